This design comes from an exercise in tuning for small area on the open sky130 flow, not from production work. The RTL was checked by simulation tests, not by an equivalence proof against the original design. Runs are listed by start time; runs that overlapped did not see each other's results, and the first one shown may already differ from the original design. The series may have gaps, and a smaller design here may also do less where the tests do not look. No driver is modelled on the clock port, so clocking that relies on it looks cheaper here than on a real chip. Power figures rest on the tool's default switching activity, not on a simulated workload.

## flow/run.sh

```bash
#!/bin/bash
# synth_recipe.tcl (not shown) runs the flow's synth.tcl, then flattens the netlist and writes it again
# the make line also repeats each setting of config.mk as NAME=value (left out here)
make -C /OpenROAD-flow-scripts/flow DESIGN_CONFIG=/design/flow/config.mk WORK_HOME=/design/flow/orfs CLKGATE_MAP_FILE= SYNTH_SCRIPT=/design/flow/synth_recipe.tcl finish
```

## flow/config.mk

```make
export PLATFORM = sky130hd
export DESIGN_NAME = rps_game
export DESIGN_NICKNAME = rps_game
export VERILOG_FILES = /design/flow/design.v
export SDC_FILE = /design/flow/constraint.sdc
export NUM_CORES = 8
export LEC_CHECK = 0
export CAP_MARGIN = 20
export CORE_MARGIN = 2
export CORE_UTILIZATION = 25
export PLACE_DENSITY = 0.5
export SLEW_MARGIN = 20
```

## flow/constraint.sdc

```tcl
create_clock -name core_clock -period 10.0 [get_ports {clock}]
set_input_delay 2.0000 -clock core_clock [delete_from_list [all_inputs] [get_ports {clock}]]
set_output_delay 2.0000 -clock core_clock [all_outputs]
set_load 0.01 [all_outputs]
```

## flow/design.v

```verilog
`timescale 1ns/1ps
`default_nettype none
package game_pkg;
	typedef enum logic [2-1:0] {
		ROCK    = 2'd0,
		SCISSOR = 2'd1,
		PAPER   = 2'd2
	} move_t;
	typedef struct packed {
		logic user_win;
		logic com_win;
		logic draw;
	} outcome_t;
	typedef enum logic {
		STRAT_CYCLER = 1'b0,
		STRAT_MARKOV = 1'b1
	} strategy_t;
	typedef union packed {
		struct packed {
			move_t user;  
			move_t com;
		} moves;
		logic [2*2-1:0] row;
	} round_key_u;
endpackage
`default_nettype wire
`timescale 1ns/1ps
`default_nettype none
package score_pkg;
	typedef logic [8-1:0] score_t;
	typedef logic [3:0] nibble_t;
	typedef logic [6:0] seg_t;
endpackage
`default_nettype wire
`timescale 1ns/1ps
`default_nettype none
module markov_predictor (
	input  logic             clock,
	input  logic             reset,
	input  logic             play,
	input  game_pkg::move_t  user_move,
	input  game_pkg::move_t  com_move,
	input  game_pkg::move_t  cyc_move,
	output game_pkg::move_t  choice
);
	localparam int ROWS = 1 << (2*2);  
	logic [8-1:0] counts [0:ROWS-1][0:3-1];
	logic [2*2-1:0] cur_key;  
	logic [2*2-1:0] prev_key;
	logic       have_prev;  
	logic [8-1:0] cnt_rock;
	logic [8-1:0] cnt_scissor;
	logic [8-1:0] cnt_paper;
	game_pkg::move_t predicted;
	always_comb begin
		cur_key = {user_move, com_move};
	end
	always_ff @(posedge clock or negedge reset) begin
		if (!reset) begin
			for (int r = 0; r < ROWS; r++) begin
				for (int c = 0; c < 3; c++) begin
					counts[r][c] <= '0;
				end
			end
			prev_key <= '0;
			have_prev <= 1'b0;
		end else if (play) begin
			if (have_prev) begin
				counts[prev_key][user_move] <= counts[prev_key][user_move] + 1'b1;
			end
			prev_key <= cur_key;  
			have_prev <= 1'b1;
		end
	end
	assign cnt_rock = counts[prev_key][game_pkg::ROCK];
	assign cnt_scissor = counts[prev_key][game_pkg::SCISSOR];
	assign cnt_paper = counts[prev_key][game_pkg::PAPER];
	always_comb begin
		if (cnt_rock == cnt_scissor && cnt_scissor == cnt_paper) begin
			predicted = cyc_move;  
		end else if (cnt_paper >= cnt_rock && cnt_paper >= cnt_scissor) begin
			predicted = game_pkg::PAPER;  
		end else if (cnt_rock == cnt_scissor) begin
			predicted = cyc_move[0] ? game_pkg::SCISSOR : game_pkg::ROCK;
		end else if (cnt_rock > cnt_scissor) begin
			predicted = game_pkg::ROCK;
		end else begin
			predicted = game_pkg::SCISSOR;
		end
	end
	always_comb begin
		case (predicted)
			game_pkg::ROCK:    choice = game_pkg::PAPER;
			game_pkg::SCISSOR: choice = game_pkg::ROCK;
			default: choice = game_pkg::SCISSOR;
		endcase
	end
endmodule
`default_nettype wire
`timescale 1ns/1ps
`default_nettype none
module computer_player (
	input  logic                clock,
	input  logic                reset,
	input  logic                play,
	input  logic                load,
	input  game_pkg::strategy_t strategy,
	input  game_pkg::move_t     user_move,
	output game_pkg::move_t     com_move
);
	game_pkg::strategy_t strat_q;
	game_pkg::move_t     cyc_move;
	game_pkg::move_t     markov_move;
	always_ff @(posedge clock or negedge reset) begin
		if (!reset) begin
			strat_q <= game_pkg::STRAT_CYCLER;
		end else if (load) begin
			strat_q <= strategy;
		end
	end
	always_ff @(posedge clock or negedge reset) begin
		if (!reset) begin
			cyc_move <= game_pkg::ROCK;
		end else if (cyc_move == game_pkg::move_t'(3 - 1)) begin
			cyc_move <= game_pkg::ROCK;
		end else begin
			cyc_move <= game_pkg::move_t'(cyc_move + 2'd1);
		end
	end
	markov_predictor u_markov (
		.clock     (clock),
		.reset     (reset),
		.play      (play),
		.user_move (user_move),
		.com_move  (com_move),  
		.cyc_move  (cyc_move),
		.choice    (markov_move)
	);
	assign com_move = (strat_q == game_pkg::STRAT_MARKOV) ? markov_move : cyc_move;
endmodule
`default_nettype wire
`timescale 1ns/1ps
`default_nettype none
module scoreboard (
	input  logic               clock,
	input  logic               reset,
	input  logic               play,
	input  game_pkg::move_t    user_move,
	input  game_pkg::move_t    com_move,
	output game_pkg::move_t    disp_user_move,
	output game_pkg::move_t    disp_com_move,
	output game_pkg::outcome_t disp_outcome,
	output score_pkg::score_t  disp_user_score,
	output score_pkg::score_t  disp_com_score
);
	game_pkg::move_t    latched_user;
	game_pkg::move_t    latched_com;
	game_pkg::outcome_t outcome;
	game_pkg::outcome_t verdict;
	score_pkg::score_t  user_score;
	score_pkg::score_t  com_score;
	function automatic logic beats(input game_pkg::move_t a, input game_pkg::move_t b);
		beats = (a == game_pkg::ROCK && b == game_pkg::SCISSOR) ||
			(a == game_pkg::SCISSOR && b == game_pkg::PAPER) ||
			(a == game_pkg::PAPER && b == game_pkg::ROCK);
	endfunction
	always_comb begin
		verdict.user_win = beats(user_move, com_move);
		verdict.com_win = beats(com_move, user_move);
		verdict.draw = (user_move == com_move);
	end
	always_ff @(posedge clock or negedge reset) begin
		if (!reset) begin
			latched_user <= game_pkg::ROCK;
			latched_com <= game_pkg::ROCK;
			outcome <= '0;
			user_score <= '0;
			com_score <= '0;
		end else if (play) begin
			latched_user <= user_move;
			latched_com <= com_move;
			outcome <= verdict;  
			if (verdict.user_win) begin
				user_score <= user_score + 1'b1;
			end
			if (verdict.com_win) begin
				com_score <= com_score + 1'b1;
			end
		end
	end
	assign disp_user_move = latched_user;
	assign disp_com_move = latched_com;
	assign disp_outcome = outcome;
	assign disp_user_score = user_score;
	assign disp_com_score = com_score;
endmodule
`default_nettype wire
`timescale 1ns/1ps
`default_nettype none
module seven_seg_display (
	input  game_pkg::move_t   disp_user_move,
	input  game_pkg::move_t   disp_com_move,
	input  score_pkg::score_t disp_user_score,
	input  score_pkg::score_t disp_com_score,
	output score_pkg::seg_t hex0,
	output score_pkg::seg_t hex1,
	output score_pkg::seg_t hex2,
	output score_pkg::seg_t hex3,
	output score_pkg::seg_t hex4,
	output score_pkg::seg_t hex5
);
	function automatic score_pkg::seg_t seg_of(input score_pkg::nibble_t value);
		case (value)
			4'h0:    seg_of = 7'b100_0000;
			4'h1:    seg_of = 7'b111_1001;
			4'h2:    seg_of = 7'b010_0100;
			4'h3:    seg_of = 7'b011_0000;
			4'h4:    seg_of = 7'b001_1001;
			4'h5:    seg_of = 7'b001_0010;
			4'h6:    seg_of = 7'b000_0010;
			4'h7:    seg_of = 7'b111_1000;
			4'h8:    seg_of = 7'b000_0000;
			4'h9:    seg_of = 7'b001_1000;
			4'hA:    seg_of = 7'b000_1000;
			4'hB:    seg_of = 7'b000_0011;
			4'hC:    seg_of = 7'b100_0110;
			4'hD:    seg_of = 7'b010_0001;
			4'hE:    seg_of = 7'b000_0110;
			default: seg_of = 7'b000_1110;
		endcase
	endfunction
	assign hex0 = seg_of(disp_user_score[3:0]);  
	assign hex1 = seg_of(disp_user_score[7:4]);
	assign hex2 = seg_of({{(4 - 2){1'b0}}, disp_user_move});
	assign hex3 = seg_of({{(4 - 2){1'b0}}, disp_com_move});
	assign hex4 = seg_of(disp_com_score[3:0]);  
	assign hex5 = seg_of(disp_com_score[7:4]);
endmodule
`default_nettype wire
`timescale 1ns/1ps
`default_nettype none
module rps_game (
	input  logic                clock,
	input  logic                reset,
	input  logic                play,
	input  logic                load,
	input  game_pkg::strategy_t strategy,
	input  game_pkg::move_t     user_move,
	output logic                user_win,
	output logic                com_win,
	output logic                draw,
	output score_pkg::seg_t     hex0,
	output score_pkg::seg_t     hex1,
	output score_pkg::seg_t     hex2,
	output score_pkg::seg_t     hex3,
	output score_pkg::seg_t     hex4,
	output score_pkg::seg_t     hex5
);
	game_pkg::move_t    com_move;  
	game_pkg::move_t    disp_user_move;
	game_pkg::move_t    disp_com_move;
	game_pkg::outcome_t disp_outcome;
	score_pkg::score_t  disp_user_score;
	score_pkg::score_t  disp_com_score;
	computer_player u_computer (
		.clock     (clock),
		.reset     (reset),
		.play      (play),
		.load      (load),
		.strategy  (strategy),
		.user_move (user_move),
		.com_move  (com_move)
	);
	scoreboard u_scoreboard (
		.clock     (clock),
		.reset     (reset),
		.play      (play),
		.user_move (user_move),
		.com_move  (com_move),
		.disp_user_move  (disp_user_move),
		.disp_com_move   (disp_com_move),
		.disp_outcome    (disp_outcome),
		.disp_user_score (disp_user_score),
		.disp_com_score  (disp_com_score)
	);
	seven_seg_display u_display (
		.disp_user_move  (disp_user_move),
		.disp_com_move   (disp_com_move),
		.disp_user_score (disp_user_score),
		.disp_com_score  (disp_com_score),
		.hex0 (hex0),
		.hex1 (hex1),
		.hex2 (hex2),
		.hex3 (hex3),
		.hex4 (hex4),
		.hex5 (hex5)
	);
	assign user_win = disp_outcome.user_win;
	assign com_win = disp_outcome.com_win;
	assign draw = disp_outcome.draw;
endmodule
`default_nettype wire
```

==> summary.md, run 1 <==
| Metric | Value |
|---|---|
| Clk_skew | 0.0294 ns |
| Placed inst area | 33000 sq um |
| Top post-synthesis cells by area | dfrtp_1, mux2_2, a22oi_1 |
| Drt drc | 0 |
| Post-route insts no fill | 5018 |
| Initial antenna violation count | 62 |
| Reg power frac | 20.4% |
| Routed WL | between 300 and 400 mm |
| Critical path required time | roughly 11 ns |
| Syn Inst Count | 3210 |
| Crit path kind | reg2reg |
| Layout cell share with drive strength beyond 1 | 22.1% |
| GRT Residual Overflow | 0 |
| Reg clk slew, reported paths | roughly 0.060 ns |
| Sw Share | 61.8% |
| CP Max Fanout | 19 |
| First-pass GRT wire length | 377 mm |
| Worst setup startpoint | u_scoreboard.latched_user[1] |
| Detailed Route Iter0 Violations | 8028 |
| Unrepaired setup endpoints after global routing | no |
| GPL Wtd Cong | 1.18 |
| Number of I/O pins | 52 |
| Worst hold path type | reg2reg |
| MaxCap Viol Count | 0 |
| CORE AREA | 114000 sq um |
| Clk sinks | 411 |
| RR Startpoint | u_scoreboard.latched_user[1] |
| CTS tree | built |
| NetSw | between 0.008 and 0.009 W |
| CP endpoint | u_scoreboard.com_score[1] |
| Power Density | 408 nW/um^2 |
| Final-report max-slew violation count | 0 |
| R2R Setup Slk | 0.65 ns |
| Post-Syn Area per Cell | 8.90 sq um |
| Starting Density | 25.1% |
| Post-DRT Antenna Nets | 0 |
| Worst vdd ir | 0.343 mV |
| Layout area overhead | 21.9% |
| Largest area contributor in the netlist | dfrtp_1 |
| Startpoint types | flop |
| Part of the power in combinational logic | 65.7% |
| Final min period | a little over 9 ns |
| Top cell type's share of synthesized area | between 30% and 40% |
| R2r endpoint | u_scoreboard.com_score[1] |
| Leakage | 14.1 nW |
| Critical-path top delay cell | nor2_2 |
| Ys flop type | dfrtp_1 |
| Critical path data arrival time | 9.91 ns |
| Final nets | approximately 3500 |
| Async set-reset flop share out of synthesis | 100% |
| Tcrit/Tclk final | 93.5% |
| Synth Warn # | 5 |
| Hpwl dp | 210 mm |
| Die area | approximately 120000 sq um |
| Worst-Skew Late Latency | ~0.7 ns |
| Sum Neg Setup Slack | 0 ns |
| Clk root buf | clkbuf_16 |
| Post-cts sizing count | 0 |
| CP max stage delay | 1.02 ns |
| Total clock buffers created by CTS | 53 |
| Sequential area share after synthesis | roughly 36% |
| Number of synthesized flops with an enable pin | 0 |
| H-tree levels | 2 |
| Count of cell types in the netlist | 98 |
| PortBufs | a little under 50 |
| Setup Buffers After CTS | 0 |
| DRT Pass-1 Iters | 11 |
| Slew HR | ~6.2% |
| All-layer global routing usage | 50.0% |
| Fin. Hold Viols | 0 |
| Num rows | 124 |
| Overall power after layout | 0.0142 W |
| Routed via count | 37400 |
| Maximum number of pins on one net before global-route repair | 158 |
| Clock Power Share | 13.9% |
| FMAX | 107 MHz |
| Routed len/inst | 59.9 microns |
| Hold slack | 0.488 ns |
| Placed Cells | 4868 |
| Die W | 342 microns |
| Measured slew at the worst slew-check pin | 1.41 ns |
| Fin area | roughly 35000 sq um |
| Final setup fails | 0 |
| Fillers | 12100 |
| Yosys reg bits | ~410 |
| Die Ht | 342 microns |
| Via density | roughly 7.4 |
| Cell Area, Synth | ~29000 sq um |
| R2R cell count | 28 |
| Hold_buf cts | 0 |
| Setup crit end kind | flop |
| Vias in the first global route | 32800 |
| Status | complete, no violations |
| P_int | between 0.005 and 0.006 W |
| Clock buffer depth | 3 |
## per-stage QoR
stage | utilization (%) | setup slack (ns)
after global placement | 28.9 | 1.32
after detailed placement | 28.9 | 1.25
after floorplan | - | 2.67
after global routing | 30.5 | 0.403
final | 30.6 | 0.652
after CTS | 30.5 | 1.21
## synthesized netlist by cell type, types with 17 or more instances
cell      count
ha_1         61
a22oi_1     238
nand4_1      89
xnor2_1      28
o22ai_1      18
buf_1        19
a221oi_1    197
a22o_1      180
nor2_1      281
and3_1       17
nand3_1     112
nand2_1     365
o21ai_0     250
clkbuf_1    169
a31oi_1      26
buf_2        18
mux2_2      209
a222oi_1     44
mux2i_1      30
a21oi_1      74
nor3_1       46
dfrtp_1     411
inv_1        48
## registers in the layout (all words and copies together), names as in the netlist, 2 cells and up
| register | cells |
|---|---|
| u_scoreboard.latched_user | 2 |
| u_computer.u_markov.counts | 384 |
| u_computer.cyc_move | 2 |
| u_scoreboard.user_score | 8 |
| u_scoreboard.com_score | 8 |
| u_scoreboard.outcome | 3 |
## routing by layer
| layer | part of all wire [%] | vias up | track usage, % |
|---|---|---|---|
| met5 | 0.39 | - | 7.84 |
| met4 | 10 | 49 | 38.5 |
| met3 | 15 | 1304 | 30.4 |
| met2 | 37 | 4011 | 63.9 |
| met1 | 38 | 18900 | 58.9 |
| li1 | - | 13100 | - |
## critical path, delay by kind of cell (launching register included)
family / cells / cell delay (ns)
buffers and inverters: 3 / 0.87
flip-flops: 1 / 0.48
multiplexers: 1 / 0.32
AND/OR/NAND/NOR: 12 / 3.47
adder cells (fa/ha/maj): 3 / 1.59
AO/OA/AOI/OAI: 9 / 2.47
## cells in the final DEF (no fill, tap or decap), types with 53 or more instances in the layout
cell and count:
nand3_1 104, mux2_2 209, nor2_2 79, buf_4 305, a221oi_1 197, o21ai_0 250, dfrtp_1 411, nor2_1 201
ha_1 60, clkbuf_16 54, nand4_1 89, a21oi_1 74, nand2_1 347, a22o_1 180, diode_2 53, a22oi_1 238
## cell type report
type / count / area [sq um] / area share (%)
clock buffer: 75 / 1490 / 4.28
sequential: 411 / 10300 / 29.5
inverter: 53 / 199 / 0.571
antenna: 53 / 133 / 0.381
multi-input combinational: 2532 / 17700 / 50.8
tap: 1512 / 1890 / 5.43
timing repair buffer: 361 / 2910 / 8.36
clock inverter: 21 / 230 / 0.661
## power by group through the flow
| stage | registers (W) | clock network [W] | logic (W) |
|---|---|---|---|
| floorplan | 0.00227 | 0 | 0.00422 |
| global placement | 0.00288 | 0 | 0.00870 |
| detailed placement | 0.00284 | 0 | 0.00858 |
| CTS | 0.00281 | 0.00200 | 0.00862 |
| global route | 0.00284 | 0.00205 | 0.00932 |
| finish | 0.00291 | 0.00197 | 0.00934 |
## worst min-delay path by stage
stage | end | start | cells after the start
final | u_computer.u_markov.have_prev | u_computer.u_markov.have_prev | 1
after global routing | u_computer.cyc_move[0] | u_computer.cyc_move[1] | 1
after CTS | u_computer.cyc_move[0] | u_computer.cyc_move[1] | 1
after detailed placement | u_computer.u_markov.have_prev | u_computer.u_markov.have_prev | 1
after global placement | u_computer.u_markov.counts[12][0] | u_computer.u_markov.counts[12][0] | 2
after floorplan | u_computer.cyc_move[0] | u_computer.cyc_move[1] | 1
## cell families after synthesis
family	count (synthesis)	share of synthesized area [%]
adders and majority gates	64	2.85
DFF	411	36.0
xor gates and xnor gates	38	1.32
buffers and inverters	268	3.73
and+or+nand+nor	1013	16.2
other	1	0.0131
AOI/OAI and AO/OA	1175	30.6
muxes	240	9.32
==> inputs of run 2 (changes only) <==
==> flow/design.v (replaced) <==
`timescale 1ns/1ps
`default_nettype none
package game_pkg;
	typedef enum logic [2-1:0] {
		ROCK    = 2'd0,
		SCISSOR = 2'd1,
		PAPER   = 2'd2
	} move_t;
	typedef struct packed {
		logic user_win;
		logic com_win;
		logic draw;
	} outcome_t;
	typedef enum logic {
		STRAT_CYCLER = 1'b0,
		STRAT_MARKOV = 1'b1
	} strategy_t;
	typedef union packed {
		struct packed {
			move_t user;  
			move_t com;
		} moves;
		logic [2*2-1:0] row;
	} round_key_u;
endpackage
`default_nettype wire
`timescale 1ns/1ps
`default_nettype none
package score_pkg;
	typedef logic [8-1:0] score_t;
	typedef logic [3:0] nibble_t;
	typedef logic [6:0] seg_t;
endpackage
`default_nettype wire
`timescale 1ns/1ps
`default_nettype none
module rps_game (
	input  logic                clock,
	input  logic                reset,
	input  logic                play,
	input  logic                load,
	input  game_pkg::strategy_t strategy,
	input  game_pkg::move_t     user_move,
	output logic                user_win,
	output logic                com_win,
	output logic                draw,
	output score_pkg::seg_t     hex0,
	output score_pkg::seg_t     hex1,
	output score_pkg::seg_t     hex2,
	output score_pkg::seg_t     hex3,
	output score_pkg::seg_t     hex4,
	output score_pkg::seg_t     hex5
);
	localparam int CW = 8;
	logic       strat_q;
	logic [1:0] cyc;
	logic [1:0] pu, pc;     
	logic       have_prev;
	logic [8:0] valid;      
	logic [CW-1:0] cnt [0:8][0:2];
	logic [7:0] user_score, com_score;
	logic [2:0] pu_oh, pc_oh;
	logic [8:0] rsel;
	assign pu_oh = {pu == 2'd2, pu == 2'd1, pu == 2'd0};
	assign pc_oh = {pc == 2'd2, pc == 2'd1, pc == 2'd0};
	always_comb begin
		for (int i = 0; i < 3; i++)
			for (int j = 0; j < 3; j++)
				rsel[i*3+j] = pu_oh[i] & pc_oh[j];
	end
	logic [CW-1:0] rd [0:2];  
	always_comb begin
		for (int c = 0; c < 3; c++) begin
			rd[c] = '0;
			for (int k = 0; k < 9; k++)
				rd[c] = rd[c] | (cnt[k][c] & {CW{rsel[k] & valid[k]}});
		end
	end
	logic [CW-1:0] r, s, p;
	assign r = rd[0];
	assign s = rd[1];
	assign p = rd[2];
	logic [1:0] predicted, markov_move, com;
	always_comb begin
		if (r == s && s == p)
			predicted = cyc;
		else if (p >= r && p >= s)
			predicted = 2'd2;
		else if (r == s)
			predicted = cyc[0] ? 2'd1 : 2'd0;
		else if (r > s)
			predicted = 2'd0;
		else
			predicted = 2'd1;
		case (predicted)
			2'd0:    markov_move = 2'd2;
			2'd1:    markov_move = 2'd0;
			default: markov_move = 2'd1;
		endcase
	end
	assign com = strat_q ? markov_move : cyc;
	function automatic logic beats(input logic [1:0] a, input logic [1:0] b);
		beats = (a == 2'd0 && b == 2'd1) || (a == 2'd1 && b == 2'd2) || (a == 2'd2 && b == 2'd0);
	endfunction
	logic uw, cw;
	assign uw = beats(user_move, com);
	assign cw = beats(com, user_move);
	always_ff @(posedge clock or negedge reset) begin
		if (!reset) begin
			strat_q <= 1'b0;
		end else if (load) begin
			strat_q <= strategy;
		end
	end
	always_ff @(posedge clock or negedge reset) begin
		if (!reset) begin
			cyc <= 2'd0;
		end else begin
			cyc <= {cyc[0], ~cyc[0] & ~cyc[1]};
		end
	end
	always_ff @(posedge clock or negedge reset) begin
		if (!reset) begin
			pu <= 2'd0;
			pc <= 2'd0;
			have_prev <= 1'b0;
			user_score <= '0;
			com_score <= '0;
		end else if (play) begin
			pu <= user_move;
			pc <= com;
			have_prev <= 1'b1;
			if (uw) user_score <= user_score + 1'b1;
			if (cw) com_score <= com_score + 1'b1;
		end
	end
	logic [8:0] row_we;
	assign row_we = rsel & {9{play & have_prev}};
	always_ff @(posedge clock or negedge reset) begin
		if (!reset) begin
			valid <= '0;
		end else begin
			valid <= valid | row_we;
		end
	end
	logic [CW-1:0] wd [0:2];
	always_comb begin
		for (int c = 0; c < 3; c++)
			wd[c] = rd[c] + CW'(user_move == 2'(c));
	end
	always_ff @(posedge clock) begin
		for (int k = 0; k < 9; k++) begin
			if (row_we[k]) begin
				for (int c = 0; c < 3; c++)
					cnt[k][c] <= wd[c];
			end
		end
	end
	assign draw = have_prev & (pu == pc);
	assign user_win = have_prev & beats(pu, pc);
	assign com_win = have_prev & beats(pc, pu);
	function automatic score_pkg::seg_t seg_of(input score_pkg::nibble_t value);
		case (value)
			4'h0:    seg_of = 7'b100_0000;
			4'h1:    seg_of = 7'b111_1001;
			4'h2:    seg_of = 7'b010_0100;
			4'h3:    seg_of = 7'b011_0000;
			4'h4:    seg_of = 7'b001_1001;
			4'h5:    seg_of = 7'b001_0010;
			4'h6:    seg_of = 7'b000_0010;
			4'h7:    seg_of = 7'b111_1000;
			4'h8:    seg_of = 7'b000_0000;
			4'h9:    seg_of = 7'b001_1000;
			4'hA:    seg_of = 7'b000_1000;
			4'hB:    seg_of = 7'b000_0011;
			4'hC:    seg_of = 7'b100_0110;
			4'hD:    seg_of = 7'b010_0001;
			4'hE:    seg_of = 7'b000_0110;
			default: seg_of = 7'b000_1110;
		endcase
	endfunction
	assign hex0 = seg_of(user_score[3:0]);
	assign hex1 = seg_of(user_score[7:4]);
	assign hex2 = seg_of({2'b00, pu});
	assign hex3 = seg_of({2'b00, pc});
	assign hex4 = seg_of(com_score[3:0]);
	assign hex5 = seg_of(com_score[7:4]);
endmodule
`default_nettype wire
==> summary.md, run 2 <==
| Metric | Value |
|---|---|
| CORE AREA | about 45000 sq um |
| Worst path buffer plus inverter count | 2 |
| Most frequent cells in the layout | edfxtp_1, clkdlybuf4s50_1, a22oi_1, ha_1, nand2_1 |
| Routed wl met3 | 1.42 mm |
| Number of synthesized flops with an enable pin | 216 |
| Syn Inst Count | 825 |
| Final-report max-slew violation count | 0 |
| Total clock buffers created by CTS | 27 |
| Layout area overhead | 17.8% |
| Worst hold path type | reg2reg |
| Maximum number of pins on one net before global-route repair | 34 |
| Layout cell share with drive strength beyond 1 | 12.9% |
| Fin. Hold Viols | 0 |
| Final core occ | 29.6% |
| GPL Wtd Cong | 0.759 |
| Num rows | 78 |
| Top sig layer | met4 |
| Hpwl dp | 17.1 mm |
| Crit path kind | reg2reg |
| FMAX | 192 MHz |
| Status | complete, no violations |
| Final nets | 928 |
| Post-route insts no fill | about 1500 |
| Clk_skew | 0.0122 ns |
| Critical path data arrival time | 5.63 ns |
| Setup crit end kind | flop |
| Post-Syn Area per Cell | 13.7 sq um |
| Worst path depth | 18 |
| Met1 wire length | roughly 13 mm |
| Cell Area, Synth | about 11000 sq um |
| Via density | approximately 4.7 |
| Tcrit/Tclk final | 52.1% |
| Die Ht | 217 microns |
| Clk root buf | clkbuf_16 |
| Final min period | 5.21 ns |
| Reg clk slew, reported paths | 0.06 ns |
| Commonest non-fill, non-tap cell in the layout | edfxtp_1 |
| Starting Density | 25.1% |
| Detailed Route Iter0 Violations | 602 |
| Pre-CTS setup slack | approximately 4.8 ns |
| H-tree levels | 1 |
| CP max stage delay | 0.62 ns |
| Routed via count | 7035 |
| Sequential area share after synthesis | about 65% |
| Leakage | around 4.6 nW |
| Top post-synthesis cells by area | edfxtp_1, dfrtp_1, ha_1 |
| Clock buffer depth | 3 |
| Clk sinks | 249 |
| GRT Residual Overflow | 0 |
| Biggest regs | cnt x216, valid x9 |
| Drt drc | 0 |
| Reg with most FFs | cnt |
| First-pass GRT wire length | 43.6 mm |
| Number of I/O pins | 52 |
| Fin area | 13400 sq um |
| Initial antenna violation count | 0 |
| Post-DRT Antenna Nets | 0 |
| Die area | 47100 sq um |
| Routed wl met2 | 13.3 mm |
| Die W | 217 microns |
| Power Density | 279 nW/um^2 |
| Routed len/inst | approximately 19 microns |
| Most common library cells after synthesis | edfxtp_1, nor2_1, a22oi_1 |
| Routed WL | 28.4 mm |
| Startpoint types | flop |
| Worst-Skew Late Latency | 0.54 ns |
| Fillers | ~4600 |
| Placed Cells | between 1000 and 1500 |
| Vias in the first global route | 6991 |
| Slew HR | 44.6% |
| Synth Warn # | 4 |
| Final setup margin | 4.79 ns |
| CTS tree | built |
| Async set-reset flop share out of synthesis | about an eighth |
| Ant diodes | 0 |
| Post-cts sizing count | 0 |
| CP Max Fanout | 23 |
| Largest area contributor in the netlist | edfxtp_1 |
| Yosys reg bits | 249 |
| PortBufs | 49 |
| Unrepaired setup endpoints after global routing | no |
| Worst-path cell chain | nor2_1 -> and3_1 -> buf_4 -> a222oi_1 -> nand3_1 -> a221oi_1 -> inv_1 -> ha_1 -> and4_1 -> nand2_1 -> o311ai_0 -> o32ai_1 -> a31oi_1 -> o31ai_2 -> xor2_1 -> o31ai_4 -> nand2_2 -> mux2_4 |
| Count of cell types in the netlist | 72 |
| Final setup fails | 0 |
| Critical-path top delay cell | a221oi_1 |
| Sum Neg Setup Slack | 0 ns |
| Top cell type's share of synthesized area | approximately 57% |
| DRT Pass-1 Iters | 5 |
| Largest register FFs | roughly 220 |
| Worst hold stages | 0 |
| CP delay by family, top | compound AO/OA/AOI/OAI gates |
| Measured slew at the worst slew-check pin | 0.825 ns |
| Placed inst area | roughly 12000 sq um |
| Hold_buf cts | 0 |
| R2R cell count | 18 |
| Critical path required time | 10.42 ns |
| Setup Buffers After CTS | 0 |
| Worst vdd ir | 0.151 mV |
| Most common cell in the synthesized netlist | edfxtp_1 |
| All-layer global routing usage | 12.0% |
| Ys flop type | edfxtp_1 |
| MaxCap Viol Count | 0 |
## run 2: cell types whose count changed after synthesis, moves of 37 or more
| cell | change |
|---|---|
| edfxtp_1 | +216 |
| o21ai_0 | -223 |
| a22oi_1 | -192 |
| nand4_1 | -85 |
| mux2_2 | -205 |
| nand2_1 | -321 |
| dfrtp_1 | -378 |
| a221oi_1 | -181 |
| nor2_1 | -233 |
| a21oi_1 | -58 |
| a22o_1 | -172 |
| nand3_1 | -83 |
| clkbuf_1 | -141 |
| nor3_1 | -37 |
## run 2: metrics by stage
stage          power (W)  hold slack (ns)
3_3_place_gp     0.00277            0.391
6_report         0.00372            0.422
4_1_cts          0.00376            0.420
2_1_floorplan    0.00232            0.374
3_5_place_dp     0.00278            0.406
5_1_grt          0.00395            0.442
## run 2: logic make-up (layout without fill, tap and decap cells)
logic type / Yosys count / count (layout) / share of synthesized area [%]
XOR/XNOR: 39 / 39 / 3.01
flip-flops: 249 / 249 / 64.5
AND/OR/NAND/NOR: 219 / 219 / 10.8
AO/OA/AOI/OAI: 172 / 172 / 11.9
other: 1 / 2 / 0.0331
adder cells (fa/ha/maj): 46 / 46 / 5.07
multiplexers: 12 / 12 / 1.15
buffers and inverters: 87 / 157 / 3.57
## run 2: worst reg2reg max path: stages, from the launching register on
cell and delay [ns]:
dfrtp_1 0.55, nor2_1 0.22, and3_1 0.24, buf_4 0.26
a222oi_1 0.40, nand3_1 0.12, a221oi_1 0.62, inv_1 0.10
ha_1 0.29, and4_1 0.21, nand2_1 0.15, o311ai_0 0.41
o32ai_1 0.14, a31oi_1 0.19, o31ai_2 0.17, xor2_1 0.20
o31ai_4 0.38, nand2_2 0.13, mux2_4 0.30
## run 2: area by class of cell
cell class,instances,area (sq um),share of cell area (%)
flip-flops and latches,249,7310,54.8
multi-input cells,490,3640,27.3
well taps,600,751,5.62
clock buffers,34,712,5.33
repair buffers,69,636,4.76
clock inverters,15,154,1.15
inverters,39,146,1.10
## run 2: worst paths after layout
check	startpoint	endpoint	slack, ns
worst max-delay path	pc[0]	com_score[1]	4.79
worst min-delay path	cyc[0]	cyc[1]	0.42
worst max register to register	pc[0]	com_score[1]	4.79
worst min register to register	cyc[0]	cyc[1]	0.42
max in group asynchronous	reset	com_score[0]	7.93
min in group asynchronous	reset	valid[5]	1.55
## run 2: report_power, final
group,total [W],switching [W],internal (W)
Combinational,0.00126,0.000761,0.000495
Sequential,0.00149,0.0000939,0.00140
Clock,0.000972,0.000393,0.000579
Total,0.00372,0.00125,0.00247
## run 2: metal layers
metal	vias up	global-route usage, %
li1	3274	-
met1	3557	16.5
met2	169	19.9
met3	35	2.11
met4	0	2.40
met5	-	0
==> inputs of run 3 (changes only) <==
--- a/flow/config.mk
+++ b/flow/config.mk
@@ -7,6 +7,8 @@
 export LEC_CHECK = 0
 export CAP_MARGIN = 20
 export CORE_MARGIN = 2
-export CORE_UTILIZATION = 25
-export PLACE_DENSITY = 0.5
+export CORE_UTILIZATION = 60
+export CTS_BUF_LIST = sky130_fd_sc_hd__clkbuf_4 sky130_fd_sc_hd__clkbuf_8
+export CTS_CLUSTER_SIZE = 30
+export PLACE_DENSITY = 0.75
 export SLEW_MARGIN = 20
==> summary.md, run 3 <==
| Metric | Value |
|---|---|
| Async set-reset flop share out of synthesis | a little over an eighth |
| Worst setup startpoint | pc[0] |
| Most common cell in the synthesized netlist | edfxtp_1 |
| R2R Setup Slk | 4.72 ns |
| Fin. Hold Viols | 0 |
| H-tree levels | 2 |
| Crit path kind | reg2reg |
| Die Ht | 141 microns |
| Sw Share | 34.1% |
| Worst hold path type | reg2reg |
| Final core occ | just under 70% |
| Ys flop type | edfxtp_1 |
| Yosys reg bits | roughly 250 |
| All-layer global routing usage | 26.4% |
| Most common library cells after synthesis | edfxtp_1, nor2_1, a22oi_1 |
| Largest register FFs | 216 |
| Final-report max-slew violation count | 0 |
| Cell Area, Synth | 11300 sq um |
| Routed len/inst | around 23 microns |
| GRT Residual Overflow | 0 |
| Num rows | 50 |
| DRT Pass-1 Iters | 7 |
| Final min period | 5.28 ns |
| Most frequent cells in the layout | edfxtp_1, clkdlybuf4s50_1, a22oi_1, ha_1, clkbuf_8 |
| Top post-synthesis cells by area | edfxtp_1, dfrtp_1, ha_1 |
| Worst vdd ir | between 0.15 and 0.2 mV |
| Clock Power Share | 24.0% |
| Power Density | approximately 280 nW/um^2 |
| Maximum number of pins on one net before global-route repair | 34 |
| Number of I/O pins | 52 |
| Top cell type's share of synthesized area | 57.2% |
| Sum Neg Setup Slack | 0 ns |
| CTS tree | built |
| Startpoint types | flop |
| Routed WL | 26.0 mm |
| Layout area overhead | 13.1% |
| R2R cell count | 18 |
| Measured slew at the worst slew-check pin | approximately 0.79 ns |
| Tcrit/Tclk final | around 53% |
| Worst-Skew Late Latency | 0.54 ns |
| Clk root buf | clkbuf_8 |
| Hold_buf cts | 0 |
| Detailed Route Iter0 Violations | 748 |
| Drt drc | 0 |
| Critical path required time | 10.40 ns |
| Biggest regs | cnt x216, valid x9 |
| Count of cell types in the netlist | 72 |
| Routed via count | 7353 |
| Final nets | 939 |
| Die area | 20000 sq um |
| Starting Density | a little over 60% |
| FMAX | roughly 190 MHz |
| Reg with most FFs | cnt |
| CP Max Fanout | 15 |
| Hpwl dp | 15.5 mm |
| R2r endpoint | com_score[1] |
| Slew HR | 47.4% |
| Via density | 6.39 |
| Largest area contributor in the netlist | edfxtp_1 |
| Fillers | between 1000 and 1500 |
| Total clock buffers created by CTS | 40 |
| Setup crit end kind | flop |
| Setup Buffers After CTS | 0 |
| Clk sinks | 249 |
| First-pass GRT wire length | 40.4 mm |
| Syn Inst Count | 825 |
| CORE AREA | 18600 sq um |
| Leakage | 4.63 nW |
| Ant diodes | 0 |
| Overall power after layout | 0.00361 W |
| Clk_skew | about 0.02 ns |
| Commonest non-fill, non-tap cell in the layout | edfxtp_1 |
| Status | complete, no violations |
| Die W | approximately 140 microns |
| Layout cell share with drive strength beyond 1 | 15.0% |
| Initial antenna violation count | 0 |
| GPL Wtd Cong | ~0.9 |
| Unrepaired setup endpoints after global routing | no |
| Final setup fails | 0 |
| P_int | 0.00238 W |
| Post-DRT Antenna Nets | 0 |
| MaxCap Viol Count | 0 |
| PortBufs | 49 |
| Synth Warn # | 4 |
| Critical path data arrival time | between 5 and 6 ns |
| Number of synthesized flops with an enable pin | about 220 |
| RR Startpoint | pc[0] |
| Post-cts sizing count | 0 |
| Sequential area share after synthesis | 64.5% |
| Reg clk slew, reported paths | ~0.06 ns |
| CP endpoint | com_score[1] |
| Hold slack | 0.421 ns |
| Clock buffer depth | 3 |
| Part of the power in combinational logic | 34.6% |
| NetSw | 0.00123 W |
| Reg power frac | 41.4% |
| Vias in the first global route | 7424 |
| Post-Syn Area per Cell | 13.7 sq um |
## run 3: cell counts after synthesis
No cell type changed its count.
## run 3: cell families after synthesis
| logic type | Yosys count | share of synthesized area, % |
|---|---|---|
| buffers and inverters | 87 | 3.57 |
| AO/OA/AOI/OAI | 172 | 11.9 |
| multiplexers | 12 | 1.15 |
| XOR/XNOR | 39 | 3.01 |
| other | 1 | 0.0331 |
| AND/OR/NAND/NOR | 219 | 10.8 |
| flip-flops | 249 | 64.5 |
| adder cells (fa/ha/maj) | 46 | 5.07 |
## run 3: worst min-delay path by stage
stage / startpoint / end / slack (ns) / depth (start not counted)
3_5_place_dp: cyc[0] / cyc[1] / 0.40 / 0
2_1_floorplan: cyc[0] / cyc[1] / 0.37 / 0
6_report: cyc[0] / cyc[1] / 0.42 / 0
5_1_grt: cyc[0] / cyc[1] / 0.44 / 0
4_1_cts: cyc[0] / cyc[1] / 0.41 / 0
3_3_place_gp: cyc[0] / cyc[1] / 0.39 / 0
## run 3: cell type report
cell class / count / area [sq um] / share of cell area (%)
clock inverters: 14 / 90.1 / 0.703
repair buffers: 67 / 621 / 4.84
inverters: 39 / 146 / 1.14
clock buffers: 58 / 717 / 5.59
multi-input cells: 490 / 3640 / 28.4
flip-flops and latches: 249 / 7310 / 57.0
well taps: 234 / 293 / 2.28
## run 3: power by group through the flow
stage | clock network [W] | registers [W] | logic (W)
2_1_floorplan | 0 | 0.00146 | 0.000859
3_3_place_gp | 0 | 0.00150 | 0.00118
3_5_place_dp | 0 | 0.00151 | 0.00123
4_1_cts | 0.000883 | 0.00149 | 0.00124
5_1_grt | 0.000931 | 0.00151 | 0.00137
6_report | 0.000868 | 0.00150 | 0.00125
## run 3: stage by stage
step	setup WS (ns)	cell area [sq um]	std cells
floorplan	5.37	11300	826
CTS	4.79	12800	1151
finish	4.72	12800	1151
detailed placement	4.83	12000	1079
global placement	5.03	12000	1079
global route	4.27	12800	1151
## run 3: routing by layer
layer	GRT usage, %	share of wire [%]	vias to the layer above
met5	0	0	-
met4	10.3	2.4	0
met2	43.3	49	365
met3	4.02	7.9	62
met1	36.0	41	3636
li1	-	-	3290
## run 3: critical path, stage by stage (launching register included)
cell       delay [ns]
dfrtp_1          0.53
nor2_1           0.19
and3_1           0.40
buf_4            0.31
a222oi_1         0.39
nand3_1          0.13
a221oi_1         0.48
inv_1            0.10
ha_1             0.31
and4_1           0.20
nand2_1          0.13
a2111oi_0        0.39
o32ai_1          0.16
a31oi_1          0.21
o31ai_2          0.17
xor2_1           0.20
o31ai_4          0.37
nand2_2          0.13
mux2_4           0.34
==> inputs of run 4 (changes only) <==
==> flow/config.mk (replaced) <==
export PLATFORM = sky130hd
export DESIGN_NAME = rps_game
export DESIGN_NICKNAME = rps_game
export VERILOG_FILES = /design/flow/design.v
export SDC_FILE = /design/flow/constraint.sdc
export NUM_CORES = 8
export LEC_CHECK = 0
export CAP_MARGIN = 20
export CORE_MARGIN = 2
export CORE_UTILIZATION = 40
export CTS_BUF_LIST = sky130_fd_sc_hd__clkbuf_8
export CTS_CLUSTER_DIAMETER = 100
export CTS_CLUSTER_SIZE = 20
export PLACE_DENSITY = 0.6
export SLEW_MARGIN = 20
==> summary.md, run 4 <==
| Metric | Value |
|---|---|
| Number of synthesized flops with an enable pin | 216 |
| CORE AREA | between 20000 and 30000 sq um |
| Routed via count | 6867 |
| Most frequent cells in the layout | edfxtp_1, clkdlybuf4s50_1, a22oi_1, inv_1, ha_1 |
| Count of cell types in the netlist | 72 |
| GRT Residual Overflow | 0 |
| Commonest non-fill, non-tap cell in the layout | edfxtp_1 |
| GPL Wtd Cong | 0.847 |
| Placed inst area | 12200 sq um |
| Routed WL | about 26 mm |
| Clk sinks | 249 |
| Setup crit end kind | flop |
| Largest area contributor in the netlist | edfxtp_1 |
| Sequential area share after synthesis | between 60% and 70% |
| MaxCap Viol Count | 0 |
| Final min period | 5.42 ns |
| Pre-CTS setup slack | 4.58 ns |
| Critical-path top delay cell | a221oi_1 |
| Maximum number of pins on one net before global-route repair | 34 |
| Worst-Skew Late Latency | 0.54 ns |
| Crit path kind | reg2reg |
| CTS tree | built |
| Starting Density | 40.7% |
| Worst vdd ir | 0.117 mV |
| Ant diodes | 0 |
| CP max stage delay | around 0.6 ns |
| Critical path data arrival time | 5.84 ns |
| Most common library cells after synthesis | edfxtp_1, nor2_1, a22oi_1 |
| Leakage | around 4.4 nW |
| Routed len/inst | between 20 and 25 microns |
| Vias in the first global route | 6622 |
| Worst path buffer plus inverter count | 2 |
| Unrepaired setup endpoints after global routing | no |
| Critical path required time | 10.42 ns |
| Clk_skew | 0.0264 ns |
| Layout cell share with drive strength beyond 1 | 10.6% |
| PortBufs | 49 |
| CP Max Fanout | 13 |
| Final core occ | 44.8% |
| Yosys reg bits | around 250 |
| Synth Warn # | 4 |
| Most common cell in the synthesized netlist | edfxtp_1 |
| Final nets | 914 |
| Final setup margin | 4.58 ns |
| Status | complete, no violations |
| Setup Buffers After CTS | 0 |
| Hpwl dp | 16.1 mm |
| Fin. Hold Viols | 0 |
| Post-Syn Area per Cell | 13.7 sq um |
| Die Ht | 172 microns |
| Async set-reset flop share out of synthesis | between 10% and 20% |
| CP delay by family, top | compound AO/OA/AOI/OAI gates |
| First-pass GRT wire length | 40.0 mm |
| Hold slack | 0.446 ns |
| FMAX | 184 MHz |
| Fin area | between 10000 and 15000 sq um |
| Number of I/O pins | 52 |
| Via density | 5.49 |
| Num rows | 61 |
| Layout area overhead | 10.1% |
| Post-cts sizing count | 0 |
| Measured slew at the worst slew-check pin | 1.10 ns |
| Clk root buf | clkbuf_8 |
| Sum Neg Setup Slack | 0 ns |
| Top cell type's share of synthesized area | 57.2% |
| Die area | 29700 sq um |
| Syn Inst Count | 825 |
| Final setup fails | 0 |
| H-tree levels | 1 |
| Top post-synthesis cells by area | edfxtp_1, dfrtp_1, ha_1 |
| Total clock buffers created by CTS | 16 |
| Reg clk slew, reported paths | 0.12 ns |
| Power Density | 257 nW/um^2 |
| All-layer global routing usage | about 18% |
| Startpoint types | flop |
| Largest register FFs | 216 |
| Biggest regs | cnt x216, valid x9 |
| Post-DRT Antenna Nets | 0 |
| Slew HR | 26.6% |
| Cell Area, Synth | 11300 sq um |
| Reg with most FFs | cnt |
| DRT Pass-1 Iters | 5 |
| Worst-path cell chain | nor2_1 -> and3_1 -> buf_4 -> a222oi_1 -> nand3_1 -> a221oi_1 -> inv_1 -> ha_1 -> and4_1 -> nand2_1 -> o311ai_0 -> o32ai_1 -> a31oi_1 -> o31ai_2 -> xor2_1 -> o31ai_4 -> nand2_2 -> mux2_4 |
| Clock buffer depth | 3 |
| Initial antenna violation count | 0 |
| Detailed Route Iter0 Violations | roughly 600 |
| Tcrit/Tclk final | 54.2% |
| Drt drc | 0 |
| Die W | 172 microns |
| Ys flop type | edfxtp_1 |
| Hold_buf cts | 0 |
| Worst hold path type | reg2reg |
| Final-report max-slew violation count | 0 |
run 4: cell counts after synthesis:
Identical to the previous run, type by type.
run 4: final timing paths:
path / start / endpoint / slack, ns / depth (start not counted)
setup / recovery: pc[0] / com_score[1] / 4.58 / 18
hold / removal: cyc[0] / cyc[1] / 0.45 / 0
setup reg to reg: pc[0] / com_score[1] / 4.58 / 18
hold reg to reg: cyc[0] / cyc[1] / 0.45 / 0
max in group asynchronous: reset / pc[1] / 7.92 / 1
min in group asynchronous: reset / cyc[0] / 1.54 / 1
run 4: stage by stage:
step                      cells  power [W]
after global routing       1250    0.00342
after floorplan             826    0.00232
final                      1250    0.00321
after detailed placement   1222    0.00276
after CTS                  1250    0.00323
after global placement     1222    0.00274
run 4: kinds of logic after synthesis:
| kind of cell | Yosys count | share of synthesized area (%) |
|---|---|---|
| AO/OA/AOI/OAI | 172 | 11.9 |
| XOR/XNOR | 39 | 3.01 |
| adder cells (fa/ha/maj) | 46 | 5.07 |
| buffers and inverters | 87 | 3.57 |
| flip-flops | 249 | 64.5 |
| multiplexers | 12 | 1.15 |
| other | 1 | 0.0331 |
| AND/OR/NAND/NOR | 219 | 10.8 |
run 4: layout make-up:
type                            count  area (sq um)
Tap cell                          378           473
Multi-Input combinational cell    490          3640
Sequential cell                   249          7310
Timing Repair Buffer               66           613
Inverter                           39           146
Clock inverter                     11          53.8
Fill cell                        2519         15400
Clock buffer                       17           234
run 4: metal layers:
metal  vias to the layer above  track usage, %  wire [microns]
li1                       3225               -               -
met1                      3415            25.7           12000
met2                       200            29.7           12500
met3                        27            2.38            1410
met4                         0            3.47             444
met5                         -               0               0
run 4: report_power, final:
| group | internal [W] | switching (W) | total (W) |
|---|---|---|---|
| clock | 0.000163 | 0.000311 | 0.000474 |
| combinational | 0.000495 | 0.000751 | 0.00125 |
| sequential | 0.00140 | 0.0000922 | 0.00149 |
| total | 0.00205 | 0.00115 | 0.00321 |
run 4: worst register-to-register path, delay by kind of cell (launching register included):
family | cells | cell delay (ns)
AO/OA/AOI/OAI | 7 | 2.22
AND/OR/NAND/NOR | 6 | 1.28
flip-flops | 1 | 0.55
buffers and inverters | 2 | 0.43
multiplexers | 1 | 0.33
adder cells (fa/ha/maj) | 1 | 0.31
XOR/XNOR | 1 | 0.20
==> inputs of run 5 (changes only) <==
==> flow/flow/run.sh (new file) <==
#!/bin/bash
# Own layout flow: the standard synthesis, then the same synthesis again with an area-oriented
# ABC script and without the full/half-adder extraction step; the smaller netlist is kept only if
# its flip-flops (names and cell types) are exactly those of the standard synthesis. The layout
# then runs the standard ORFS flow (standard.sh) with small port buffers and a leaner clock tree.
set -uo pipefail
W=$PWD
F=$W/flow
R=$W/orfs/results/$FLOW_PLATFORM/rps_game/base
LIB=$FLOW_HOME/platforms/$FLOW_PLATFORM/lib/sky130_fd_sc_hd__tt_025C_1v80.lib

# 1. standard synthesis
bash standard.sh synth > $W/log_std_synth.txt 2>&1 || { echo "standard synthesis failed"; exit 1; }
cp $R/1_2_yosys.v $W/netlist_std.v

# 2. custom synthesis in its own ORFS work home
sed -e 's#^\(source \$::env(SCRIPTS_DIR)/synth_preamble.tcl\)#\1\nset abc_args [lreplace $abc_args 1 1 $::env(MY_ABC)]#' \
    -e 's#^\(\s*\)extract_fa {\*}\[dont_use_extract_fa_args\]#\1\# extract_fa skipped#' \
    $FLOW_HOME/scripts/synth.tcl > $W/synth_c.tcl
sed -e "s#source \$::env(SCRIPTS_DIR)/synth.tcl#source $W/synth_c.tcl#" $W/synth_recipe.tcl > $W/synth_recipe_c.tcl
sed -e "s#SYNTH_SCRIPT=[^ ]*#SYNTH_SCRIPT=$W/synth_recipe_c.tcl#" -e "s#WORK_HOME=[^ ]*#WORK_HOME=$W/orfs_c#" \
    -e '/^if \[\[ -f/,/^fi/d' standard.sh > $W/standard_c.sh
best=$W/netlist_std.v
for s in $F/abc_*.script; do
  n=$(basename $s .script)
  rm -rf $W/orfs_c
  if MY_ABC=$s bash $W/standard_c.sh synth > $W/log_synth_$n.txt 2>&1; then
    cp $W/orfs_c/results/$FLOW_PLATFORM/rps_game/base/1_2_yosys.v $W/netlist_$n.v
  fi
done
rm -rf $W/orfs_c
python3 $F/pick.py $LIB $W/netlist_std.v $W/netlist_abc_*.v > $W/log_pick.txt 2>&1
best=$(tail -1 $W/log_pick.txt)
[[ -f "$best" ]] || best=$W/netlist_std.v
if [[ "$best" != "$W/netlist_std.v" ]]; then
  cp "$best" $R/1_2_yosys.v
  rm -f $R/1_synth.odb
fi

# 3. layout
bash standard.sh \
  "BUFFER_PORTS_ARGS=-buffer_cell sky130_fd_sc_hd__buf_1" \
  "CTS_ARGS=-sink_clustering_enable -repair_clock_nets -dont_use_dummy_load -buf_list {sky130_fd_sc_hd__clkbuf_8 sky130_fd_sc_hd__clkbuf_16}" \
  finish > $W/log_layout.txt 2>&1 || { echo "layout failed"; tail -20 $W/log_layout.txt; exit 1; }
ls -la $W/out
==> flow/flow/abc_amap.script (new file) <==
strash
dch -f
amap
topo
==> flow/flow/abc_mapa.script (new file) <==
strash
dch -f
map -a
topo
==> flow/flow/pick.py (new file) <==
# pick.py LIB STD.v CAND.v... : prints the smallest netlist whose flip-flops (instance names and
# cell types) equal the standard synthesis's; the last line is the chosen file
import re, sys
lib = open(sys.argv[1]).read()
area = {m.group(1): float(m.group(2)) for m in
        re.finditer(r'cell\s*\(\s*"?(\w+)"?\s*\)\s*\{.*?area\s*:\s*([\d.]+)', lib, re.S)}
seq = re.compile(r'sky130_fd_sc_hd__(e?df|dl|sdf|sedf)')
def read(path):
    cells, ffs = [], set()
    for m in re.finditer(r'^\s*(sky130_fd_sc_hd__\w+)\s+(\S+)\s*\(', open(path).read(), re.M):
        cells.append(m.group(1))
        if seq.match(m.group(1)):
            ffs.add((m.group(1), m.group(2)))
    return sum(area.get(c, 0.0) for c in cells), ffs
std_area, std_ffs = read(sys.argv[2])
best, best_area = sys.argv[2], std_area
print(f"{sys.argv[2]}: {std_area:.1f} um2, {len(std_ffs)} flip-flops")
for path in sys.argv[3:]:
    try:
        a, ffs = read(path)
    except OSError:
        continue
    same = ffs == std_ffs
    print(f"{path}: {a:.1f} um2, flip-flops {'match' if same else 'DIFFER'}")
    if same and a < best_area:
        best, best_area = path, a
print(best)
==> flow/standard.sh (new file) <==
#!/bin/bash
# synth_recipe.tcl (not shown) runs the flow's synth.tcl, then flattens the netlist and writes it again
# the make line also repeats each setting of config.mk as NAME=value (left out here)
make -C /OpenROAD-flow-scripts/flow DESIGN_CONFIG=/design/flow/config.mk WORK_HOME=/design/flow/orfs CLKGATE_MAP_FILE= SYNTH_SCRIPT=/design/flow/synth_recipe.tcl "${@:-finish}"
--- a/flow/config.mk
+++ b/flow/config.mk
@@ -8,8 +8,5 @@
 export CAP_MARGIN = 20
 export CORE_MARGIN = 2
 export CORE_UTILIZATION = 40
-export CTS_BUF_LIST = sky130_fd_sc_hd__clkbuf_8
-export CTS_CLUSTER_DIAMETER = 100
-export CTS_CLUSTER_SIZE = 20
 export PLACE_DENSITY = 0.6
 export SLEW_MARGIN = 20
removed: flow/run.sh
==> summary.md, run 5 <==
| Metric | Value |
|---|---|
| Status | complete, no violations |
| Most frequent cells in the layout | edfxtp_1, nor2_1, clkinv_1, a222oi_1, buf_1 |
| Clk sinks | 249 |
| Clk_skew | 0.0247 ns |
| Routed len/inst | 20.4 microns |
| Tcrit/Tclk final | 63.2% |
| Critical path required time | 10.43 ns |
| Final min period | 6.32 ns |
| Final nets | between 800 and 900 |
| Met2 Use GR | 28.2% |
| PortBufs | 49 |
| Cell mode on critical path | nor2_1 |
| Number of I/O pins | 52 |
| Gr busiest metal | met2 |
| GPL Wtd Cong | 0.871 |
| Layout area overhead | 13.5% |
| Final-report max-slew violation count | 0 |
| Detailed Route Iter0 Violations | 769 |
| Unrepaired setup endpoints after global routing | no |
| Vias in the first global route | ~6700 |
| Die W | 164 microns |
| Post-cts sizing count | 0 |
| Via density | 5.81 |
| MaxCap Viol Count | 0 |
| GRT Residual Overflow | 0 |
| Reg power frac | 43.3% |
| CTS tree | built |
| Layout cell share with drive strength beyond 1 | between 5 and 6% |
| Total clock buffers created by CTS | 27 |
| Maximum number of pins on one net before global-route repair | 34 |
| Initial antenna violation count | 0 |
| Post-route insts no fill | ~1200 |
| Post-Syn Area per Cell | 13.3 sq um |
| FMAX | 158 MHz |
| Reg with most FFs | cnt |
| Worst-Skew Late Latency | 0.53 ns |
| M3 GR Usage | 2.88% |
| Sw Share | between 30% and 40% |
| Part of the power in combinational logic | 32.4% |
| CORE AREA | 25100 sq um |
| Starting Density | 40.7% |
| Final setup fails | 0 |
| Cell Area, Synth | 10200 sq um |
| Worst hold path type | reg2reg |
| Setup Buffers After CTS | 0 |
| P_int | 0.00219 W |
| Commonest non-fill, non-tap cell in the layout | edfxtp_1 |
| Clock Power Share | 24.3% |
| All-layer global routing usage | a little under a fifth |
| Final core occ | 46.2% |
| Setup crit end kind | flop |
| H-tree levels | 1 |
| Global Route met1 Usage | 27.6% |
| Fillers | between 2000 and 2500 |
| Ant diodes | 0 |
| NetSw | 0.00118 W |
| Placed Cells | 1153 |
| DRT Pass-1 Iters | 7 |
| Drt drc | 0 |
| CP max stage delay | 0.67 ns |
| Largest register FFs | approximately 220 |
| Routed via count | 6851 |
| Worst vdd ir | about 0.17 mV |
| Crit path kind | reg2reg |
| Startpoint types | flop |
| Clk root buf | clkbuf_16 |
| Sum Neg Setup Slack | 0 ns |
| Biggest regs | cnt x216, valid x9 |
| Reg clk slew, reported paths | about 0.06 ns |
| Leakage | approximately 3.7 nW |
| Hpwl dp | 14.5 mm |
| Fin. Hold Viols | 0 |
| Power Density | 291 nW/um^2 |
| Num rows | 58 |
| Die area | around 27000 sq um |
| Routed WL | 24.0 mm |
| Synth Warn # | 4 |
| First-pass GRT wire length | 37.8 mm |
| Slew HR | around 28% |
| Syn Inst Count | just under 800 |
| Measured slew at the worst slew-check pin | 1.07 ns |
| Clock buffer depth | 3 |
| CP Max Fanout | 22 |
| Post-DRT Antenna Nets | 0 |
| Hold_buf cts | 0 |
| Die Ht | approximately 160 microns |
| Critical-path top delay cell | clkinv_1 |
| Critical path data arrival time | 6.75 ns |
## run 5: power by group through the flow
stage / combinational [W] / clock (W) / sequential [W]
6_report: 0.00109 / 0.000819 / 0.00146
4_1_cts: 0.00109 / 0.000836 / 0.00146
2_1_floorplan: 0.000761 / 0 / 0.00146
5_1_grt: 0.00123 / 0.000873 / 0.00148
3_3_place_gp: 0.00107 / 0 / 0.00148
3_5_place_dp: 0.00108 / 0 / 0.00148
## run 5: metal layers
layer,wire length (microns),vias to the layer above
li1,-,3212
met1,11000,3331
met2,10500,273
met3,1960,35
met4,544,0
met5,0,-
## run 5: final cells by class
class | count | area [sq um] | share of cell area (%)
multi-input cells | 439 | 2650 | 22.9
flip-flops and latches | 249 | 7310 | 63.1
inverters | 77 | 289 | 2.49
repair buffers | 58 | 253 | 2.18
clock buffers | 27 | 676 | 5.83
well taps | 330 | 413 | 3.56
## run 5: worst paths after layout
kind                       slack (ns)  cells past startpoint       endpoint  startpoint
max                              3.68                     29   com_score[7]       pc[1]
max in group asynchronous        7.89                      1   com_score[5]       reset
min reg2reg                      0.43                      0         cyc[1]      cyc[0]
max reg2reg                      3.68                     29   com_score[7]       pc[1]
min                              0.43                      0         cyc[1]      cyc[0]
min in group asynchronous        1.57                      1  user_score[7]       reset
## run 5: worst max-delay path, delay by kind of cell, from the launching register on
kind | cells | cell delay, ns
compound gates | 10 | 2.66
buf+inv | 5 | 1.24
flops | 1 | 0.40
simple gates | 14 | 1.88
## run 5: metrics by stage
stage	cell area (sq um)	hold WS [ns]	worst slack, ns	total power (W)
after global routing	11600	0.454	2.78	0.00358
after floorplan	10200	0.391	4.69	0.00222
after CTS	11600	0.437	3.66	0.00338
final	11600	0.435	3.68	0.00337
after detailed placement	10900	0.408	3.71	0.00256
after global placement	10900	0.411	3.88	0.00255
==> inputs of run 6 (changes only) <==
--- a/flow/flow/run.sh
+++ b/flow/flow/run.sh
@@ -23,12 +23,15 @@
 best=$W/netlist_std.v
 for s in $F/abc_*.script; do
   n=$(basename $s .script)
-  rm -rf $W/orfs_c
-  if MY_ABC=$s bash $W/standard_c.sh synth > $W/log_synth_$n.txt 2>&1; then
-    cp $W/orfs_c/results/$FLOW_PLATFORM/rps_game/base/1_2_yosys.v $W/netlist_$n.v
-  fi
+  (
+    sed -e "s#WORK_HOME=[^ ]*#WORK_HOME=$W/orfs_$n#" $W/standard_c.sh > $W/standard_$n.sh
+    if MY_ABC=$s bash $W/standard_$n.sh synth > $W/log_synth_$n.txt 2>&1; then
+      cp $W/orfs_$n/results/$FLOW_PLATFORM/rps_game/base/1_2_yosys.v $W/netlist_$n.v
+    fi
+    rm -rf $W/orfs_$n
+  ) &
 done
-rm -rf $W/orfs_c
+wait
 python3 $F/pick.py $LIB $W/netlist_std.v $W/netlist_abc_*.v > $W/log_pick.txt 2>&1
 best=$(tail -1 $W/log_pick.txt)
 [[ -f "$best" ]] || best=$W/netlist_std.v
@@ -40,6 +43,6 @@
 # 3. layout
 bash standard.sh \
   "BUFFER_PORTS_ARGS=-buffer_cell sky130_fd_sc_hd__buf_1" \
-  "CTS_ARGS=-sink_clustering_enable -repair_clock_nets -dont_use_dummy_load -buf_list {sky130_fd_sc_hd__clkbuf_8 sky130_fd_sc_hd__clkbuf_16}" \
+  "CTS_ARGS=-sink_clustering_enable -repair_clock_nets -dont_use_dummy_load -buf_list {sky130_fd_sc_hd__clkbuf_8} -sink_clustering_size 15 -sink_clustering_max_diameter 100" \
   finish > $W/log_layout.txt 2>&1 || { echo "layout failed"; tail -20 $W/log_layout.txt; exit 1; }
 ls -la $W/out
==> flow/flow/abc_ds1.script (new file) <==
strash
&get -n
&deepsyn -I 20 -J 10
&put
dch -f
amap
topo
removed: flow/flow/abc_mapa.script
==> summary.md, run 6 <==
| Metric | Value |
|---|---|
| Cell mode on critical path | nor2_1 |
| Total clock buffers created by CTS | 20 |
| Critical path required time | 10.46 ns |
| Maximum number of pins on one net before global-route repair | 34 |
| PortBufs | 49 |
| Fin. Hold Viols | 0 |
| MaxCap Viol Count | 0 |
| Syn Inst Count | 719 |
| Tcrit/Tclk final | 66.1% |
| Worst path buffer plus inverter count | 8 |
| P_int | around 0.0019 W |
| Initial antenna violation count | 0 |
| Final min period | 6.61 ns |
| Measured slew at the worst slew-check pin | 1.06 ns |
| Final core occ | 44.8% |
| Routed via count | approximately 6500 |
| CP Max Fanout | 24 |
| Largest register FFs | 216 |
| Starting Density | 40.8% |
| GRT Residual Overflow | 0 |
| Routed len/inst | 21.4 microns |
| CTS tree | built |
| Biggest regs | cnt x216, valid x9 |
| NetSw | 0.00110 W |
| FMAX | 151 MHz |
| Cell Area, Synth | ~9900 sq um |
| Detailed Route Iter0 Violations | 873 |
| Critical-path top delay cell | clkinv_1 |
| Setup Buffers After CTS | 0 |
| Synth Warn # | 4 |
| Post-DRT Antenna Nets | 0 |
| Worst-Skew Late Latency | between 0.5 and 0.6 ns |
| CP max stage delay | 0.72 ns |
| Reg with most FFs | cnt |
| Clock Power Share | roughly 16% |
| Die Ht | between 150 and 200 microns |
| Clk root buf | clkbuf_8 |
| CORE AREA | 24300 sq um |
| Final-report max-slew violation count | 0 |
| Slew HR | between 20% and 30% |
| Crit path kind | reg2reg |
| Via density | a little under 6 |
| Num rows | 57 |
| Leakage | 3.37 nW |
| Setup crit end kind | flop |
| Critical path data arrival time | around 7.1 ns |
| Die W | 162 microns |
| Sw Share | 36.7% |
| Reg power frac | 48.7% |
| Clk sinks | 249 |
| Post-Syn Area per Cell | 13.8 sq um |
| Hold_buf cts | 0 |
| Layout area overhead | 9.74% |
| Clk_skew | 0.0365 ns |
| Layout cell share with drive strength beyond 1 | 5.05% |
| Die area | 26100 sq um |
| CP delay by family, top | compound AO/OA/AOI/OAI gates |
| Drt drc | 0 |
| Unrepaired setup endpoints after global routing | no |
| Worst vdd ir | 0.173 mV |
| Routed WL | 23.8 mm |
| Most frequent cells in the layout | edfxtp_1, nor2_1, clkinv_1, a222oi_1, buf_1 |
| Clock buffer depth | 3 |
| First-pass GRT wire length | approximately 37 mm |
| Post-cts sizing count | 0 |
| Status | complete, no violations |
| Final setup fails | 0 |
| Vias in the first global route | 6245 |
| Power Density | 275 nW/um^2 |
| Reg clk slew, reported paths | 0.10 ns |
| Pre-CTS setup slack | about 3.5 ns |
| Number of I/O pins | 52 |
| Commonest non-fill, non-tap cell in the layout | edfxtp_1 |
| GPL Wtd Cong | between 0.8 and 0.9 |
| Ant diodes | 0 |
| Final setup margin | 3.39 ns |
| Part of the power in combinational logic | 35.0% |
| H-tree levels | 1 |
| Startpoint types | flop |
| Hpwl dp | 13.7 mm |
| DRT Pass-1 Iters | 8 |
| Final nets | between 800 and 900 |
| All-layer global routing usage | 18.4% |
| Worst hold path type | reg2reg |
| Sum Neg Setup Slack | 0 ns |
-- run 6: cell count changes in the layout (fill, tap and decap cells not counted), sizes merged, moves of 7 or more --
cell     before  now
nor2        118   96
nand2        45   32
a22oi        17   28
o21ai        18   28
o32ai        14    5
a2111oi       7    0
clkbuf       28   21
-- run 6: area by class of cell --
cell class	count	area (sq um)
Multi-Input combinational cell	391	2380
Fill cell	2196	13400
Inverter	74	278
Sequential cell	249	7310
Timing Repair Buffer	58	250
Clock buffer	20	275
Tap cell	324	405
-- run 6: power groups by stage --
| stage | Combinational (W) | Clock [W] | Sequential [W] |
|---|---|---|---|
| 5_1_grt | 0.00118 | 0.000532 | 0.00147 |
| 2_1_floorplan | 0.000718 | 0 | 0.00146 |
| 6_report | 0.00105 | 0.000487 | 0.00146 |
| 3_5_place_dp | 0.00105 | 0 | 0.00148 |
| 4_1_cts | 0.00105 | 0.000494 | 0.00146 |
| 3_3_place_gp | 0.00104 | 0 | 0.00148 |
-- run 6: final timing paths --
check | from | end | slack (ns) | depth (start not counted)
worst max-delay path | pu[0] | com_score[7] | 3.39 | 34
worst min-delay path | cyc[0] | cyc[1] | 0.42 | 0
worst max register to register | pu[0] | com_score[7] | 3.39 | 34
worst min register to register | cyc[0] | cyc[1] | 0.42 | 0
max in group asynchronous | reset | user_score[2] | 7.84 | 1
min in group asynchronous | reset | com_score[3] | 1.56 | 1
-- run 6: routing by layer --
| metal | routed length, microns | up-vias | track usage (%) |
|---|---|---|---|
| li1 | - | 2979 | - |
| met2 | 10900 | 260 | 29.3 |
| met5 | 0 | - | 0 |
| met4 | 446 | 0 | 4.46 |
| met1 | 10400 | 3196 | 26.7 |
| met3 | 2050 | 31 | 3.03 |
-- run 6: through the flow --
| stage | hold WS, ns | total power [W] | area (sq um) | cells |
|---|---|---|---|---|
| 6_report | 0.418 | 0.00300 | 10900 | 1116 |
| 5_1_grt | 0.423 | 0.00319 | 10900 | 1116 |
| 4_1_cts | 0.416 | 0.00301 | 10900 | 1115 |
| 3_5_place_dp | 0.393 | 0.00253 | 10600 | 1095 |
| 3_3_place_gp | 0.390 | 0.00252 | 10600 | 1095 |
| 2_1_floorplan | 0.382 | 0.00218 | 9940 | 720 |
==> inputs of run 7 (changes only) <==
--- a/flow/config.mk
+++ b/flow/config.mk
@@ -7,6 +7,6 @@
 export LEC_CHECK = 0
 export CAP_MARGIN = 20
 export CORE_MARGIN = 2
-export CORE_UTILIZATION = 40
-export PLACE_DENSITY = 0.6
+export CORE_UTILIZATION = 65
+export PLACE_DENSITY = 0.8
 export SLEW_MARGIN = 20
==> summary.md, run 7 <==
| Metric | Value |
|---|---|
| Initial antenna violation count | 0 |
| R2R Setup Slk | 3.22 ns |
| Maximum number of pins on one net before global-route repair | 34 |
| Clock buffer depth | 3 |
| Fillers | about 1000 |
| Final min period | 6.78 ns |
| Worst vdd ir | 0.223 mV |
| Number of I/O pins | 52 |
| R2R cell count | 34 |
| PortBufs | 49 |
| Final nets | 805 |
| Final setup fails | 0 |
| Routed len/inst | 23.7 microns |
| Sum Neg Setup Slack | 0 ns |
| DRT Pass-1 Iters | 8 |
| Synth Warn # | 4 |
| Worst hold path type | reg2reg |
| Critical-path top delay cell | clkinv_1 |
| RR Startpoint | pc[1] |
| GRT Residual Overflow | 0 |
| CP Max Fanout | 24 |
| Syn Inst Count | 719 |
| CTS tree | built |
| CP max stage delay | 0.77 ns |
| Total clock buffers created by CTS | 20 |
| Largest register FFs | 216 |
| Multi-input gate area | 2330 sq um |
| Clk_skew | 0.0277 ns |
| Final-report max-slew violation count | 0 |
| Clk sinks | 249 |
| H-tree levels | 1 |
| Hpwl dp | 13.8 mm |
| Critical path data arrival time | just over 7 ns |
| Num rows | 45 |
| Cell mode on critical path | nor2_1 |
| Vias in the first global route | just under 7000 |
| Reg clk slew, reported paths | 0.09 ns |
| GPL Wtd Cong | 0.878 |
| Commonest non-fill, non-tap cell in the layout | edfxtp_1 |
| Most frequent cells in the layout | edfxtp_1, nor2_1, clkinv_1, a222oi_1, buf_1 |
| All-layer global routing usage | 29.4% |
| Power Density | 281 nW/um^2 |
| Setup crit end kind | flop |
| Die W | 128 microns |
| Startpoint types | flop |
| First-pass GRT wire length | 36.5 mm |
| Hold_buf cts | 0 |
| Die Ht | between 100 and 150 microns |
| Slew HR | a little under a third |
| Biggest regs | cnt x216, valid x9 |
| Post-cts sizing count | 0 |
| Hold Path Sink | cyc[1] |
| Clk root buf | clkbuf_8 |
| Routed via count | 6775 |
| Layout cell share with drive strength beyond 1 | between 5 and 6% |
| Worst-Skew Late Latency | 0.53 ns |
| Crit path kind | reg2reg |
| Status | complete, no violations |
| Via density | 6.89 |
| R2r endpoint | com_score[7] |
| Measured slew at the worst slew-check pin | 1.04 ns |
| Worst hold stages | 0 |
| Leakage | 3.39 nW |
| FMAX | 147 MHz |
| Die area | roughly 16000 sq um |
| Tcrit/Tclk final | between 60 and 70% |
| Detailed Route Iter0 Violations | around 1100 |
| Starting Density | 65.8% |
| Routed WL | 23.3 mm |
| Worst Hold Launch | cyc[0] |
| Layout area overhead | 7.90% |
| CORE AREA | roughly 15000 sq um |
| Setup Buffers After CTS | 0 |
| Register area | 7310 sq um |
| Unrepaired setup endpoints after global routing | no |
| Post-DRT Antenna Nets | 0 |
| Reg with most FFs | cnt |
| Cell Area, Synth | 9930 sq um |
| Critical path required time | 10.43 ns |
| Ant diodes | 0 |
| Final core occ | 71.0% |
| Fin. Hold Viols | 0 |
| Post-Syn Area per Cell | 13.8 sq um |
| Drt drc | 0 |
| MaxCap Viol Count | 0 |
[run 7: through the flow]
step	instances	power (W)	area [sq um]	hold WS, ns	worst slack (ns)
final	984	0.00301	10700	0.420	3.22
after global routing	984	0.00316	10700	0.454	2.54
after CTS	984	0.00299	10700	0.421	3.32
after detailed placement	964	0.00252	10400	0.401	3.42
after global placement	964	0.00246	10400	0.396	3.61
after floorplan	720	0.00218	9940	0.382	4.69
[run 7: how the worst max path moves through the flow]
stage | cells after the start | startpoint | to
2_1_floorplan | 34 | pc[1] | com_score[7]
3_3_place_gp | 34 | pc[1] | com_score[7]
3_5_place_dp | 34 | pc[1] | com_score[7]
4_1_cts | 34 | pc[1] | com_score[7]
5_1_grt | 36 | pu[0] | com_score[7]
6_report | 34 | pc[1] | com_score[7]
[run 7: final cells by class]
| type | count | area share (%) |
|---|---|---|
| inverter | 74 | 2.59 |
| sequential | 249 | 68.2 |
| tap | 188 | 2.19 |
| clock buffer | 20 | 2.57 |
| multi-input combinational | 391 | 21.8 |
| timing repair buffer | 62 | 2.64 |
[run 7: per-layer routing]
layer  up-vias  track usage (%)  share of wire [%]
li1       2981                -                  -
met1      3295             40.1                 38
met2       442             49.3                 50
met3        57             5.19                 10
met4         0             9.18                2.2
met5         -                0                  0
[run 7: where the power goes]
group | internal, W | switching (W)
registers | 0.00140 | 0.0000698
logic | 0.000318 | 0.000748
clock network | 0.000180 | 0.000296
[run 7: worst max-delay path, delay by kind of cell, from the launching register on]
kind                   cells  cell delay, ns
AO/OA/AOI/OAI             10            2.37
AND/OR/NAND/NOR           15            2.29
buffers and inverters      9            1.65
flip-flops                 1            0.40
==> inputs of run 8 (changes only) <==
--- a/flow/design.v
+++ b/flow/design.v
@@ -61,8 +61,11 @@
 	logic [7:0] user_score, com_score;
 	logic [2:0] pu_oh, pc_oh;
 	logic [8:0] rsel;
-	assign pu_oh = {pu == 2'd2, pu == 2'd1, pu == 2'd0};
-	assign pc_oh = {pc == 2'd2, pc == 2'd1, pc == 2'd0};
+	function automatic logic [2:0] move_oh(input logic [1:0] m);
+		move_oh = {m[1], m[0], ~(m[1] | m[0])};
+	endfunction
+	assign pu_oh = move_oh(pu);
+	assign pc_oh = move_oh(pc);
 	always_comb begin
 		for (int i = 0; i < 3; i++)
 			for (int j = 0; j < 3; j++)
@@ -100,7 +103,10 @@
 	end
 	assign com = strat_q ? markov_move : cyc;
 	function automatic logic beats(input logic [1:0] a, input logic [1:0] b);
-		beats = (a == 2'd0 && b == 2'd1) || (a == 2'd1 && b == 2'd2) || (a == 2'd2 && b == 2'd0);
+		logic [2:0] ao, bo;
+		ao = move_oh(a);
+		bo = move_oh(b);
+		beats = (ao[0] & bo[1]) | (ao[1] & bo[2]) | (ao[2] & bo[0]);
 	endfunction
 	logic uw, cw;
 	assign uw = beats(user_move, com);
@@ -124,14 +130,19 @@
 			pu <= 2'd0;
 			pc <= 2'd0;
 			have_prev <= 1'b0;
-			user_score <= '0;
-			com_score <= '0;
 		end else if (play) begin
 			pu <= user_move;
 			pc <= com;
 			have_prev <= 1'b1;
-			if (uw) user_score <= user_score + 1'b1;
-			if (cw) com_score <= com_score + 1'b1;
+		end
+	end
+	always_ff @(posedge clock or negedge reset) begin
+		if (!reset) begin
+			user_score <= '0;
+			com_score <= '0;
+		end else begin
+			user_score <= user_score + 8'(play & uw);
+			com_score <= com_score + 8'(play & cw);
 		end
 	end
 	logic [8:0] row_we;
@@ -144,9 +155,11 @@
 		end
 	end
 	logic [CW-1:0] wd [0:2];
+	logic [2:0] u_oh;
+	assign u_oh = move_oh(user_move);
 	always_comb begin
 		for (int c = 0; c < 3; c++)
-			wd[c] = rd[c] + CW'(user_move == 2'(c));
+			wd[c] = rd[c] + CW'(u_oh[c]);
 	end
 	always_ff @(posedge clock) begin
 		for (int k = 0; k < 9; k++) begin
@@ -156,7 +169,7 @@
 			end
 		end
 	end
-	assign draw = have_prev & (pu == pc);
+	assign draw = have_prev & |(pu_oh & pc_oh);
 	assign user_win = have_prev & beats(pu, pc);
 	assign com_win = have_prev & beats(pc, pu);
 	function automatic score_pkg::seg_t seg_of(input score_pkg::nibble_t value);
@@ -181,8 +194,11 @@
 	endfunction
 	assign hex0 = seg_of(user_score[3:0]);
 	assign hex1 = seg_of(user_score[7:4]);
-	assign hex2 = seg_of({2'b00, pu});
-	assign hex3 = seg_of({2'b00, pc});
+	function automatic score_pkg::seg_t seg_of_move(input logic [1:0] m);
+		seg_of_move = {~m[1], m[0] | m[1], m[0], m[0], m[1], 1'b0, m[0]};
+	endfunction
+	assign hex2 = seg_of_move(pu);
+	assign hex3 = seg_of_move(pc);
 	assign hex4 = seg_of(com_score[3:0]);
 	assign hex5 = seg_of(com_score[7:4]);
 endmodule
==> flow/flow/abc_ds2.script (new file) <==
strash
&get -n
&deepsyn -I 20 -J 10 -S 5
&put
dch -f
amap -F 4 -A 10
topo
==> flow/flow/abc_ds3.script (new file) <==
strash
dc2
&get -n
&deepsyn -I 20 -J 10
&put
dch -f
amap -F 4 -A 10
topo
--- a/flow/config.mk
+++ b/flow/config.mk
@@ -7,6 +7,6 @@
 export LEC_CHECK = 0
 export CAP_MARGIN = 20
 export CORE_MARGIN = 2
-export CORE_UTILIZATION = 65
-export PLACE_DENSITY = 0.8
+export CORE_UTILIZATION = 40
+export PLACE_DENSITY = 0.6
 export SLEW_MARGIN = 20
==> summary.md, run 8 <==
| Metric | Value |
|---|---|
| CP Max Fanout | 13 |
| Final setup fails | 0 |
| Status | complete, no violations |
| FMAX | 160 MHz |
| NetSw | 0.00124 W |
| Fin. Hold Viols | 0 |
| Die W | 161 microns |
| Cell mode on critical path | nor2_1 |
| Clk_skew | 0.0475 ns |
| Final-report max-slew violation count | 0 |
| Hold_buf cts | 0 |
| Part of the power in combinational logic | 37.3% |
| Unrepaired setup endpoints after global routing | no |
| Layout cell share with drive strength beyond 1 | 7.29% |
| Crit path kind | reg2reg |
| All-layer global routing usage | 18.8% |
| Critical path data arrival time | about 6.7 ns |
| Routed via count | 6489 |
| Worst-Skew Late Latency | 0.55 ns |
| Clk root buf | clkbuf_8 |
| DRT Pass-1 Iters | 7 |
| Number of I/O pins | 52 |
| Ant diodes | 0 |
| Critical-path top delay cell | and3_1 |
| Reg with most FFs | cnt |
| Die Ht | 161 microns |
| Worst hold stages | 0 |
| Measured slew at the worst slew-check pin | 1.07 ns |
| Most frequent cells in the layout | edfxtp_1, a222oi_1, clkinv_1, nor2_1, buf_1 |
| CP max stage delay | 0.78 ns |
| Via density | around 6 |
| Setup Buffers After CTS | 0 |
| Startpoint types | flop |
| Total clock buffers created by CTS | 20 |
| Slew HR | 28.5% |
| GPL Wtd Cong | 0.868 |
| Reg clk slew, reported paths | 0.10 ns |
| Hpwl dp | roughly 15 mm |
| H-tree levels | 1 |
| Drt drc | 0 |
| Multi-input gate area | 2280 sq um |
| Syn Inst Count | between 600 and 700 |
| Register area | 7310 sq um |
| Setup crit end kind | flop |
| GRT Residual Overflow | 0 |
| Cell Area, Synth | 9810 sq um |
| Detailed Route Iter0 Violations | approximately 900 |
| Routed WL | 24.5 mm |
| Layout area overhead | 10.4% |
| Final min period | 6.24 ns |
| Largest register FFs | ~220 |
| Die area | roughly 26000 sq um |
| Tcrit/Tclk final | 62.4% |
| Post-DRT Antenna Nets | 0 |
| Fillers | between 2000 and 2500 |
| First-pass GRT wire length | 37.3 mm |
| Final nets | 763 |
| Clock Power Share | 14.9% |
| Maximum number of pins on one net before global-route repair | 34 |
| Worst vdd ir | 0.170 mV |
| Clock buffer depth | 3 |
| Post-cts sizing count | 0 |
| Sum Neg Setup Slack | 0 ns |
| PortBufs | 49 |
| Vias in the first global route | 6465 |
| Commonest non-fill, non-tap cell in the layout | edfxtp_1 |
| Worst hold path type | reg2reg |
| Leakage | 3.41 nW |
| Starting Density | about two fifths |
| Sw Share | a little under two fifths |
| Clk sinks | 249 |
| MaxCap Viol Count | 0 |
| P_int | 0.00200 W |
| CORE AREA | 24200 sq um |
| Initial antenna violation count | 0 |
| Num rows | 57 |
| Biggest regs | cnt x216, valid x9 |
| Pre-CTS setup slack | 3.93 ns |
| CTS tree | built |
| Power Density | 299 nW/um^2 |
| Critical path required time | approximately 10 ns |
| Routed len/inst | ~23 microns |
| Synth Warn # | 4 |
| Reg power frac | 47.8% |
| R2R cell count | 29 |
| Final setup margin | approximately 3.8 ns |
| Post-Syn Area per Cell | 14.6 sq um |
run 8: metrics by stage:
stage                     hold WS, ns  power, W  utilization [%]  cell area (sq um)  cells
final                           0.441   0.00324             44.8              10800   1078
after detailed placement        0.459   0.00277             43.7              10600   1058
after CTS                       0.448   0.00325             44.8              10800   1078
after global routing            0.453   0.00343             44.8              10800   1078
after floorplan                 0.390   0.00234                -               9820    671
after global placement          0.454   0.00271             43.7              10600   1058
run 8: routing by layer:
metal  track usage (%)  vias up  part of all wire, %
met1              26.4     3239                   42
met2              31.0      313                   48
met3              2.97       45                  8.7
met4              4.38        0                  2.2
li1                  -     2892                    -
met5                 0        -                    0
run 8: final timing paths:
path | startpoint | end | slack [ns]
setup / recovery | pc[0] | user_score[7] | 3.76
hold / removal | cyc[0] | cyc[1] | 0.44
setup reg to reg | pc[0] | user_score[7] | 3.76
hold reg to reg | cyc[0] | cyc[1] | 0.44
max in group asynchronous | reset | cyc[0] | 7.92
min in group asynchronous | reset | strat_q | 1.53
run 8: worst max-delay path: cells and delay by family (launching register included):
| kind | cells | cell delay (ns) |
|---|---|---|
| flops | 1 | 0.49 |
| buf+inv | 4 | 0.77 |
| compound gates | 11 | 1.58 |
| simple gates | 14 | 3.30 |
run 8: power groups by stage:
stage | sequential [W] | clock [W] | combinational (W)
CTS | 0.00155 | 0.000496 | 0.00120
global route | 0.00156 | 0.000532 | 0.00133
floorplan | 0.00155 | 0 | 0.000788
finish | 0.00155 | 0.000482 | 0.00121
global placement | 0.00156 | 0 | 0.00115
detailed placement | 0.00157 | 0 | 0.00120
run 8: area by class of cell:
type	instances	area share (%)
clock buffer	20	2.54
inverter	60	2.08
multi-input combinational	356	21.0
sequential	249	67.5
tap	324	3.74
timing repair buffer	69	3.10
==> inputs of run 9 (changes only) <==
--- a/flow/config.mk
+++ b/flow/config.mk
@@ -5,8 +5,8 @@
 export SDC_FILE = /design/flow/constraint.sdc
 export NUM_CORES = 8
 export LEC_CHECK = 0
-export CAP_MARGIN = 20
+export CAP_MARGIN = 10
 export CORE_MARGIN = 2
 export CORE_UTILIZATION = 40
 export PLACE_DENSITY = 0.6
-export SLEW_MARGIN = 20
+export SLEW_MARGIN = 10
==> summary.md, run 9 <==
| Metric | Value |
|---|---|
| Total clock buffers created by CTS | 20 |
| Maximum number of pins on one net before global-route repair | 34 |
| Worst hold stages | 0 |
| Post-cts sizing count | 0 |
| Ant diodes | 0 |
| Initial antenna violation count | 0 |
| Part of the power in combinational logic | between 30% and 40% |
| Routed via count | 6489 |
| Most frequent cells in the layout | edfxtp_1, a222oi_1, clkinv_1, nor2_1, buf_1 |
| P_int | 0.00200 W |
| Starting Density | 40.6% |
| Overall power after layout | 0.00324 W |
| Clk root buf | clkbuf_8 |
| Fin. Hold Viols | 0 |
| Detailed Route Iter0 Violations | between 900 and 1000 |
| Tcrit/Tclk final | 62.4% |
| Routed len/inst | 22.7 microns |
| Largest register FFs | 216 |
| Die W | 161 microns |
| Worst vdd ir | 0.170 mV |
| FMAX | ~160 MHz |
| PortBufs | 49 |
| Via density | 6.02 |
| Clk sinks | 249 |
| R2r endpoint | user_score[7] |
| Hpwl dp | 14.7 mm |
| DRT Pass-1 Iters | 7 |
| CORE AREA | 24200 sq um |
| Routed WL | 24.5 mm |
| Critical path data arrival time | about 6.7 ns |
| Clk_skew | 0.0475 ns |
| Drt drc | 0 |
| Commonest non-fill, non-tap cell in the layout | edfxtp_1 |
| Clock buffer depth | 3 |
| RR Startpoint | pc[0] |
| R2R Setup Slk | 3.76 ns |
| Post-Syn Area per Cell | 14.6 sq um |
| Sw Share | 38.2% |
| Placed Cells | 1058 |
| CTS tree | built |
| Unrepaired setup endpoints after global routing | no |
| Leakage | between 3 and 4 nW |
| GRT Residual Overflow | 0 |
| Vias in the first global route | 6465 |
| Status | complete, no violations |
| Critical-path top delay cell | and3_1 |
| Die area | 25800 sq um |
| Die Ht | 161 microns |
| Post-route insts no fill | ~1100 |
| Syn Inst Count | 670 |
| R2R cell count | 29 |
| Synth Warn # | 4 |
| Crit path kind | reg2reg |
| MaxCap Viol Count | 0 |
| Sum Neg Setup Slack | 0 ns |
| CP Max Fanout | 13 |
| Setup crit end kind | flop |
| Critical path required time | 10.47 ns |
| Biggest regs | cnt x216, valid x9 |
| CP max stage delay | 0.78 ns |
| Layout area overhead | 10.4% |
| All-layer global routing usage | 18.8% |
| Reg with most FFs | cnt |
| Cell mode on critical path | nor2_1 |
| Reg clk slew, reported paths | approximately 0.10 ns |
| Slew HR | 28.5% |
| NetSw | 0.00124 W |
| Setup Buffers After CTS | 0 |
| Worst hold path type | reg2reg |
| Startpoint types | flop |
| Reg power frac | 47.8% |
| GPL Wtd Cong | between 0.8 and 0.9 |
| Hold_buf cts | 0 |
| Clock Power Share | 14.9% |
| Hold Path Sink | cyc[1] |
| Number of I/O pins | 52 |
| Worst-Skew Late Latency | 0.55 ns |
| H-tree levels | 1 |
| Final setup fails | 0 |
| Post-DRT Antenna Nets | 0 |
| Layout cell share with drive strength beyond 1 | 7.29% |
| Final-report max-slew violation count | 0 |
| First-pass GRT wire length | 37.3 mm |
| Measured slew at the worst slew-check pin | 1.07 ns |
| Final min period | 6.24 ns |
| Num rows | between 50 and 60 |
| Cell Area, Synth | a little under 10000 sq um |
| Final core occ | 44.8% |
| Worst Hold Launch | cyc[0] |
| Power Density | around 300 nW/um^2 |
| Final nets | 763 |
## run 9: worst max-delay path: cells and delay by family (launching register included)
kind	cells	cell delay (ns)
simple gates	14	3.30
compound gates	11	1.58
buf+inv	4	0.77
flops	1	0.49
## run 9: routing by layer
layer	global-route usage, %	up-vias	share of wire, %
li1	-	2892	-
met1	26.4	3239	42
met2	31.0	313	48
met3	2.97	45	8.7
met4	4.38	0	2.2
met5	0	-	0
## run 9: metrics by stage
step                instance area, sq um  setup slack [ns]  hold WS (ns)
floorplan                           9820              3.82         0.390
global placement                   10600              4.10         0.454
detailed placement                 10600              3.93         0.459
CTS                                10800              3.86         0.448
finish                             10800              3.76         0.441
global route                       10800              3.17         0.453
## run 9: final cells by class
type | count | area (sq um)
tap | 324 | 405
fill | 2128 | 13300
inverter | 60 | 225
clock buffer | 20 | 275
sequential | 249 | 7310
timing repair buffer | 69 | 335
multi-input combinational | 356 | 2280
## run 9: power groups by stage
stage,clock network [W],registers [W],logic (W)
after floorplan,0,0.00155,0.000788
after global placement,0,0.00156,0.00115
after detailed placement,0,0.00157,0.00120
after CTS,0.000496,0.00155,0.00120
after global routing,0.000532,0.00156,0.00133
final,0.000482,0.00155,0.00121
## run 9: worst max-delay path by stage
stage	slack, ns	startpoint	endpoint	depth (start not counted)
final	3.76	pc[0]	user_score[7]	29
after global routing	3.17	pc[0]	user_score[7]	29
after CTS	3.86	pc[0]	user_score[7]	29
after detailed placement	3.93	pc[0]	user_score[7]	29
after global placement	4.10	pc[0]	com_score[7]	30
after floorplan	3.82	pu[1]	user_score[7]	30
==> inputs of run 10 (changes only) <==
--- a/flow/config.mk
+++ b/flow/config.mk
@@ -5,8 +5,8 @@
 export SDC_FILE = /design/flow/constraint.sdc
 export NUM_CORES = 8
 export LEC_CHECK = 0
-export CAP_MARGIN = 10
+export CAP_MARGIN = 0
 export CORE_MARGIN = 2
 export CORE_UTILIZATION = 40
 export PLACE_DENSITY = 0.6
-export SLEW_MARGIN = 10
+export SLEW_MARGIN = 0
==> summary.md, run 10 <==
| Metric | Value |
|---|---|
| Status | complete, no violations |
| Routed via count | 6489 |
| Sum Neg Setup Slack | 0 ns |
| Starting Density | 40.6% |
| Num rows | 57 |
| Final nets | 763 |
| All-layer global routing usage | 18.8% |
| Routed len/inst | about 23 microns |
| Setup Buffers After CTS | 0 |
| Vias in the first global route | roughly 6500 |
| FMAX | 160 MHz |
| Worst hold path type | reg2reg |
| Hold_buf cts | 0 |
| Total clock buffers created by CTS | 20 |
| Unrepaired setup endpoints after global routing | no |
| Post-DRT Antenna Nets | 0 |
| Post-Syn Area per Cell | 14.6 sq um |
| PortBufs | 49 |
| DRT Pass-1 Iters | 7 |
| Tcrit/Tclk final | between 60% and 70% |
| Critical path data arrival time | 6.71 ns |
| CTS tree | built |
| Worst-Skew Late Latency | 0.55 ns |
| MaxCap Viol Count | 0 |
| Hold Path Sink | cyc[1] |
| Reg clk slew, reported paths | 0.10 ns |
| Ant diodes | 0 |
| R2r endpoint | user_score[7] |
| Die W | 161 microns |
| Worst vdd ir | 0.170 mV |
| Final setup fails | 0 |
| Slew HR | 28.5% |
| Worst hold stages | 0 |
| Fin. Hold Viols | 0 |
| Hpwl dp | 14.7 mm |
| Syn Inst Count | 670 |
| R2R cell count | 29 |
| First-pass GRT wire length | between 30 and 40 mm |
| Biggest regs | cnt x216, valid x9 |
| Layout area overhead | 10.4% |
| H-tree levels | 1 |
| Setup crit end kind | flop |
| Routed WL | 24.5 mm |
| GRT Residual Overflow | 0 |
| Most frequent cells in the layout | edfxtp_1, a222oi_1, clkinv_1, nor2_1, buf_1 |
| Clk root buf | clkbuf_8 |
| Die area | 25800 sq um |
| Worst Hold Launch | cyc[0] |
| Critical-path top delay cell | and3_1 |
| Leakage | 3.41 nW |
| Clk_skew | 0.0475 ns |
| Maximum number of pins on one net before global-route repair | 34 |
| Measured slew at the worst slew-check pin | 1.07 ns |
| Commonest non-fill, non-tap cell in the layout | edfxtp_1 |
| Drt drc | 0 |
| Synth Warn # | 4 |
| Die Ht | 161 microns |
| Cell mode on critical path | nor2_1 |
| Crit path kind | reg2reg |
| GPL Wtd Cong | 0.868 |
| Overall power after layout | about 0.0032 W |
| Final min period | ~6.2 ns |
| Clock buffer depth | 3 |
| RR Startpoint | pc[0] |
| Power Density | 299 nW/um^2 |
| CP Max Fanout | 13 |
| Largest register FFs | 216 |
| Clk sinks | 249 |
| Final-report max-slew violation count | 0 |
| Startpoint types | flop |
| Reg with most FFs | cnt |
| R2R Setup Slk | 3.76 ns |
| Detailed Route Iter0 Violations | 917 |
| Via density | roughly 6.0 |
| Initial antenna violation count | 0 |
| CP max stage delay | 0.78 ns |
| CORE AREA | 24200 sq um |
| Number of I/O pins | 52 |
| Post-cts sizing count | 0 |
| Critical path required time | 10.47 ns |
| Layout cell share with drive strength beyond 1 | 7.29% |
| Cell Area, Synth | between 9000 and 10000 sq um |
| Fillers | 2128 |
-- run 10: final cells by class --
class,count,area [sq um],area share (%)
Sequential cell,249,7310,67.5
Timing Repair Buffer,69,335,3.10
Inverter,60,225,2.08
Tap cell,324,405,3.74
Clock buffer,20,275,2.54
Multi-Input combinational cell,356,2280,21.0
-- run 10: worst max path at each step --
stage               startpoint             to  slack (ns)
floorplan                pu[1]  user_score[7]        3.82
global placement         pc[0]   com_score[7]        4.10
detailed placement       pc[0]  user_score[7]        3.93
CTS                      pc[0]  user_score[7]        3.86
global route             pc[0]  user_score[7]        3.17
finish                   pc[0]  user_score[7]        3.76
-- run 10: metrics by stage --
step                      utilization (%)  setup slack, ns  hold slack, ns  area, sq um  instances
after global placement               43.7             4.10           0.454        10600       1058
after CTS                            44.8             3.86           0.448        10800       1078
after floorplan                         -             3.82           0.390         9820        671
after global routing                 44.8             3.17           0.453        10800       1078
after detailed placement             43.7             3.93           0.459        10600       1058
final                                44.8             3.76           0.441        10800       1078
-- run 10: routing by layer --
metal	global-route usage [%]	vias up	wire length (microns)
met1	26.4	3239	10200
met4	4.38	0	529
met2	31.0	313	11600
met3	2.97	45	2130
met5	0	-	0
li1	-	2892	-
-- run 10: worst max-delay path, delay by kind of cell, from the launching register on --
kind | cells | cell delay [ns]
AND/OR/NAND/NOR | 14 | 3.30
AO/OA/AOI/OAI | 11 | 1.58
buffers and inverters | 4 | 0.77
flip-flops | 1 | 0.49
-- run 10: power breakdown --
part / total [W] / switching (W) / internal, W
clock: 0.000482 / 0.000302 / 0.000180
sequential: 0.00155 / 0.0000840 / 0.00147
combinational: 0.00121 / 0.000852 / 0.000358
==> inputs of run 11 (changes only) <==
--- a/flow/flow/run.sh
+++ b/flow/flow/run.sh
@@ -25,7 +25,7 @@
   n=$(basename $s .script)
   (
     sed -e "s#WORK_HOME=[^ ]*#WORK_HOME=$W/orfs_$n#" $W/standard_c.sh > $W/standard_$n.sh
-    if MY_ABC=$s bash $W/standard_$n.sh synth > $W/log_synth_$n.txt 2>&1; then
+    if MY_ABC=$s bash $W/standard_$n.sh "MIN_BUF_CELL_AND_PORTS=sky130_fd_sc_hd__buf_1 A X" synth > $W/log_synth_$n.txt 2>&1; then
       cp $W/orfs_$n/results/$FLOW_PLATFORM/rps_game/base/1_2_yosys.v $W/netlist_$n.v
     fi
     rm -rf $W/orfs_$n
@@ -40,9 +40,50 @@
   rm -f $R/1_synth.odb
 fi
 
-# 3. layout
-bash standard.sh \
-  "BUFFER_PORTS_ARGS=-buffer_cell sky130_fd_sc_hd__buf_1" \
-  "CTS_ARGS=-sink_clustering_enable -repair_clock_nets -dont_use_dummy_load -buf_list {sky130_fd_sc_hd__clkbuf_8} -sink_clustering_size 15 -sink_clustering_max_diameter 100" \
-  finish > $W/log_layout.txt 2>&1 || { echo "layout failed"; tail -20 $W/log_layout.txt; exit 1; }
+PORTS="BUFFER_PORTS_ARGS=-buffer_cell sky130_fd_sc_hd__buf_1"
+CTS_BASE="-sink_clustering_enable -repair_clock_nets -dont_use_dummy_load"
+CTS_DEFAULT="$CTS_BASE -buf_list {sky130_fd_sc_hd__clkbuf_8} -sink_clustering_size 15 -sink_clustering_max_diameter 100"
+bash standard.sh "$PORTS" place > $W/log_place.txt 2>&1 || { echo "placement failed"; tail -20 $W/log_place.txt; exit 1; }
+sed -e '/^if \[\[ -f/,/^fi/d' standard.sh > $W/standard_t.sh
+i=0
+while IFS= read -r cfg; do
+  [[ -z "$cfg" || "$cfg" == \#* ]] && continue
+  i=$((i+1))
+  (
+    cp -a $W/orfs $W/orfs_t$i
+    sed -e "s#WORK_HOME=[^ ]*#WORK_HOME=$W/orfs_t$i#" $W/standard_t.sh > $W/standard_t$i.sh
+    if bash $W/standard_t$i.sh "$PORTS" "CTS_ARGS=$CTS_BASE $cfg" cts > $W/log_cts_t$i.txt 2>&1; then
+      RT=$W/orfs_t$i/results/$FLOW_PLATFORM/rps_game/base
+      cat > $W/cts_t$i.tcl <<EOT
+read_db $RT/4_cts.odb
+read_liberty $LIB
+read_sdc $RT/4_cts.sdc
+source $FLOW_HOME/platforms/$FLOW_PLATFORM/setRC.tcl
+estimate_parasitics -placement
+set mx 0
+foreach p [get_pins -hierarchical */CLK] { set s [get_property \$p slew_max]; if {\$s > \$mx} {set mx \$s} }
+set a 0
+foreach inst [get_cells *] { set m [get_property \$inst ref_name]; if {![string match *tap* \$m]} { set a [expr {\$a + [get_property [get_lib_cells */\$m] area]}] } }
+puts "RESULT $i \$a \$mx"
+EOT
+      openroad -no_init -exit $W/cts_t$i.tcl > $W/log_cts_measure_t$i.txt 2>&1
+    fi
+  ) &
+done < $F/cts_options.txt
+wait
+grep -h "^RESULT" $W/log_cts_measure_t*.txt > $W/log_cts_choice.txt 2>/dev/null
+best=$(awk '$4 <= 0.110 {print $3, $2}' $W/log_cts_choice.txt | sort -g | head -1 | awk '{print $2}')
+CTS_CHOSEN="$CTS_DEFAULT"
+if [[ -n "$best" ]]; then
+  cfg=$(grep -v '^#' $F/cts_options.txt | grep -v '^$' | sed -n "${best}p")
+  CTS_CHOSEN="$CTS_BASE $cfg"
+  RB=$W/orfs_t$best/results/$FLOW_PLATFORM/rps_game/base
+  for d in results logs reports; do
+    cp -a $W/orfs_t$best/$d/$FLOW_PLATFORM/rps_game/base/4_* $W/orfs/$d/$FLOW_PLATFORM/rps_game/base/ 2>/dev/null
+  done
+  cp -a $RB/4_* $R/
+fi
+echo "chosen: $best $CTS_CHOSEN" >> $W/log_cts_choice.txt
+rm -rf $W/orfs_t*
+bash standard.sh "$PORTS" "CTS_ARGS=$CTS_CHOSEN" finish > $W/log_layout.txt 2>&1 || { echo "layout failed"; tail -20 $W/log_layout.txt; exit 1; }
 ls -la $W/out
==> flow/flow/cts_options.txt (new file) <==
# clock-tree options tried after placement (one per line, added to the base CTS arguments)
-buf_list {sky130_fd_sc_hd__clkbuf_8} -sink_clustering_size 15 -sink_clustering_max_diameter 100
-buf_list {sky130_fd_sc_hd__clkbuf_4} -sink_clustering_size 9 -sink_clustering_max_diameter 50
-buf_list {sky130_fd_sc_hd__clkbuf_4} -sink_clustering_size 9 -sink_clustering_max_diameter 60
-buf_list {sky130_fd_sc_hd__clkbuf_4} -sink_clustering_size 10 -sink_clustering_max_diameter 40
-buf_list {sky130_fd_sc_hd__clkbuf_8} -sink_clustering_size 16 -sink_clustering_max_diameter 80
-buf_list {sky130_fd_sc_hd__clkbuf_4} -sink_clustering_size 8 -sink_clustering_max_diameter 50
--- a/flow/config.mk
+++ b/flow/config.mk
@@ -5,8 +5,8 @@
 export SDC_FILE = /design/flow/constraint.sdc
 export NUM_CORES = 8
 export LEC_CHECK = 0
-export CAP_MARGIN = 0
+export CAP_MARGIN = 20
 export CORE_MARGIN = 2
 export CORE_UTILIZATION = 40
 export PLACE_DENSITY = 0.6
-export SLEW_MARGIN = 0
+export SLEW_MARGIN = 20
removed: flow/flow/abc_ds1.script
removed: flow/flow/abc_ds2.script
removed: flow/flow/abc_ds3.script
==> summary.md, run 11 <==
| Metric | Value |
|---|---|
| Setup Buffers After CTS | 0 |
| Layout area overhead | 9.80% |
| Worst hold stages | 1 |
| Status | complete, no violations |
| Fin area | between 10000 and 15000 sq um |
| Critical path data arrival time | approximately 7.4 ns |
| Number of I/O pins | 52 |
| Post-Syn Area per Cell | 13.5 sq um |
| Maximum number of pins on one net before global-route repair | 34 |
| Power Density | 291 nW/um^2 |
| Drt drc | 0 |
| Slew HR | 28.9% |
| Hpwl dp | 14.0 mm |
| Hold_buf cts | 0 |
| Largest register FFs | 216 |
| Die area | 26600 sq um |
| Final core occ | 44.4% |
| Final min period | 6.87 ns |
| Clock buffer depth | 3 |
| Sum Neg Setup Slack | 0 ns |
| Final nets | 850 |
| CORE AREA | 25000 sq um |
| Clk sinks | 249 |
| FMAX | 146 MHz |
| GPL Wtd Cong | 0.839 |
| Worst vdd ir | 0.149 mV |
| Biggest regs | cnt x216, valid x9 |
| Routed len/inst | 20.5 microns |
| Post-DRT Antenna Nets | 0 |
| Routed WL | 24.1 mm |
| Final setup fails | 0 |
| Initial antenna violation count | 1 |
| Reg clk slew, reported paths | 0.10 ns |
| GRT Residual Overflow | 0 |
| CTS tree | built |
| Hold Path Sink | cyc[0] |
| Leakage | 3.51 nW |
| Worst Hold Launch | cyc[1] |
| Crit path kind | reg2reg |
| Die Ht | 163 microns |
| Setup crit end kind | flop |
| Via density | 5.76 |
| Cell mode on critical path | nand2_1 |
| Total clock buffers created by CTS | 31 |
| Critical-path top delay cell | a221oi_1 |
| R2R cell count | 28 |
| First-pass GRT wire length | 37.8 mm |
| Tcrit/Tclk final | 68.7% |
| Worst hold path type | reg2reg |
| Final-report max-slew violation count | 0 |
| Startpoint types | flop |
| Synth Warn # | 4 |
| MaxCap Viol Count | 0 |
| Most frequent cells in the layout | edfxtp_1, nor2_1, clkinv_1, nand2_1, buf_1 |
| Vias in the first global route | 6534 |
| R2R Setup Slk | ~3.1 ns |
| Routed via count | 6759 |
| Commonest non-fill, non-tap cell in the layout | edfxtp_1 |
| DRT Pass-1 Iters | 5 |
| Post-cts sizing count | 0 |
| PortBufs | 49 |
| All-layer global routing usage | between 10% and 20% |
| Num rows | just under 60 |
| Clk root buf | clkbuf_4 |
| Critical path required time | 10.52 ns |
| Fin. Hold Viols | 0 |
| Reg with most FFs | cnt |
| Cell Area, Synth | a little over 10000 sq um |
| Detailed Route Iter0 Violations | 681 |
| Measured slew at the worst slew-check pin | 1.06 ns |
| Worst-Skew Late Latency | 0.70 ns |
| Die W | between 150 and 200 microns |
| RR Startpoint | pu[0] |
| Layout cell share with drive strength beyond 1 | 7.13% |
| Placed inst area | 10900 sq um |
| Clk_skew | 0.0785 ns |
| R2r endpoint | com_score[7] |
| CP Max Fanout | 24 |
| Unrepaired setup endpoints after global routing | no |
| Starting Density | 40.4% |
| Syn Inst Count | 750 |
| CP max stage delay | 0.71 ns |
| H-tree levels | 1 |
run 11: worst max path at each step:
stage / start / endpoint / slack [ns]
after floorplan: pu[1] / com_score[7] / 4.36
after global placement: pu[0] / com_score[7] / 3.45
after detailed placement: pu[0] / com_score[7] / 3.30
after CTS: pu[0] / com_score[7] / 3.23
after global routing: pu[0] / com_score[7] / 2.36
final: pu[0] / com_score[7] / 3.13
run 11: report_power, final:
part	leakage (nW)	switching (W)	total [W]	internal, W
Clock	0.143	0.000303	0.000444	0.000142
Combinational	1.05	0.000842	0.00123	0.000383
Sequential	2.32	0.000100	0.00156	0.00146
Total	3.51	0.00125	0.00323	0.00198
run 11: per-stage QoR:
step                setup WS [ns]  std cells  total power (W)  hold slack [ns]
finish                       3.13       1173          0.00323            0.416
CTS                          3.23       1171          0.00325            0.424
detailed placement           3.30       1140          0.00281            0.411
global route                 2.36       1173          0.00345            0.453
global placement             3.45       1140          0.00279            0.408
floorplan                    4.36        751          0.00239            0.390
run 11: cell type report:
| type | instances | area [sq um] |
|---|---|---|
| diodes | 2 | 5.00 |
| clock buffers | 31 | 233 |
| fillers | 2296 | 13900 |
| inverters | 73 | 274 |
| multi-input cells | 423 | 2570 |
| flip-flops and latches | 249 | 7310 |
| well taps | 330 | 413 |
| repair buffers | 65 | 305 |
run 11: critical path, delay by kind of cell (launching register included):
kind                   cells  cell delay, ns
AND/OR/NAND/NOR           12            1.61
AO/OA/AOI/OAI             11            3.87
flip-flops                 1            0.51
buffers and inverters      5            0.77
run 11: layer usage:
layer / vias to the layer above / routed length, microns / part of all wire [%] / GRT usage [%]
met5: - / 0 / 0 / 0
met4: 0 / 552 / 2.3 / 5.31
met3: 41 / 1350 / 5.6 / 3.00
met2: 208 / 11500 / 48 / 30.4
met1: 3369 / 10700 / 45 / 26.3
li1: 3141 / - / - / -
==> inputs of run 12 (changes only) <==
==> flow/flow/abc_ds1.script (new file) <==
strash
&get -n
&deepsyn -I 20 -J 10
&put
dch -f
amap
topo
==> flow/flow/abc_ds2.script (new file) <==
strash
&get -n
&deepsyn -I 20 -J 10 -S 5
&put
dch -f
amap -F 4 -A 10
topo
==> flow/flow/abc_ds3.script (new file) <==
strash
dc2
&get -n
&deepsyn -I 20 -J 10
&put
dch -f
amap -F 4 -A 10
topo
==> flow/flow/abc_ds4.script (new file) <==
strash
&get -n
&deepsyn -I 20 -J 10 -S 9
&put
dch -f
amap -F 4 -A 10
topo
==> flow/flow/abc_ds5.script (new file) <==
strash
&get -n
&deepsyn -I 20 -J 10 -S 13
&put
dch -f
amap -F 4 -A 10
topo
==> summary.md, run 12 <==
| Metric | Value |
|---|---|
| Clock buffer depth | 3 |
| Cell Area, Synth | ~10000 sq um |
| Fin. Hold Viols | 0 |
| Largest register FFs | 216 |
| Layout cell share with drive strength beyond 1 | 8.98% |
| Most frequent cells in the layout | edfxtp_1, a222oi_1, clkinv_1, nor2_1, buf_1 |
| Vias in the first global route | around 6500 |
| Clk sinks | 249 |
| Routed WL | approximately 25 mm |
| Measured slew at the worst slew-check pin | 0.870 ns |
| Worst hold stages | 0 |
| Startpoint types | flop |
| Final nets | 777 |
| Number of I/O pins | 52 |
| Tcrit/Tclk final | 63.1% |
| DRT Pass-1 Iters | 6 |
| Power Density | 299 nW/um^2 |
| Detailed Route Iter0 Violations | between 800 and 900 |
| R2R cell count | 30 |
| GPL Wtd Cong | 0.877 |
| Crit path kind | reg2reg |
| CP max stage delay | 0.52 ns |
| Clk_skew | 0.0475 ns |
| MaxCap Viol Count | 0 |
| Routed via count | 6598 |
| Worst Hold Launch | cyc[0] |
| CP Max Fanout | 24 |
| Maximum number of pins on one net before global-route repair | 34 |
| Reg clk slew, reported paths | 0.10 ns |
| Placed Cells | 1058 |
| Total clock buffers created by CTS | 34 |
| Starting Density | 40.5% |
| Sum Neg Setup Slack | 0 ns |
| Final-report max-slew violation count | 0 |
| Post-Syn Area per Cell | 14.6 sq um |
| Initial antenna violation count | 0 |
| Die Ht | 160 microns |
| Die area | around 26000 sq um |
| Biggest regs | cnt x216, valid x9 |
| Post-cts sizing count | 0 |
| Ant diodes | 0 |
| FMAX | approximately 160 MHz |
| Post-route insts no fill | ~1100 |
| Hpwl dp | 14.2 mm |
| Fillers | 2157 |
| Setup crit end kind | flop |
| Drt drc | 0 |
| PortBufs | 49 |
| Clk root buf | clkbuf_4 |
| Critical-path top delay cell | dfrtp_1 |
| CORE AREA | 24200 sq um |
| All-layer global routing usage | about a fifth |
| Cell mode on critical path | nor2_1 |
| Worst setup startpoint | pc[0] |
| H-tree levels | 2 |
| R2R Setup Slk | 3.69 ns |
| Unrepaired setup endpoints after global routing | no |
| Synth Warn # | 4 |
| Commonest non-fill, non-tap cell in the layout | edfxtp_1 |
| CTS tree | built |
| Hold_buf cts | 0 |
| Worst vdd ir | roughly 0.18 mV |
| Hold slack | 0.441 ns |
| Final min period | 6.31 ns |
| RR Startpoint | pc[0] |
| First-pass GRT wire length | 37.6 mm |
| Status | complete, no violations |
| Layout area overhead | 10.4% |
| Worst-Skew Late Latency | 0.63 ns |
| Via density | 6.04 |
| Leakage | around 3.4 nW |
| Worst hold path type | reg2reg |
| GRT Residual Overflow | 0 |
| Reg with most FFs | cnt |
| Die W | 160 microns |
| Final setup fails | 0 |
| Critical path required time | 10.52 ns |
| Slew HR | 41.7% |
| Syn Inst Count | 670 |
| Setup Buffers After CTS | 0 |
| Num rows | 57 |
| Post-DRT Antenna Nets | 0 |
| Critical path data arrival time | 6.82 ns |
| Routed len/inst | 22.4 microns |
run 12: worst max-delay path, delay by kind of cell (launching register included):
kind	cells	cell delay, ns
AND/OR/NAND/NOR	15	3.02
AO/OA/AOI/OAI	11	1.97
buffers and inverters	4	0.73
flip-flops	1	0.52
run 12: area by class of cell:
class / count / area (sq um) / area share, %
well taps: 324 / 405 / 3.75
multi-input cells: 356 / 2280 / 21.1
repair buffers: 69 / 335 / 3.10
flip-flops and latches: 249 / 7310 / 67.6
inverters: 60 / 225 / 2.08
clock buffers: 34 / 255 / 2.36
run 12: where the power goes:
group          total [W]  leakage [nW]  internal [W]  switching, W
Combinational    0.00122         0.947      0.000358      0.000861
Clock           0.000470         0.156      0.000158      0.000312
Sequential       0.00155          2.32       0.00147     0.0000828
Total            0.00324          3.42       0.00198       0.00126
run 12: metrics by stage:
step / area (sq um) / setup slack [ns] / util, % / power (W)
after floorplan: 9790 / 3.82 / - / 0.00233
after global placement: 10600 / 4.25 / 43.7 / 0.00271
after detailed placement: 10600 / 3.91 / 43.7 / 0.00277
after CTS: 10800 / 3.83 / 44.7 / 0.00323
after global routing: 10800 / 2.99 / 44.7 / 0.00342
final: 10800 / 3.69 / 44.7 / 0.00324
run 12: path summary, 6_finish.rpt:
kind	end
min in group asynchronous	user_score[2]
setup / recovery	user_score[7]
max in group asynchronous	user_score[4]
setup reg to reg	user_score[7]
hold / removal	cyc[1]
hold reg to reg	cyc[1]
run 12: metal layers:
layer | GRT usage [%] | vias to the layer above | part of all wire, %
li1 | - | 2940 | -
met1 | 25.6 | 3263 | 41
met2 | 32.1 | 354 | 48
met3 | 3.43 | 41 | 9.0
met4 | 5.08 | 0 | 1.9
met5 | 0 | - | 0
==> inputs of run 13 (changes only) <==
--- a/flow/flow/run.sh
+++ b/flow/flow/run.sh
@@ -43,18 +43,31 @@
 PORTS="BUFFER_PORTS_ARGS=-buffer_cell sky130_fd_sc_hd__buf_1"
 CTS_BASE="-sink_clustering_enable -repair_clock_nets -dont_use_dummy_load"
 CTS_DEFAULT="$CTS_BASE -buf_list {sky130_fd_sc_hd__clkbuf_8} -sink_clustering_size 15 -sink_clustering_max_diameter 100"
-bash standard.sh "$PORTS" place > $W/log_place.txt 2>&1 || { echo "placement failed"; tail -20 $W/log_place.txt; exit 1; }
 sed -e '/^if \[\[ -f/,/^fi/d' standard.sh > $W/standard_t.sh
-i=0
-while IFS= read -r cfg; do
-  [[ -z "$cfg" || "$cfg" == \#* ]] && continue
-  i=$((i+1))
+cp $R/1_2_yosys.v $W/netlist_v0.v
+python3 $F/upsize.py $LIB $W/netlist_v0.v $W/netlist_v1.v 16 _4 > $W/log_upsize.txt 2>&1 || cp $W/netlist_v0.v $W/netlist_v1.v
+for v in v0 v1; do
   (
-    cp -a $W/orfs $W/orfs_t$i
-    sed -e "s#WORK_HOME=[^ ]*#WORK_HOME=$W/orfs_t$i#" $W/standard_t.sh > $W/standard_t$i.sh
-    if bash $W/standard_t$i.sh "$PORTS" "CTS_ARGS=$CTS_BASE $cfg" cts > $W/log_cts_t$i.txt 2>&1; then
-      RT=$W/orfs_t$i/results/$FLOW_PLATFORM/rps_game/base
-      cat > $W/cts_t$i.tcl <<EOT
+    cp -a $W/orfs $W/orfs_p$v
+    cp $W/netlist_$v.v $W/orfs_p$v/results/$FLOW_PLATFORM/rps_game/base/1_2_yosys.v
+    rm -f $W/orfs_p$v/results/$FLOW_PLATFORM/rps_game/base/1_synth.odb
+    sed -e "s#WORK_HOME=[^ ]*#WORK_HOME=$W/orfs_p$v#" $W/standard_t.sh > $W/standard_p$v.sh
+    bash $W/standard_p$v.sh "$PORTS" place > $W/log_place_$v.txt 2>&1 || rm -rf $W/orfs_p$v
+  ) &
+done
+wait
+for v in v0 v1; do
+  [[ -d $W/orfs_p$v ]] || continue
+  i=0
+  while IFS= read -r cfg; do
+    [[ -z "$cfg" || "$cfg" == \#* ]] && continue
+    i=$((i+1)); t=${v}_$i
+    (
+      cp -a $W/orfs_p$v $W/orfs_t$t
+      sed -e "s#WORK_HOME=[^ ]*#WORK_HOME=$W/orfs_t$t#" $W/standard_t.sh > $W/standard_t$t.sh
+      if bash $W/standard_t$t.sh "$PORTS" "CTS_ARGS=$CTS_BASE $cfg" cts > $W/log_cts_t$t.txt 2>&1; then
+        RT=$W/orfs_t$t/results/$FLOW_PLATFORM/rps_game/base
+        cat > $W/cts_t$t.tcl <<EOT
 read_db $RT/4_cts.odb
 read_liberty $LIB
 read_sdc $RT/4_cts.sdc
@@ -64,26 +77,25 @@
 foreach p [get_pins -hierarchical */CLK] { set s [get_property \$p slew_max]; if {\$s > \$mx} {set mx \$s} }
 set a 0
 foreach inst [get_cells *] { set m [get_property \$inst ref_name]; if {![string match *tap* \$m]} { set a [expr {\$a + [get_property [get_lib_cells */\$m] area]}] } }
-puts "RESULT $i \$a \$mx"
+puts "RESULT $t \$a \$mx $i"
 EOT
-      openroad -no_init -exit $W/cts_t$i.tcl > $W/log_cts_measure_t$i.txt 2>&1
-    fi
-  ) &
-done < $F/cts_options.txt
+        openroad -no_init -exit $W/cts_t$t.tcl > $W/log_cts_measure_t$t.txt 2>&1
+      fi
+    ) &
+  done < $F/cts_options.txt
+done
 wait
 grep -h "^RESULT" $W/log_cts_measure_t*.txt > $W/log_cts_choice.txt 2>/dev/null
 best=$(awk '$4 <= 0.110 {print $3, $2}' $W/log_cts_choice.txt | sort -g | head -1 | awk '{print $2}')
 CTS_CHOSEN="$CTS_DEFAULT"
-if [[ -n "$best" ]]; then
-  cfg=$(grep -v '^#' $F/cts_options.txt | grep -v '^$' | sed -n "${best}p")
+if [[ -n "$best" && -d $W/orfs_t$best ]]; then
+  n=$(awk -v b="$best" '$2 == b {print $5}' $W/log_cts_choice.txt)
+  cfg=$(grep -v '^#' $F/cts_options.txt | grep -v '^$' | sed -n "${n}p")
   CTS_CHOSEN="$CTS_BASE $cfg"
-  RB=$W/orfs_t$best/results/$FLOW_PLATFORM/rps_game/base
-  for d in results logs reports; do
-    cp -a $W/orfs_t$best/$d/$FLOW_PLATFORM/rps_game/base/4_* $W/orfs/$d/$FLOW_PLATFORM/rps_game/base/ 2>/dev/null
-  done
-  cp -a $RB/4_* $R/
+  rm -rf $W/orfs
+  mv $W/orfs_t$best $W/orfs
 fi
 echo "chosen: $best $CTS_CHOSEN" >> $W/log_cts_choice.txt
-rm -rf $W/orfs_t*
+rm -rf $W/orfs_t* $W/orfs_p*
 bash standard.sh "$PORTS" "CTS_ARGS=$CTS_CHOSEN" finish > $W/log_layout.txt 2>&1 || { echo "layout failed"; tail -20 $W/log_layout.txt; exit 1; }
 ls -la $W/out
==> flow/flow/upsize.py (new file) <==
# upsize.py LIB IN.v OUT.v MINFANOUT : drivers of nets with >= MINFANOUT loads get a stronger variant
import re, sys
lib = open(sys.argv[1]).read()
cells = set(re.findall(r'cell\s*\(\s*"?(sky130_fd_sc_hd__\w+)"?\s*\)', lib))
txt = open(sys.argv[2]).read(); minf = int(sys.argv[4])
insts = list(re.finditer(r'^(\s*)(sky130_fd_sc_hd__\w+)(\s+)(\S+)(\s*\()(.*?)\);', txt, re.S | re.M))
fan = {}; drv = {}
for m in insts:
    for p, n in re.findall(r'\.(\w+)\(([^()]*)\)', m.group(6)):
        n = n.strip()
        if p in ('X', 'Y', 'Q', 'HI', 'LO'): drv[n] = m
        else: fan[n] = fan.get(n, 0) + 1
swap = {}
for n, k in fan.items():
    if k >= minf and n in drv:
        m = drv[n]; c = m.group(2)
        if re.search(r'(df|dl|conb)', c): continue
        base = re.sub(r'_\d+$', '', c)
        for s in (sys.argv[5:] or ['_4', '_2']):
            if base + s in cells and base + s != c:
                swap[m.start()] = (m, base + s); break
out = []; last = 0
for st in sorted(swap):
    m, nc = swap[st]
    out.append(txt[last:m.start(2)]); out.append(nc); last = m.end(2)
    print(m.group(2), '->', nc, m.group(4), file=sys.stderr)
out.append(txt[last:])
open(sys.argv[3], 'w').write(''.join(out))
removed: flow/flow/abc_ds1.script
removed: flow/flow/abc_ds2.script
removed: flow/flow/abc_ds3.script
removed: flow/flow/abc_ds4.script
removed: flow/flow/abc_ds5.script
==> summary.md, run 13 <==
| Metric | Value |
|---|---|
| All-layer global routing usage | 17.4% |
| Status | complete, no violations |
| Post-cts sizing count | 0 |
| Clk sinks | 249 |
| CORE AREA | 25200 sq um |
| Clock buffer depth | 3 |
| Starting Density | between 40% and 50% |
| FMAX | 147 MHz |
| Tcrit/Tclk final | 67.9% |
| Drt drc | 0 |
| Via density | 5.67 |
| Die W | 164 microns |
| Measured slew at the worst slew-check pin | between 1 and 1.5 ns |
| Final setup margin | 3.21 ns |
| Unrepaired setup endpoints after global routing | no |
| Initial antenna violation count | 0 |
| Pre-CTS setup slack | 3.39 ns |
| Post-Syn Area per Cell | roughly 14 sq um |
| Cell mode on critical path | nand2_1 |
| Routed via count | 6575 |
| Biggest regs | cnt x216, valid x9 |
| Startpoint types | flop |
| Fin. Hold Viols | 0 |
| Detailed Route Iter0 Violations | 794 |
| GRT Residual Overflow | 0 |
| Critical path data arrival time | around 7.3 ns |
| Die area | between 20000 and 30000 sq um |
| Vias in the first global route | 6236 |
| Syn Inst Count | 750 |
| Post-DRT Antenna Nets | 0 |
| Clk root buf | clkbuf_4 |
| Fin area | ~11000 sq um |
| Sum Neg Setup Slack | 0 ns |
| CP max stage delay | 0.69 ns |
| Routed len/inst | 20.1 microns |
| Worst-Skew Late Latency | 0.68 ns |
| Worst hold stages | 1 |
| Crit path kind | reg2reg |
| Hold slack | around 0.43 ns |
| R2R Setup Slk | 3.21 ns |
| Slew HR | 29.0% |
| GPL Wtd Cong | approximately 0.82 |
| DRT Pass-1 Iters | 5 |
| CTS tree | built |
| Die Ht | between 150 and 200 microns |
| First-pass GRT wire length | about 36 mm |
| Hold_buf cts | 0 |
| Worst path depth | 28 |
| Largest register FFs | 216 |
| Final setup fails | 0 |
| Total clock buffers created by CTS | 31 |
| Reg clk slew, reported paths | 0.11 ns |
| Final nets | 838 |
| Worst path buffer plus inverter count | 5 |
| Maximum number of pins on one net before global-route repair | 34 |
| Power Density | around 290 nW/um^2 |
| Most frequent cells in the layout | edfxtp_1, nor2_1, clkinv_1, nand2_1, buf_1 |
| Synth Warn # | 4 |
| CP delay by family, top | compound AO/OA/AOI/OAI gates |
| Number of I/O pins | between 50 and 60 |
| Layout cell share with drive strength beyond 1 | 6.51% |
| Num rows | between 50 and 60 |
| Final-report max-slew violation count | 0 |
| Worst vdd ir | 0.179 mV |
| Critical path required time | 10.53 ns |
| Hpwl dp | 13.5 mm |
| Commonest non-fill, non-tap cell in the layout | edfxtp_1 |
| Cell Area, Synth | 10200 sq um |
| Reg with most FFs | cnt |
| PortBufs | 49 |
| Worst hold path type | reg2reg |
| Layout area overhead | 8.25% |
| Leakage | 3.48 nW |
| H-tree levels | 1 |
| Setup Buffers After CTS | 0 |
| Clk_skew | 0.0601 ns |
| CP Max Fanout | 24 |
| Final min period | around 6.8 ns |
| MaxCap Viol Count | 0 |
| R2R cell count | 28 |
| Critical-path top delay cell | a221oi_1 |
| Routed WL | between 20 and 25 mm |
| Setup crit end kind | flop |
| Placed inst area | 10900 sq um |
-- run 13: cell type report --
type / count / area [sq um]
diodes: 1 / 2.50
multi-input cells: 423 / 2620
clock buffers: 31 / 233
well taps: 330 / 413
repair buffers: 53 / 215
flip-flops and latches: 249 / 7310
inverters: 73 / 289
fillers: 2282 / 14100
-- run 13: routing by layer --
layer	vias to the layer above	wire length (microns)	track usage, %
met2	213	11000	28.7
met4	0	348	3.19
met1	3203	10400	24.6
li1	3124	-	-
met5	-	0	0
met3	35	1580	3.11
-- run 13: power breakdown --
group / switching [W] / internal [W] / leakage [nW] / total (W)
sequential: 0.000103 / 0.00146 / 2.32 / 0.00156
clock: 0.000301 / 0.000142 / 0.143 / 0.000443
combinational: 0.000832 / 0.000376 / 1.01 / 0.00121
-- run 13: through the flow --
stage          util, %  power [W]  cells
2_1_floorplan        -    0.00240    751
3_3_place_gp      43.1    0.00278   1128
3_5_place_dp      43.1    0.00279   1128
4_1_cts           44.0    0.00324   1159
5_1_grt           44.0    0.00343   1159
6_report          44.0    0.00321   1160
-- run 13: final timing paths --
path,startpoint,to
max,pu[0],com_score[7]
min,cyc[1],cyc[0]
max reg2reg,pu[0],com_score[7]
min reg2reg,cyc[1],cyc[0]
max in group asynchronous,reset,user_score[7]
min in group asynchronous,reset,pu[1]
==> inputs of run 14 (changes only) <==
==> flow/flow/abc_ds1.script (new file) <==
strash
&get -n
&deepsyn -I 20 -J 10
&put
dch -f
amap
topo
==> flow/flow/abc_ds2.script (new file) <==
strash
&get -n
&deepsyn -I 20 -J 10 -S 5
&put
dch -f
amap -F 4 -A 10
topo
==> flow/flow/abc_ds3.script (new file) <==
strash
dc2
&get -n
&deepsyn -I 20 -J 10
&put
dch -f
amap -F 4 -A 10
topo
==> flow/flow/abc_ds4.script (new file) <==
strash
&get -n
&deepsyn -I 20 -J 10 -S 9
&put
dch -f
amap -F 4 -A 10
topo
==> flow/flow/abc_ds5.script (new file) <==
strash
&get -n
&deepsyn -I 20 -J 10 -S 13
&put
dch -f
amap -F 4 -A 10
topo
==> summary.md, run 14 <==
| Metric | Value |
|---|---|
| H-tree levels | 1 |
| Part of the power in combinational logic | 37.7% |
| Cell Area, Synth | ~9900 sq um |
| Detailed Route Iter0 Violations | 941 |
| MaxCap Viol Count | 0 |
| Fin. Hold Viols | 0 |
| Most frequent cells in the layout | edfxtp_1, a222oi_1, clkinv_1, nor2_1, buf_1 |
| Cell mode on critical path | nor2_1 |
| Die area | 26100 sq um |
| Status | complete, no violations |
| Sum Neg Setup Slack | 0 ns |
| CP delay by family, top | simple AND/OR/NAND/NOR gates |
| Num rows | 57 |
| Hold_buf cts | 0 |
| FMAX | around 160 MHz |
| Clk root buf | clkbuf_4 |
| Final min period | 6.29 ns |
| Critical-path top delay cell | nor2b_4 |
| Worst hold path type | reg2reg |
| Clock Power Share | around 14% |
| Placed Cells | roughly 1000 |
| Final setup fails | 0 |
| DRT Pass-1 Iters | 7 |
| Startpoint types | flop |
| P_int | slightly below 0.002 W |
| Fillers | roughly 2200 |
| Sw Share | 38.8% |
| Number of I/O pins | 52 |
| Critical path data arrival time | 6.87 ns |
| Hpwl dp | 14.3 mm |
| CORE AREA | ~24000 sq um |
| CTS tree | built |
| Total clock buffers created by CTS | 31 |
| Die Ht | 162 microns |
| Syn Inst Count | between 600 and 700 |
| Clock buffer depth | 3 |
| CP Max Fanout | 24 |
| Reg clk slew, reported paths | 0.10 ns |
| Largest register FFs | 216 |
| GPL Wtd Cong | 0.868 |
| Reg power frac | 48.5% |
| NetSw | 0.00124 W |
| Commonest non-fill, non-tap cell in the layout | edfxtp_1 |
| Routed WL | approximately 24 mm |
| GRT Residual Overflow | 0 |
| Unrepaired setup endpoints after global routing | no |
| Vias in the first global route | 6499 |
| Final nets | 758 |
| Leakage | roughly 3.4 nW |
| Critical path required time | 10.59 ns |
| Setup crit end kind | flop |
| Drt drc | 0 |
| Measured slew at the worst slew-check pin | 1.05 ns |
| Via density | ~6 |
| Layout cell share with drive strength beyond 1 | 7.21% |
| Worst vdd ir | 0.183 mV |
| Initial antenna violation count | 0 |
| All-layer global routing usage | 18.4% |
| Clk sinks | approximately 250 |
| Synth Warn # | 4 |
| Post-cts sizing count | 0 |
| Maximum number of pins on one net before global-route repair | 34 |
| PortBufs | 49 |
| Final-report max-slew violation count | 0 |
| Routed via count | 6460 |
| Die W | 162 microns |
| Starting Density | 40.8% |
| Worst path buffer plus inverter count | 4 |
| Post-DRT Antenna Nets | 0 |
| Power Density | approximately 300 nW/um^2 |
| Routed len/inst | 22.5 microns |
| First-pass GRT wire length | 37.1 mm |
| Post-Syn Area per Cell | about 15 sq um |
| Setup Buffers After CTS | 0 |
| Post-route insts no fill | between 1000 and 1500 |
| Clk_skew | 0.0301 ns |
| Crit path kind | reg2reg |
| Worst-Skew Late Latency | ~0.7 ns |
| Layout area overhead | 8.43% |
| Reg with most FFs | cnt |
| CP max stage delay | 0.69 ns |
| Tcrit/Tclk final | 62.9% |
| Biggest regs | cnt x216, valid x9 |
| Slew HR | 29.9% |
run 14: cell count changes in the layout (fill, tap and decap cells not counted), sizes merged, moves of 8 or more:
cell and change:
a221o -9, a221oi -10, a222oi +37, a22o -11, a22oi -12, clkinv -13, nand2 -22, nand3 +15
nor2 -48, o22ai +8, o32ai -12
run 14: power by group through the flow:
stage	clock [W]	combinational (W)	sequential, W
floorplan	0	0.000806	0.00155
global placement	0	0.00115	0.00156
detailed placement	0	0.00119	0.00157
global route	0.000499	0.00132	0.00157
finish	0.000444	0.00121	0.00155
CTS	0.000461	0.00120	0.00155
run 14: through the flow:
stage               total power [W]  worst slack (ns)  cell area, sq um  hold slack (ns)  utilization, %
floorplan                   0.00235              4.61              9930            0.390               -
global placement            0.00271              4.06             10500            0.438            43.3
detailed placement          0.00277              3.82             10500            0.445            43.3
CTS                         0.00321              3.75             10800            0.467            44.3
global route                0.00339              3.06             10800            0.490            44.3
finish                      0.00320              3.71             10800            0.465            44.3
run 14: layout make-up:
| type | instances | area, sq um | area share (%) |
|---|---|---|---|
| Antenna cell | 1 | 2.50 | 0.0232 |
| Timing Repair Buffer | 53 | 215 | 2.00 |
| Multi-Input combinational cell | 356 | 2370 | 22.0 |
| Inverter | 60 | 225 | 2.09 |
| Clock buffer | 31 | 233 | 2.16 |
| Tap cell | 324 | 405 | 3.77 |
| Sequential cell | 249 | 7310 | 67.9 |
run 14: per-layer routing:
layer | part of all wire (%) | global-route usage [%] | wire length (microns) | up-vias
li1 | - | - | - | 2899
met1 | 43 | 25.5 | 10500 | 3215
met2 | 47 | 30.1 | 11400 | 309
met3 | 7.7 | 3.60 | 1870 | 37
met4 | 1.7 | 4.34 | 414 | 0
met5 | 0 | 0 | 0 | -
run 14: worst paths after layout:
path	slack, ns	from	cells after the start	to
worst max-delay path	3.71	pc[0]	30	user_score[7]
worst min-delay path	0.46	cyc[0]	0	cyc[1]
worst max register to register	3.71	pc[0]	30	user_score[7]
worst min register to register	0.46	cyc[0]	0	cyc[1]
max in group asynchronous	8.05	reset	1	user_score[6]
min in group asynchronous	1.42	reset	1	valid[7]
run 14: worst register-to-register path, delay by kind of cell (launching register included):
kind	cells	cell delay, ns
AND/OR/NAND/NOR	15	3.50
AO/OA/AOI/OAI	11	1.67
buffers and inverters	4	0.55
flip-flops	1	0.48
==> inputs of run 15 (changes only) <==
--- a/flow/design.v
+++ b/flow/design.v
@@ -83,23 +83,28 @@
 	assign r = rd[0];
 	assign s = rd[1];
 	assign p = rd[2];
-	logic [1:0] predicted, markov_move, com;
-	always_comb begin
-		if (r == s && s == p)
-			predicted = cyc;
-		else if (p >= r && p >= s)
-			predicted = 2'd2;
-		else if (r == s)
-			predicted = cyc[0] ? 2'd1 : 2'd0;
-		else if (r > s)
-			predicted = 2'd0;
+	logic [1:0] markov_move, com;
+	logic [CW:0] d_sr, d_rp, d_sp;
+	logic eq_rs, eq_sp, r_gt_s, p_ge_r, p_ge_s;
+	always_comb begin
+		d_sr = {1'b0, s} - {1'b0, r};
+		d_rp = {1'b0, p} - {1'b0, r};
+		d_sp = {1'b0, p} - {1'b0, s};
+		r_gt_s = d_sr[CW];
+		p_ge_r = ~d_rp[CW];
+		p_ge_s = ~d_sp[CW];
+		eq_rs = (r == s);
+		eq_sp = (s == p);
+		if (eq_rs && eq_sp)
+			markov_move = (cyc == 2'd0) ? 2'd2 : (cyc == 2'd1) ? 2'd0 : 2'd1;
+		else if (p_ge_r && p_ge_s)
+			markov_move = 2'd1;
+		else if (eq_rs)
+			markov_move = cyc[0] ? 2'd0 : 2'd2;
+		else if (r_gt_s)
+			markov_move = 2'd2;
 		else
-			predicted = 2'd1;
-		case (predicted)
-			2'd0:    markov_move = 2'd2;
-			2'd1:    markov_move = 2'd0;
-			default: markov_move = 2'd1;
-		endcase
+			markov_move = 2'd0;
 	end
 	assign com = strat_q ? markov_move : cyc;
 	function automatic logic beats(input logic [1:0] a, input logic [1:0] b);
==> flow/flow/abc_ds_s17.script (new file) <==
strash
&get -n
&deepsyn -I 20 -J 10 -S 17
&put
dch -f
amap -F 4 -A 10
topo
==> flow/flow/abc_ds_s21.script (new file) <==
strash
&get -n
&deepsyn -I 20 -J 10 -S 21
&put
dch -f
amap -F 4 -A 10
topo
==> summary.md, run 15 <==
| Metric | Value |
|---|---|
| GPL Wtd Cong | 0.879 |
| Post-Syn Area per Cell | around 15 sq um |
| Synth Warn # | 4 |
| CP Max Fanout | 24 |
| Tcrit/Tclk final | 64.0% |
| Worst-Skew Late Latency | 0.68 ns |
| Routed len/inst | 22.9 microns |
| Vias in the first global route | 6361 |
| Final setup fails | 0 |
| Register area | 7310 sq um |
| Total clock buffers created by CTS | 31 |
| Routed WL | 24.3 mm |
| Clock buffer depth | 3 |
| Maximum number of pins on one net before global-route repair | 34 |
| Multi-input gate area | 2330 sq um |
| Layout area overhead | 8.44% |
| Status | complete, no violations |
| Routed via count | 6413 |
| Measured slew at the worst slew-check pin | 1.08 ns |
| Worst path buffer plus inverter count | 4 |
| FMAX | 156 MHz |
| Hold Path Sink | valid[0] |
| Initial antenna violation count | 0 |
| Worst path depth | 27 |
| Setup crit end kind | flop |
| Worst setup startpoint | pc[0] |
| Syn Inst Count | 659 |
| Die area | 26000 sq um |
| Leakage | 3.32 nW |
| Post-cts sizing count | 0 |
| Critical-path top delay cell | nor2b_4 |
| CORE AREA | 24300 sq um |
| Final nets | 747 |
| Die Ht | 161 microns |
| Clk sinks | 249 |
| Final min period | 6.40 ns |
| Post-DRT Antenna Nets | 0 |
| Starting Density | 40.7% |
| DRT Pass-1 Iters | 5 |
| Setup Buffers After CTS | 0 |
| Worst vdd ir | 0.197 mV |
| R2R Setup Slk | about 3.6 ns |
| Crit path kind | reg2reg |
| Ant diodes | 0 |
| Hpwl dp | 14.2 mm |
| Layout cell share with drive strength beyond 1 | 7.32% |
| Power Density | 297 nW/um^2 |
| Critical path data arrival time | roughly 7 ns |
| Reg clk slew, reported paths | 0.10 ns |
| Detailed Route Iter0 Violations | 885 |
| Worst Hold Launch | valid[0] |
| Final-report max-slew violation count | 0 |
| Slew HR | 27.8% |
| Critical path required time | between 10 and 15 ns |
| Die W | 161 microns |
| MaxCap Viol Count | 0 |
| Final setup margin | 3.60 ns |
| All-layer global routing usage | 18.8% |
| R2r endpoint | user_score[7] |
| Unrepaired setup endpoints after global routing | no |
| First-pass GRT wire length | 37.4 mm |
| Fillers | 2161 |
| Largest register FFs | 216 |
| Reg with most FFs | cnt |
| Hold_buf cts | 0 |
| Pre-CTS setup slack | 3.82 ns |
| GRT Residual Overflow | 0 |
| RR Startpoint | pc[0] |
| R2R cell count | 27 |
| Startpoint types | flop |
| Biggest regs | cnt x216, valid x9 |
| Worst hold stages | 1 |
| Commonest non-fill, non-tap cell in the layout | edfxtp_1 |
| Via density | around 6 |
| Number of I/O pins | 52 |
| CP max stage delay | between 0.7 and 0.8 ns |
| Drt drc | 0 |
| Num rows | 57 |
| Cell Area, Synth | 9890 sq um |
| CP delay by family, top | simple AND/OR/NAND/NOR gates |
| Sum Neg Setup Slack | 0 ns |
| PortBufs | 49 |
| Worst hold path type | reg2reg |
| Most frequent cells in the layout | edfxtp_1, a222oi_1, clkinv_1, buf_1, nor2_1 |
| H-tree levels | 1 |
| Clk_skew | 0.0394 ns |
| Clk root buf | clkbuf_4 |
| CTS tree | built |
| Fin. Hold Viols | 0 |
## run 15: layout make-up
cell class	instances	share of cell area (%)
Tap cell	324	3.78
Multi-Input combinational cell	345	21.8
Timing Repair Buffer	53	2.01
Clock buffer	31	2.17
Sequential cell	249	68.2
Inverter	60	2.10
## run 15: power breakdown
part | total (W) | internal, W | switching (W)
Clock | 0.000444 | 0.000142 | 0.000302
Combinational | 0.00115 | 0.000332 | 0.000819
Sequential | 0.00159 | 0.00149 | 0.0000940
## run 15: worst register-to-register path: stages, from the launching register on
cell and delay, ns:
dfrtp_1 0.49, clkinv_1 0.22, nand3_1 0.27, nor2b_4 0.73
a222oi_1 0.26, nand3_1 0.17, clkinv_1 0.15, o22ai_1 0.26
clkinv_1 0.09, o221ai_1 0.09, or4_1 0.14, o221ai_1 0.09
o221ai_1 0.09, o221ai_1 0.15, a222oi_1 0.28, a2111oi_0 0.12
nor4_1 0.53, a21oi_1 0.16, nor2_1 0.17, a222oi_1 0.14
or3_1 0.43, nor3_1 0.30, clkinv_1 0.17, nor2_1 0.22
nand2_1 0.13, nor2_1 0.21, nor2_1 0.07, a21oi_1 0.17
## run 15: worst max-delay path by stage
stage          slack, ns            end
4_1_cts             3.75  user_score[7]
3_5_place_dp        3.82  user_score[7]
5_1_grt             3.04  user_score[7]
6_report            3.60  user_score[7]
3_3_place_gp        4.12  user_score[7]
2_1_floorplan       4.87  user_score[7]
## run 15: per-layer routing
layer / share of wire, % / vias up / track usage (%)
met3: 8.7 / 41 / 2.98
li1: - / 2864 / -
met4: 1.8 / 0 / 4.71
met2: 47 / 310 / 31.0
met5: 0 / - / 0
met1: 42 / 3198 / 26.3
## run 15: stage by stage
| stage | util [%] | cell area (sq um) | cells | hold WS (ns) | power [W] |
|---|---|---|---|---|---|
| 2_1_floorplan | - | 9890 | 660 | 0.412 | 0.00235 |
| 3_3_place_gp | 43.1 | 10500 | 1031 | 0.462 | 0.00270 |
| 3_5_place_dp | 43.1 | 10500 | 1031 | 0.469 | 0.00275 |
| 4_1_cts | 44.1 | 10700 | 1062 | 0.496 | 0.00319 |
| 5_1_grt | 44.1 | 10700 | 1062 | 0.516 | 0.00337 |
| 6_report | 44.1 | 10700 | 1062 | 0.491 | 0.00318 |

## re-timing with driven ports
No port has a modelled driver above. Below, the same layouts with a new extraction and two added sets of constraints.
Step 1 (the two cells are an assumption about what drives the block):
set clk [get_ports {clock}]
set_driving_cell -lib_cell sky130_fd_sc_hd__clkbuf_16 $clk
set_driving_cell -lib_cell sky130_fd_sc_hd__buf_2 [delete_from_list [all_inputs] $clk]
Step 2 times the ports against the registers' clock, not the clock port: input delays grow and output delays shrink by t, the midpoint of the rising clock arrivals with the driver on.
Slacks: no drivers / after step 1 / after step 2; pairs: no drivers / after step 1.
run | t, ns | setup WS [ns] | worst data-port slew with drivers (ns)
run 1 | 0.748 | 0.652 / 0.652 / 0.652 | 0.05
run 2 | 0.585 | 4.787 / 4.787 / 4.787 | 0.04
run 3 | 0.569 | 4.718 / 4.718 / 4.718 | 0.03
run 4 | 0.565 | 4.579 / 4.579 / 4.579 | 0.05
run 5 | 0.560 | 3.677 / 3.677 / 3.677 | 0.03
run 6 | 0.561 | 3.393 / 3.393 / 3.393 | 0.04
run 7 | 0.556 | 3.219 / 3.219 / 3.219 | 0.04
run 8 | 0.568 | 3.760 / 3.760 / 3.760 | 0.03
run 9 | 0.568 | 3.760 / 3.760 / 3.760 | 0.03
run 10 | 0.568 | 3.760 / 3.760 / 3.760 | 0.03
run 11 | 0.709 | 3.129 / 3.129 / 3.129 | 0.04
run 12 | 0.644 | 3.693 / 3.693 / 3.693 | 0.04
run 13 | 0.687 | 3.213 / 3.213 / 3.213 | 0.05
run 14 | 0.702 | 3.713 / 3.713 / 3.713 | 0.04
run 15 | 0.701 | 3.597 / 3.597 / 3.597 | 0.04
After both steps every run listed still meets setup and hold.
